This is an optimization exercise on Yosys and OpenROAD, whose aim is small area, a short achievable clock period and few clock cycles, not a production implementation. The RTL was checked by simulation tests, not by an equivalence proof against the original design. Runs are listed by start time; runs that overlapped did not see each other's results, and the first one shown may already differ from the original design. The series may have gaps, and a smaller design here may also do less where the tests do not look. Power figures rest on the tool's default switching activity, not on a simulated workload.

--- design/flow/run.sh ---
#!/bin/bash
# synth_recipe.tcl (not shown) runs the flow's synth.tcl, then flattens the netlist and writes it again
# the make line also repeats each setting of config.mk as NAME=value (left out here)
make -C /OpenROAD-flow-scripts/flow DESIGN_CONFIG=/design/flow/config.mk WORK_HOME=/design/flow/orfs CLKGATE_MAP_FILE= SYNTH_SCRIPT=/design/flow/synth_recipe.tcl finish
--- design/flow/config.mk ---
export PLATFORM = sky130hd
export DESIGN_NAME = tofq_top
export DESIGN_NICKNAME = tofq_top
export VERILOG_FILES = /design/flow/design.v
export SDC_FILE = /design/flow/constraint.sdc
export NUM_CORES = 4
export LEC_CHECK = 0
export CAP_MARGIN = 20
export CORE_MARGIN = 2
export CORE_UTILIZATION = 40
export SLEW_MARGIN = 20
--- design/flow/constraint.sdc ---
create_clock -name core_clock -period 5.5 [get_ports {clk_i}]
set_input_delay 1.1000 -clock core_clock [delete_from_list [all_inputs] [get_ports {clk_i}]]
set_output_delay 1.1000 -clock core_clock [all_outputs]
set_load 0.01 [all_outputs]
--- design/flow/design.v ---
package tofq_pkg;
  localparam int StampBits = 64;
  localparam int IdBits    = 16;
  localparam int CountBits = 5;
  typedef enum logic [1:0] {
    CMD_PUSH     = 2'd0,
    CMD_POP      = 2'd1,
    CMD_POP_LESS = 2'd2,
    CMD_CLEAR    = 2'd3
  } cmd_e;
  typedef struct packed {
    logic [1:0]                  cmd;
    logic signed [StampBits-1:0] stamp;
    logic [IdBits-1:0]           frame_id;
  } in_item_t;
  typedef struct packed {
    logic                        popped;
    logic [IdBits-1:0]           out_frame_id;
    logic signed [StampBits-1:0] out_stamp;
    logic [CountBits-1:0]        entry_count;
    logic                        push_refused;
  } out_item_t;
  typedef struct packed {
    logic push;
    logic pop;
  } cell_ctrl_t;
endpackage
module tofq_cell #(
  parameter int FrameBits = 16
) (
  input  logic                        clk_i,
  input  tofq_pkg::cell_ctrl_t                  ctrl_i,
  input  logic                        valid_i,
  input  logic signed [tofq_pkg::StampBits-1:0] new_stamp_i,
  input  logic [FrameBits-1:0]        new_frame_i,
  input  logic                        left_lt_i,
  input  logic signed [tofq_pkg::StampBits-1:0] left_stamp_i,
  input  logic [FrameBits-1:0]        left_frame_i,
  input  logic signed [tofq_pkg::StampBits-1:0] right_stamp_i,
  input  logic [FrameBits-1:0]        right_frame_i,
  output logic                        lt_o,
  output logic signed [tofq_pkg::StampBits-1:0] stamp_o,
  output logic [FrameBits-1:0]        frame_o
);
  logic signed [tofq_pkg::StampBits-1:0] stamp_q, stamp_d;
  logic [FrameBits-1:0]        frame_q, frame_d;
  assign lt_o = valid_i && (stamp_q < new_stamp_i);
  always_comb begin
    stamp_d = stamp_q;
    frame_d = frame_q;
    if (ctrl_i.push) begin
      if (!lt_o) begin
        if (left_lt_i) begin
          stamp_d = new_stamp_i;
          frame_d = new_frame_i;
        end else begin
          stamp_d = left_stamp_i;
          frame_d = left_frame_i;
        end
      end
    end else if (ctrl_i.pop) begin
      stamp_d = right_stamp_i;
      frame_d = right_frame_i;
    end
  end
  always_ff @(posedge clk_i) begin
    stamp_q <= stamp_d;
    frame_q <= frame_d;
  end
  assign stamp_o = stamp_q;
  assign frame_o = frame_q;
endmodule
module timestamp_ordered_frame_queue_unit #(
  parameter int QUEUE_DEPTH = 16,
  parameter int HANDLE_BITS = 16
) (
  input  logic      clk_i,
  input  logic      rst_ni,
  input  logic      in_valid_i,
  output logic      in_stall_o,
  input  tofq_pkg::in_item_t  in_item_i,
  output logic      out_valid_o,
  input  logic      out_stall_i,
  output tofq_pkg::out_item_t out_item_o
);
  localparam int FrameBits = (HANDLE_BITS < tofq_pkg::IdBits) ? HANDLE_BITS : tofq_pkg::IdBits;
  localparam int CntW      = $clog2(QUEUE_DEPTH + 1);
  localparam logic [CntW-1:0] FullCnt = CntW'(QUEUE_DEPTH);
  logic [CntW-1:0] occ_q, occ_d;
  logic            out_valid_q, out_valid_d;
  tofq_pkg::out_item_t       out_q, out_d;
  logic                        in_acc;
  logic                        full;
  logic                        pop_fire;
  tofq_pkg::cell_ctrl_t                  ctrl;
  logic [FrameBits-1:0]        new_frame;
  logic [QUEUE_DEPTH-1:0]      lt;
  logic [QUEUE_DEPTH-1:0]      left_lt;
  logic signed [tofq_pkg::StampBits-1:0] stamps   [QUEUE_DEPTH];
  logic [FrameBits-1:0]        frames   [QUEUE_DEPTH];
  logic signed [tofq_pkg::StampBits-1:0] l_stamps [QUEUE_DEPTH];
  logic [FrameBits-1:0]        l_frames [QUEUE_DEPTH];
  logic signed [tofq_pkg::StampBits-1:0] r_stamps [QUEUE_DEPTH];
  logic [FrameBits-1:0]        r_frames [QUEUE_DEPTH];
  logic [CntW+tofq_pkg::CountBits-1:0]   cnt_ext;
  assign in_stall_o = out_valid_q && out_stall_i;
  assign in_acc     = in_valid_i && !in_stall_o;
  assign full       = (occ_q >= FullCnt);
  assign new_frame  = in_item_i.frame_id[FrameBits-1:0];
  assign pop_fire = in_acc &&
                    (((in_item_i.cmd == tofq_pkg::CMD_POP) && (occ_q != '0)) ||
                     ((in_item_i.cmd == tofq_pkg::CMD_POP_LESS) && lt[0]));
  assign ctrl.push = in_acc && (in_item_i.cmd == tofq_pkg::CMD_PUSH) && !full;
  assign ctrl.pop  = pop_fire;
  for (genvar i = 0; i < QUEUE_DEPTH; i++) begin : g_cell
    localparam logic [CntW-1:0] CellIdx = CntW'(i);
    if (i == 0) begin : g_head
      assign left_lt[i]  = 1'b1;
      assign l_stamps[i] = '0;
      assign l_frames[i] = '0;
    end else begin : g_mid
      assign left_lt[i]  = lt[i-1];
      assign l_stamps[i] = stamps[i-1];
      assign l_frames[i] = frames[i-1];
    end
    if (i == QUEUE_DEPTH - 1) begin : g_tail
      assign r_stamps[i] = '0;
      assign r_frames[i] = '0;
    end else begin : g_body
      assign r_stamps[i] = stamps[i+1];
      assign r_frames[i] = frames[i+1];
    end
    tofq_cell #(
      .FrameBits(FrameBits)
    ) u_cell (
      .clk_i        (clk_i),
      .ctrl_i       (ctrl),
      .valid_i      (CellIdx < occ_q),
      .new_stamp_i  (in_item_i.stamp),
      .new_frame_i  (new_frame),
      .left_lt_i    (left_lt[i]),
      .left_stamp_i (l_stamps[i]),
      .left_frame_i (l_frames[i]),
      .right_stamp_i(r_stamps[i]),
      .right_frame_i(r_frames[i]),
      .lt_o         (lt[i]),
      .stamp_o      (stamps[i]),
      .frame_o      (frames[i])
    );
  end
  always_comb begin
    occ_d = occ_q;
    if (in_acc) begin
      if (in_item_i.cmd == tofq_pkg::CMD_CLEAR) begin
        occ_d = '0;
      end else if (ctrl.push) begin
        occ_d = occ_q + CntW'(1);
      end else if (pop_fire) begin
        occ_d = occ_q - CntW'(1);
      end
    end
  end
  assign cnt_ext = {{tofq_pkg::CountBits{1'b0}}, occ_d};
  always_comb begin
    out_d              = out_q;
    out_d.popped       = pop_fire;
    out_d.out_frame_id = pop_fire ? tofq_pkg::IdBits'(frames[0]) : '0;
    out_d.out_stamp    = pop_fire ? stamps[0] : '0;
    out_d.entry_count  = cnt_ext[tofq_pkg::CountBits-1:0];
    out_d.push_refused = (in_item_i.cmd == tofq_pkg::CMD_PUSH) && full;
  end
  assign out_valid_d = in_acc || (out_valid_q && out_stall_i);
  always_ff @(posedge clk_i or negedge rst_ni) begin
    if (!rst_ni) begin
      occ_q       <= '0;
      out_valid_q <= 1'b0;
    end else begin
      occ_q       <= occ_d;
      out_valid_q <= out_valid_d;
    end
  end
  always_ff @(posedge clk_i) begin
    if (in_acc) begin
      out_q <= out_d;
    end
  end
  assign out_valid_o = out_valid_q;
  assign out_item_o  = out_q;
endmodule
module tofq_top (
  input  logic                        clk_i,
  input  logic                        rst_ni,
  input  logic                        in_valid_i,
  output logic                        in_stall_o,
  input  logic [1:0]                  in_cmd_i,
  input  logic [tofq_pkg::StampBits-1:0]        in_stamp_i,
  input  logic [tofq_pkg::IdBits-1:0]           in_frame_id_i,
  output logic                        out_valid_o,
  input  logic                        out_stall_i,
  output logic                        out_popped_o,
  output logic [tofq_pkg::IdBits-1:0]           out_frame_id_o,
  output logic [tofq_pkg::StampBits-1:0]        out_stamp_o,
  output logic [tofq_pkg::CountBits-1:0]        out_entry_count_o,
  output logic                        out_push_refused_o
);
  tofq_pkg::in_item_t  in_item;
  tofq_pkg::out_item_t out_item;
  assign in_item.cmd      = in_cmd_i;
  assign in_item.stamp    = in_stamp_i;
  assign in_item.frame_id = in_frame_id_i;
  timestamp_ordered_frame_queue_unit #(
    .QUEUE_DEPTH(16),
    .HANDLE_BITS(16)
  ) u_queue (
    .clk_i      (clk_i),
    .rst_ni     (rst_ni),
    .in_valid_i (in_valid_i),
    .in_stall_o (in_stall_o),
    .in_item_i  (in_item),
    .out_valid_o(out_valid_o),
    .out_stall_i(out_stall_i),
    .out_item_o (out_item)
  );
  assign out_popped_o       = out_item.popped;
  assign out_frame_id_o     = out_item.out_frame_id;
  assign out_stamp_o        = out_item.out_stamp;
  assign out_entry_count_o  = out_item.entry_count;
  assign out_push_refused_o = out_item.push_refused;
endmodule
==> impl_results.md, run 1 <==
- Syn avg cell area: ~10 sq um
- Total Power: approximately 30 mW
- Switching share of total power: between 30% and 40%
- YS warnings: 12
- Total track usage: 27.9%
- Syn nets: 9382
- Leakage: 41.7 nW
- Ports: about 180
- Synth area leaders: edfxtp_1, ha_1, mux2i_1
- Netlist cell types: 74
- Max-capacitance violation count: 0
- Crit share post-route: a little under 100%
- CTS Sinks: 1373
- Crit path DAT: 5.96 ns
- Psw: around 9.5 mW
- Worst-Margin Slew: 1.10 ns
- CTS max path bufs: 3
- # rows: 171
- Clock power frac: 36.4%
- Unrepaired setup endpoints after global routing: no
- # H-tree levels: 4
- Fmax: 0.186 GHz
- GR Util met1: 37.8%
- Synth area leader: edfxtp_1
- Gate power share: about 22%
- Mapped Cells: ~8300
- DP HPWL: 231 mm
- Finished Core Util: 47.1%
- Post-synth top area share: 47.2%
- Post-synth top flop: edfxtp_1
- Sequential share of power: 41.7%
- Via count: 71800
- Nets: 9733
- Max Slew Vio Count: 0
- Seq/Total Area, Yosys: 47.4%
- Layout cell share with drive strength beyond 1: 9.86%
- Die Area: 221000 sq um
- DR DRC count: 0
- Crit Reg-Reg Startpoint: u_queue.g_cell[6].u_cell.stamp_q[63]
- R2R depth: 15
- Pre-antenna DRT Iters: 8
- Starting DRT DRC Count: 8026
- Global-route wire length before repair: 467 mm
- R2r endpoint: u_queue.g_cell[7].u_cell.stamp_q[38]
- Worst vdd ir: 0.000303 V
- EDFF count, synth: 1367
- Reg clk slew, reported paths: 0.06 ns
- Startpoint Class: input pin
- Number of global-route vias before repair: 70200
- Critical Path RT: 6.08 ns
- Root Buffer: clkbuf_16
- IO Port Bufs: 174
- Met3 Use GR: 4.25%
- Rel. slew slack: 25.9%
- Mapped cell area: 86900 sq um
- CP Class: input pin to flip-flop
- Min cycle time layout: about 5.4 ns
- Internal power: 21.1 mW
- TritonCTS clock tree: built
- Height of the die: 470 um
- Worst clock skew: 0.0447 ns
- GRT met2 Usage: 44.2%
- ANT nets after route: 0
- Overflow after GRT: 0
- Drt total wl: 318 mm
- CP max stage delay: 0.70 ns
- Worst skew pair latency: 0.86 ns
- Largest net degree at the start of global routing: 130
- Initial core utilization: 40.1%
- Outcome: timing/DRC/antenna clean
- Total CTS buffers: 164
- CP Cell Sequence: clkdlybuf4s50_1 -> buf_4 -> inv_1 -> ha_1 -> nand4_1 -> or3_1 -> nor4_1 -> buf_4 -> o21ai_0 -> buf_4 -> nand3_1 -> mux2i_1 -> buf_4 -> o21ai_4 -> buf_4 -> buf_12 -> mux2i_1 -> o21ai_0
- GR peak layer: met2
- Hold Crit Class: input pin to asynchronous set/reset pin
- Initial antenna violation count: 6
- Critical path capture point type: flip-flop
- Vias/cell: a little over 6
- Critical-path top delay cell: nor4_1
- Post-synth ARST share: less than 1%
- Die extent in x: 470 um
- CP delay by family, top: buffers and inverters
- Final GP Congestion: around 0.97
- CP Buf/Inv Count: 8
- Cell Pwr Density: 300 nW/um^2
- Total core area: 217000 sq um
- Endpoints failing setup: 0
- Avg WL per Cell: 27.2 um
- Area Overhead vs Synth: 17.4%
- Crit Path Max Fanout: 16
- Most used cell, CP: buf_4
- Seq cells post-synth: 1373
- Post-cts hold buffer count: 0
- Fin. Hold Viols: 0
- R2R Setup Slk: 0.53 ns
-- cells by family (layout without fill, tap and decap cells) --
kind of cell / count (synthesis) / after routing / synth area share (%)
AND/OR/NAND/NOR: 2758 / 2758 / 14.1
AO/OA/AOI/OAI: 1966 / 1966 / 14.3
flip-flops: 1373 / 1373 / 47.4
adder cells (fa/ha/maj): 948 / 948 / 13.6
buffers and inverters: 652 / 1137 / 3.06
multiplexers: 650 / 650 / 7.49
XOR/XNOR: 1 / 1 / 0.0101
other: 0 / 4 / 0
-- synth_stat cells, drive strengths merged, types with 5 or more instances --
library cell	count
nand2	1495
nor3	53
and4	5
nand2b	31
nand3	619
nor2	201
nor2b	41
o2111ai	9
o21a	22
o211ai	600
clkbuf	429
or2	14
a2111oi	15
nand4	156
a211oi	40
a211o	14
or3	10
and2	85
buf	137
nor4	27
o21bai	5
edfxtp	1367
inv	86
ha	948
o221ai	11
dfrtp	6
and3	5
a221oi	8
a21o	215
a21oi	321
mux2i	648
a31oi	20
o21ai	642
-- through the flow --
stage / worst slack, ns / hold slack (ns) / instance area [sq um] / setup TNS [ns] / std cells
2_1_floorplan: -0.227 / 0.514 / 87000 / -156.93 / 8348
3_3_place_gp: -0.803 / 0.529 / 96700 / -535.92 / 11400
3_5_place_dp: -0.720 / 0.536 / 96700 / -444.98 / 11400
4_1_cts: 0.150 / 0.450 / 102000 / 0 / 11700
5_1_grt: 0.103 / 0.493 / 102000 / 0 / 11700
6_report: 0.119 / 0.499 / 102000 / 0 / 11700
-- power groups by stage --
stage | sequential (mW) | clock, mW | combinational, mW
after detailed placement | 12.9 | 0 | 6.61
after CTS | 12.7 | 11.3 | 6.63
after floorplan | 12.7 | 0 | 3.74
final | 12.8 | 11.1 | 6.73
after global routing | 12.8 | 11.6 | 7.17
after global placement | 12.9 | 0 | 6.48
-- final cells by class --
cell class | instances | area (sq um)
inverters | 86 | 329
flip-flops and latches | 1373 | 41200
diodes | 4 | 10.0
repair buffers | 751 | 8190
well taps | 2854 | 3570
multi-input cells | 6323 | 43400
fillers | 19900 | 114000
clock inverters | 102 | 1080
clock buffers | 198 | 4280
-- sequential cells by signal (all words and copies together) (netlist names) --
name                           count
u_queue.g_cell.u_cell.stamp_q   1024
u_queue.occ_q                      5
u_queue.g_cell.u_cell.frame_q    256
u_queue.out_valid_q                1
u_queue.out_q                     87
-- placed cells by master (no fill, tap or decap), drive strengths merged, types with 15 or more instances in the layout --
| cell | netlist | routed |
|---|---|---|
| buf | 137 | 577 |
| nor2 | 201 | 201 |
| clkdlybuf4s50 | 0 | 174 |
| clkinv | 0 | 79 |
| o21a | 22 | 22 |
| o21ai | 642 | 642 |
| edfxtp | 1367 | 1367 |
| clkbuf | 429 | 198 |
| nor4 | 27 | 27 |
| a21oi | 321 | 321 |
| inv | 86 | 89 |
| nand2 | 1495 | 1495 |
| o211ai | 600 | 600 |
| a31oi | 20 | 20 |
| a211oi | 40 | 40 |
| nand3 | 619 | 619 |
| ha | 948 | 948 |
| a21o | 215 | 215 |
| nor3 | 53 | 53 |
| mux2i | 648 | 648 |
| nor2b | 41 | 41 |
| a2111oi | 15 | 15 |
| nand2b | 31 | 31 |
| and2 | 85 | 85 |
| nand4 | 156 | 156 |
-- how the worst max path moves through the flow --
stage	from	to	slack (ns)	cells after the start
after global placement	in_stamp_i[13]	u_queue.g_cell[5].u_cell.stamp_q[5]	-0.80	15
after global routing	in_stamp_i[63]	u_queue.g_cell[7].u_cell.stamp_q[18]	0.10	18
after floorplan	in_stamp_i[17]	u_queue.g_cell[0].u_cell.frame_q[0]	-0.23	13
final	in_stamp_i[63]	u_queue.g_cell[7].u_cell.stamp_q[38]	0.12	18
after detailed placement	in_stamp_i[27]	u_queue.g_cell[8].u_cell.stamp_q[37]	-0.72	15
after CTS	in_stamp_i[63]	u_queue.g_cell[6].u_cell.stamp_q[2]	0.15	16
-- worst reg2reg max path, delay by kind of cell, from the launching register on --
kind	cells	cell delay (ns)
mux	2	0.70
fa+ha+maj	1	0.46
compound gates	3	0.32
simple gates	4	1.67
flops	1	0.49
buf+inv	5	1.05
-- what timing repair did --
item	CTS	global route
setup buffers	0	3
gates resized for setup	0	1
endpoints found under the setup margin	0	36
-- layer usage --
layer	vias up	wire length, um
li1	32400	-
met1	35500	136000
met2	3236	144000
met3	616	23200
met4	4	14900
met5	-	26
Testbench counts, summed over its fixed seeds: cycles 16,008.
==> run 2, diff against run 1 <==
==> design/flow/design.v (replaced) <==
package tofq_pkg;
  localparam int StampBits = 64;
  localparam int IdBits    = 16;
  localparam int CountBits = 5;
  typedef enum logic [1:0] {
    CMD_PUSH     = 2'd0,
    CMD_POP      = 2'd1,
    CMD_POP_LESS = 2'd2,
    CMD_CLEAR    = 2'd3
  } cmd_e;
  typedef struct packed {
    logic [1:0]                  cmd;
    logic signed [StampBits-1:0] stamp;
    logic [IdBits-1:0]           frame_id;
  } in_item_t;
  typedef struct packed {
    logic                        popped;
    logic [IdBits-1:0]           out_frame_id;
    logic signed [StampBits-1:0] out_stamp;
    logic [CountBits-1:0]        entry_count;
    logic                        push_refused;
  } out_item_t;
  typedef struct packed {
    logic push;
    logic pop;
  } cell_ctrl_t;
endpackage
module tofq_cell #(
  parameter int FrameBits = 16
) (
  input  logic                                  clk_i,
  input  logic                                  we_i,
  input  logic signed [tofq_pkg::StampBits-1:0] new_stamp_i,
  input  logic [FrameBits-1:0]                  new_frame_i,
  output logic                                  lt_o,
  output logic signed [tofq_pkg::StampBits-1:0] stamp_o,
  output logic [FrameBits-1:0]                  frame_o
);
  logic signed [tofq_pkg::StampBits-1:0] stamp_q;
  logic [FrameBits-1:0]                  frame_q;
  assign lt_o = (stamp_q < new_stamp_i);
  always_ff @(posedge clk_i) begin
    if (we_i) begin
      stamp_q <= new_stamp_i;
      frame_q <= new_frame_i;
    end
  end
  assign stamp_o = stamp_q;
  assign frame_o = frame_q;
endmodule
module timestamp_ordered_frame_queue_unit #(
  parameter int QUEUE_DEPTH = 16,
  parameter int HANDLE_BITS = 16
) (
  input  logic      clk_i,
  input  logic      rst_ni,
  input  logic      in_valid_i,
  output logic      in_stall_o,
  input  tofq_pkg::in_item_t  in_item_i,
  output logic      out_valid_o,
  input  logic      out_stall_i,
  output tofq_pkg::out_item_t out_item_o
);
  localparam int N         = QUEUE_DEPTH;
  localparam int FrameBits = (HANDLE_BITS < tofq_pkg::IdBits) ? HANDLE_BITS : tofq_pkg::IdBits;
  localparam int CntW      = $clog2(QUEUE_DEPTH + 1);
  localparam logic [CntW-1:0] FullCnt = CntW'(QUEUE_DEPTH);
  logic                                  cmd_v_q;
  logic [1:0]                            cmd_q;
  logic signed [tofq_pkg::StampBits-1:0] cmd_stamp_q;
  logic [FrameBits-1:0]                  cmd_frame_q;
  logic [N-1:0]    live_q, live_d;
  logic [CntW-1:0] occ_q, occ_d;
  logic            before_q [N][N];    
  logic                out_valid_q;
  tofq_pkg::out_item_t out_q, out_d;
  logic                        out_free;
  logic                        proc;
  logic                        load;
  logic                        full;
  logic                        is_push, is_pop, is_less, is_clear;
  logic                        push_fire, pop_fire;
  logic [N-1:0]                lt;
  logic [N-1:0]                head;
  logic [N-1:0]                free_one;
  logic [N-1:0]                we;
  logic signed [tofq_pkg::StampBits-1:0] stamps [N];
  logic [FrameBits-1:0]        frames [N];
  logic signed [tofq_pkg::StampBits-1:0] head_stamp;
  logic [FrameBits-1:0]        head_frame;
  logic [CntW+tofq_pkg::CountBits-1:0]   cnt_ext;
  assign out_free   = !out_valid_q || !out_stall_i;
  assign proc       = cmd_v_q && out_free;
  assign in_stall_o = cmd_v_q && !out_free;
  assign load       = !in_stall_o;
  always_ff @(posedge clk_i or negedge rst_ni) begin
    if (!rst_ni) begin
      cmd_v_q <= 1'b0;
    end else if (load) begin
      cmd_v_q <= in_valid_i;
    end
  end
  always_ff @(posedge clk_i) begin
    if (load) begin
      cmd_q       <= in_item_i.cmd;
      cmd_stamp_q <= in_item_i.stamp;
      cmd_frame_q <= in_item_i.frame_id[FrameBits-1:0];
    end
  end
  assign full     = (occ_q >= FullCnt);
  assign is_push  = (cmd_q == tofq_pkg::CMD_PUSH);
  assign is_pop   = (cmd_q == tofq_pkg::CMD_POP);
  assign is_less  = (cmd_q == tofq_pkg::CMD_POP_LESS);
  assign is_clear = (cmd_q == tofq_pkg::CMD_CLEAR);
  always_comb begin
    for (int i = 0; i < N; i++) begin
      head[i] = live_q[i];
      for (int j = 0; j < N; j++) begin
        if (j < i) begin
          if (live_q[j] && before_q[j][i]) head[i] = 1'b0;
        end else if (j > i) begin
          if (live_q[j] && !before_q[i][j]) head[i] = 1'b0;
        end
      end
    end
  end
  always_comb begin
    free_one = '0;
    for (int i = N - 1; i >= 0; i--) begin
      if (!live_q[i]) free_one = '0;
      if (!live_q[i]) free_one[i] = 1'b1;
    end
  end
  assign push_fire = proc && is_push && !full;
  assign pop_fire  = proc && ((is_pop && (live_q != '0)) || (is_less && ((head & lt) != '0)));
  assign we        = push_fire ? free_one : '0;
  for (genvar i = 0; i < N; i++) begin : g_slot
    tofq_cell #(
      .FrameBits(FrameBits)
    ) u_cell (
      .clk_i      (clk_i),
      .we_i       (we[i]),
      .new_stamp_i(cmd_stamp_q),
      .new_frame_i(cmd_frame_q),
      .lt_o       (lt[i]),
      .stamp_o    (stamps[i]),
      .frame_o    (frames[i])
    );
  end
  for (genvar i = 0; i < N; i++) begin : g_row
    for (genvar j = i + 1; j < N; j++) begin : g_col
      always_ff @(posedge clk_i) begin
        if (we[j]) begin
          before_q[i][j] <= lt[i];
        end else if (we[i]) begin
          before_q[i][j] <= !lt[j];
        end
      end
    end
  end
  always_comb begin
    head_stamp = '0;
    head_frame = '0;
    for (int i = 0; i < N; i++) begin
      head_stamp = head_stamp | (head[i] ? stamps[i] : '0);
      head_frame = head_frame | (head[i] ? frames[i] : '0);
    end
  end
  always_comb begin
    live_d = live_q;
    occ_d  = occ_q;
    if (proc) begin
      if (is_clear) begin
        live_d = '0;
        occ_d  = '0;
      end else if (push_fire) begin
        live_d = live_q | free_one;
        occ_d  = occ_q + CntW'(1);
      end else if (pop_fire) begin
        live_d = live_q & ~head;
        occ_d  = occ_q - CntW'(1);
      end
    end
  end
  always_ff @(posedge clk_i or negedge rst_ni) begin
    if (!rst_ni) begin
      live_q <= '0;
      occ_q  <= '0;
    end else begin
      live_q <= live_d;
      occ_q  <= occ_d;
    end
  end
  assign cnt_ext = {{tofq_pkg::CountBits{1'b0}}, occ_d};
  always_comb begin
    out_d              = out_q;
    out_d.popped       = pop_fire;
    out_d.out_frame_id = pop_fire ? tofq_pkg::IdBits'(head_frame) : '0;
    out_d.out_stamp    = pop_fire ? head_stamp : '0;
    out_d.entry_count  = cnt_ext[tofq_pkg::CountBits-1:0];
    out_d.push_refused = is_push && full;
  end
  always_ff @(posedge clk_i or negedge rst_ni) begin
    if (!rst_ni) begin
      out_valid_q <= 1'b0;
    end else if (out_free) begin
      out_valid_q <= proc;
    end
  end
  always_ff @(posedge clk_i) begin
    if (proc) begin
      out_q <= out_d;
    end
  end
  assign out_valid_o = out_valid_q;
  assign out_item_o  = out_q;
endmodule
module tofq_top (
  input  logic                        clk_i,
  input  logic                        rst_ni,
  input  logic                        in_valid_i,
  output logic                        in_stall_o,
  input  logic [1:0]                  in_cmd_i,
  input  logic [tofq_pkg::StampBits-1:0]        in_stamp_i,
  input  logic [tofq_pkg::IdBits-1:0]           in_frame_id_i,
  output logic                        out_valid_o,
  input  logic                        out_stall_i,
  output logic                        out_popped_o,
  output logic [tofq_pkg::IdBits-1:0]           out_frame_id_o,
  output logic [tofq_pkg::StampBits-1:0]        out_stamp_o,
  output logic [tofq_pkg::CountBits-1:0]        out_entry_count_o,
  output logic                        out_push_refused_o
);
  tofq_pkg::in_item_t  in_item;
  tofq_pkg::out_item_t out_item;
  assign in_item.cmd      = in_cmd_i;
  assign in_item.stamp    = in_stamp_i;
  assign in_item.frame_id = in_frame_id_i;
  timestamp_ordered_frame_queue_unit #(
    .QUEUE_DEPTH(16),
    .HANDLE_BITS(16)
  ) u_queue (
    .clk_i      (clk_i),
    .rst_ni     (rst_ni),
    .in_valid_i (in_valid_i),
    .in_stall_o (in_stall_o),
    .in_item_i  (in_item),
    .out_valid_o(out_valid_o),
    .out_stall_i(out_stall_i),
    .out_item_o (out_item)
  );
  assign out_popped_o       = out_item.popped;
  assign out_frame_id_o     = out_item.out_frame_id;
  assign out_stamp_o        = out_item.out_stamp;
  assign out_entry_count_o  = out_item.entry_count;
  assign out_push_refused_o = out_item.push_refused;
endmodule
==> run 2 against run 1 <==
Net effect: now fails the layout checks on setup timing; highest routed layer unchanged; largest cell class is now sequential cells; non-clock buffer count decreased by 259; cell count down 21%; critical path type is now flip-flop to flip-flop; critical path depth shrank 1.
==> impl_results.md, run 2 <==
- Synth cell count leaders: edfxtp_1, ha_1, a21oi_1
- Total track usage: 31.1% (+3.1 points)
- Rel. slew slack: 22.1% (-3.8 points)
- EDFF count, synth: 1569 (+15%)
- Pre-CTS WS: -0.00276 ns (+0.717 ns)
- CTS max path bufs: 3 (unchanged)
- Min cycle time layout: 5.52 ns (+0.141 ns)
- Top reg by flops: u_queue.g_slot.u_cell.stamp_q
- Total CTS buffers: 177 (+7.9%)
- Vias/cell: 6.58 (+7.2%)
- Syn avg cell area: 13.5 sq um (+30%)
- Crit share post-route: 100% (+2.6 points)
- Setup bufs post-CTS: 0 (unchanged)
- Pre-antenna DRT Iters: 6 (-2)
- Mapped cell area: 80200 sq um (-7.8%)
- TritonCTS clock tree: built
- Syn nets: 7034 (-25%)
- Post-synth ARST share: 1.44% (+1.0 points)
- # H-tree levels: 4 (unchanged)
- CTS Sinks: 1592 (+16%)
- Commonest non-fill, non-tap cell in the layout: edfxtp_1
- Height of the die: 452 um (-3.9%)
- Max-capacitance violation count: 0 (unchanged)
- Synth area leader: edfxtp_1
- Largest net degree at the start of global routing: 82 (-37%)
- DR DRC count: 0 (unchanged)
- Top flop regs: u_queue.g_slot.u_cell.stamp_q x1024, u_queue.g_slot.u_cell.frame_q x256, u_queue.before_q x120
- Post-synth top flop: edfxtp_1
- Crit path DAT: 6.19 ns (+0.23 ns)
- Hold Crit Class: flip-flop to flip-flop
- Critical-path top delay cell: nor4_1
- Cell Pwr Density: 330 nW/um^2 (+10%)
- R2R Setup Slk: -0.02 ns (-0.55 ns)
- Drt total wl: 325 mm (+2.2%)
- Overflow after GRT: 0 (unchanged)
- Nets: 7495 (-23%)
- Finished Core Util: 46.9% (-0.28 points)
- Mapped Cells: 5938 (-29%)
- Worst skew pair latency: 0.86 ns (about the same)
- # rows: 164 (-4.1%)
- Outcome: complete, but fails checks
- TNS Setup: -0.0557 ns (-0.0557 ns)
- Layout cell share with drive strength beyond 1: 9.75% (-0.11 points)
- Number of global-route vias before repair: 58400 (-17%)
- CP Class: flip-flop to flip-flop
- Crit Path Max Fanout: 17 (+1)
- Seq cells post-synth: 1592 (+16%)
- Filler cells: 17600 (-12%)
- WHS Path Cells: 1
- Fmax: 0.181 GHz (-2.6%)
- Fin area: 93500 sq um (-8.4%)
- Hold worst-path end: u_queue.out_valid_q
- Most frequent cells in the layout: edfxtp_1, ha_1, a21oi_1
- Critical path capture point type: flip-flop
- Endpoints failing setup: 7 (+7)
- Crit Reg-Reg Startpoint: u_queue.cmd_stamp_q[54]
- Fin. Hold Viols: 0 (unchanged)
- R2R depth: 17 (+2)
- Synth area leaders: edfxtp_1, ha_1, a21oi_1
- Worst-Margin Slew: 1.17 ns (+0.0682 ns)
- Via count: 60600 (-16%)
- Leakage: 34.5 nW (-17%)
- Avg WL per Cell: 35.3 um (+30%)
- R2r endpoint: u_queue.out_q[3]
- Setup WS post-layout: -0.0218 ns (-0.141 ns)
- Placed cell count: 8876 (-22%)
- Placed cell area: 87600 sq um (-9.4%)
- Unrepaired setup endpoints after global routing: no
- Ports: 175 (unchanged)
- Starting DRT DRC Count: 8106 (+1.0%)
- Max reg flops: 1024 (unchanged)
- Reg clk slew, reported paths: 0.06 ns (about the same)
- Netlist cell types: 78 (+5.4%)
- Multi-input gate area: 31400 sq um (-28%)
- Area Overhead vs Synth: 16.6%
- Max Slew Vio Count: 0 (unchanged)
- Failed Checks: setup timing
- Global-route wire length before repair: 449 mm (-3.9%)
- Initial core utilization: 40.2% (+0.049 points)
- Worst vdd ir: 0.000443 V (+46%)
- Root Buffer: clkbuf_16
- Post-synth top area share: 58.8% (+12 points)
- ANT nets after route: 0 (unchanged)
- Layout Cells excl Fill: 9210 (-21%)
- Startpoint Class: flip-flop
- Min-Delay Startpoint: u_queue.cmd_v_q
- Initial antenna violation count: 18 (+12)
- Storage cell area: 47700 sq um (+16%)
- Final GP Congestion: 0.997 (+2.5%)
- Critical Path RT: 6.17 ns (+0.09 ns)
- Most used cell, CP: nand4_1
- Die Area: 204000 sq um (-7.7%)
- Seq/Total Area, Yosys: 59.5% (+12 points)
- DP HPWL: 219 mm (-4.9%)
- Total core area: 199000 sq um (-7.9%)
- Die extent in x: 452 um (-3.9%)
- CP Cell Sequence: inv_1 -> ha_1 -> nand4_1 -> nor4_1 -> buf_4 -> nand4_1 -> nor3_1 -> o21ai_0 -> nand4_1 -> xnor2_2 -> o221ai_1 -> a2111oi_4 -> buf_4 -> a211o_4 -> buf_12 -> o21ai_2 -> mux2i_1
- YS warnings: 6 (-6)
- CP max stage delay: 0.89 ns (+0.19 ns)
- Worst clock skew: 0.0535 ns (+0.00882 ns)
- Count leader, synth: edfxtp_1
- IO Port Bufs: 174 (unchanged)
## run 2: cell types whose count changed in the layout (fill, tap and decap cells not counted), moves of 116 or more
| cell | previous run | this run |
|---|---|---|
| o21ai_0 | 572 | 240 |
| a221oi_1 | 8 | 235 |
| o211ai_1 | 600 | 15 |
| a21o_1 | 214 | 98 |
| edfxtp_1 | 1367 | 1569 |
| a21oi_1 | 320 | 445 |
| a22oi_1 | 4 | 244 |
| buf_12 | 169 | 46 |
| nand3_1 | 619 | 126 |
| buf_4 | 408 | 273 |
| a22o_1 | 1 | 216 |
| mux2i_1 | 643 | 5 |
| nand2_1 | 1486 | 410 |
## run 2: layout make-up
class | count | share of cell area (%)
multi-input cells | 4005 | 33.6
repair buffers | 492 | 5.03
well taps | 2656 | 3.55
inverters | 131 | 0.588
clock buffers | 225 | 5.04
clock inverters | 106 | 1.21
diodes | 3 | 0.00803
flip-flops and latches | 1592 | 51.0
## run 2: critical path, delay by kind of cell, from the launching register on
kind / cells / cell delay, ns
AND/OR/NAND/NOR: 5 / 1.79
AO/OA/AOI/OAI: 5 / 1.07
buffers and inverters: 4 / 1.06
flip-flops: 1 / 0.66
adder cells (fa/ha/maj): 1 / 0.41
multiplexers: 1 / 0.23
XOR/XNOR: 1 / 0.11
## run 2: where the power goes
| group | switching, mW | internal (mW) |
|---|---|---|
| clock network | 5.20 | 6.90 |
| registers | 0.280 | 13.7 |
| logic | 3.12 | 1.61 |
## run 2: cell families (layout without fill, tap and decap cells)
kind of cell | Yosys count | in the layout | share of synthesized area (%)
and+or+nand+nor | 1168 | 1168 | 7.24
xor gates and xnor gates | 10 | 10 | 0.109
adders and majority gates | 1010 | 1010 | 15.8
muxes | 9 | 9 | 0.119
buffers and inverters | 341 | 954 | 1.65
other | 0 | 3 | 0
DFF | 1592 | 1592 | 59.5
AOI/OAI and AO/OA | 1808 | 1808 | 15.6
## run 2: what timing repair did
item,4_1_cts,5_1_grt
endpoints found under the setup margin,18,98
hold buffers,0,0
resized for setup,1,4
## run 2: how the worst max path moves through the flow
stage | from | end | cells after the start
floorplan | out_stall_i | u_queue.before_q[140] | 13
global placement | u_queue.cmd_stamp_q[11] | u_queue.live_q[3] | 18
detailed placement | u_queue.cmd_stamp_q[11] | u_queue.out_q[3] | 17
CTS | u_queue.cmd_stamp_q[11] | u_queue.out_q[3] | 17
global route | u_queue.cmd_stamp_q[9] | u_queue.live_q[8] | 18
finish | u_queue.cmd_stamp_q[54] | u_queue.out_q[3] | 17
## run 2: through the flow
stage | power (mW) | hold WS, ns
2_1_floorplan | 16.5 | 0.457
3_5_place_dp | 18.8 | 0.566
4_1_cts | 30.8 | 0.582
5_1_grt | 31.7 | 0.623
3_3_place_gp | 18.8 | 0.527
6_report | 30.8 | 0.576
## run 2: routing by layer
layer / part of all wire (%) / up-vias / wire (um) / global-route usage (%)
li1: - / 25400 / - / -
met2: 44 / 3975 / 144000 / 47.3
met3: 11 / 846 / 36500 / 7.73
met5: 0.044 / - / 142 / 0
met1: 39 / 30400 / 125000 / 40.9
met4: 6.0 / 22 / 19600 / 16.4
Testbench counts for the RTL of run 2, summed over its fixed seeds: cycles 16,016.
==> run 3, diff against run 2 <==
--- a/design/flow/design.v
+++ b/design/flow/design.v
@@ -32,13 +32,11 @@
   input  logic                                  we_i,
   input  logic signed [tofq_pkg::StampBits-1:0] new_stamp_i,
   input  logic [FrameBits-1:0]                  new_frame_i,
-  output logic                                  lt_o,
   output logic signed [tofq_pkg::StampBits-1:0] stamp_o,
   output logic [FrameBits-1:0]                  frame_o
 );
   logic signed [tofq_pkg::StampBits-1:0] stamp_q;
   logic [FrameBits-1:0]                  frame_q;
-  assign lt_o = (stamp_q < new_stamp_i);
   always_ff @(posedge clk_i) begin
     if (we_i) begin
       stamp_q <= new_stamp_i;
@@ -47,6 +45,37 @@
   end
   assign stamp_o = stamp_q;
   assign frame_o = frame_q;
+endmodule
+module tofq_lt (
+  input  logic [tofq_pkg::StampBits-1:0] a_i,
+  input  logic [tofq_pkg::StampBits-1:0] b_i,
+  output logic                           lt_o
+);
+  localparam int W = tofq_pkg::StampBits;
+  logic [W-1:0] lt_b, le_b;
+  for (genvar b = 0; b < W; b++) begin : g_bit
+    if (b == W - 1) begin : g_sign
+      assign lt_b[b] = a_i[b] & ~b_i[b];
+      assign le_b[b] = a_i[b] | ~b_i[b];
+    end else begin : g_mag
+      assign lt_b[b] = ~a_i[b] & b_i[b];
+      assign le_b[b] = ~a_i[b] | b_i[b];
+    end
+  end
+  for (genvar l = 1; l <= $clog2(W); l++) begin : g_lvl
+    localparam int M = W >> l;
+    logic [M-1:0] lt_l, le_l;
+    for (genvar k = 0; k < M; k++) begin : g_node
+      if (l == 1) begin : g_first
+        assign lt_l[k] = lt_b[2*k+1] | (le_b[2*k+1] & lt_b[2*k]);
+        assign le_l[k] = lt_b[2*k+1] | (le_b[2*k+1] & le_b[2*k]);
+      end else begin : g_next
+        assign lt_l[k] = g_lvl[l-1].lt_l[2*k+1] | (g_lvl[l-1].le_l[2*k+1] & g_lvl[l-1].lt_l[2*k]);
+        assign le_l[k] = g_lvl[l-1].lt_l[2*k+1] | (g_lvl[l-1].le_l[2*k+1] & g_lvl[l-1].le_l[2*k]);
+      end
+    end
+  end
+  assign lt_o = g_lvl[$clog2(W)].lt_l[0];
 endmodule
 module timestamp_ordered_frame_queue_unit #(
   parameter int QUEUE_DEPTH = 16,
@@ -69,6 +98,7 @@
   logic [1:0]                            cmd_q;
   logic signed [tofq_pkg::StampBits-1:0] cmd_stamp_q;
   logic [FrameBits-1:0]                  cmd_frame_q;
+  logic [N-1:0]                          cmd_lt_q;    
   logic [N-1:0]    live_q, live_d;
   logic [CntW-1:0] occ_q, occ_d;
   logic            before_q [N][N];    
@@ -81,6 +111,8 @@
   logic                        is_push, is_pop, is_less, is_clear;
   logic                        push_fire, pop_fire;
   logic [N-1:0]                lt;
+  logic [N-1:0]                slot_lt;
+  logic                        cmd_lt;
   logic [N-1:0]                head;
   logic [N-1:0]                free_one;
   logic [N-1:0]                we;
@@ -105,8 +137,24 @@
       cmd_q       <= in_item_i.cmd;
       cmd_stamp_q <= in_item_i.stamp;
       cmd_frame_q <= in_item_i.frame_id[FrameBits-1:0];
-    end
-  end
+      for (int i = 0; i < N; i++) begin
+        cmd_lt_q[i] <= we[i] ? cmd_lt : slot_lt[i];
+      end
+    end
+  end
+  for (genvar i = 0; i < N; i++) begin : g_cmp
+    tofq_lt u_lt (
+      .a_i (stamps[i]),
+      .b_i (in_item_i.stamp),
+      .lt_o(slot_lt[i])
+    );
+  end
+  tofq_lt u_cmd_lt (
+    .a_i (cmd_stamp_q),
+    .b_i (in_item_i.stamp),
+    .lt_o(cmd_lt)
+  );
+  assign lt = cmd_lt_q;
   assign full     = (occ_q >= FullCnt);
   assign is_push  = (cmd_q == tofq_pkg::CMD_PUSH);
   assign is_pop   = (cmd_q == tofq_pkg::CMD_POP);
@@ -142,7 +190,6 @@
       .we_i       (we[i]),
       .new_stamp_i(cmd_stamp_q),
       .new_frame_i(cmd_frame_q),
-      .lt_o       (lt[i]),
       .stamp_o    (stamps[i]),
       .frame_o    (frames[i])
     );
--- a/design/flow/config.mk
+++ b/design/flow/config.mk
@@ -5,7 +5,10 @@
 export SDC_FILE = /design/flow/constraint.sdc
 export NUM_CORES = 4
 export LEC_CHECK = 0
+export ABC_CLOCK_PERIOD_IN_PS = 2500
 export CAP_MARGIN = 20
 export CORE_MARGIN = 2
-export CORE_UTILIZATION = 40
+export CORE_UTILIZATION = 50
+export SETUP_SLACK_MARGIN = 2.9
 export SLEW_MARGIN = 20
+export TNS_END_PERCENT = 5
==> run 3 against run 2 <==
Net effect: now clean on timing, DRC and antenna; clock power down 3%; fmax up 60%; synthesized cell count grew 19%; critical path depth decreased by 8; first-iteration DRC count is 72% higher; sequential share of layout area decreased by 2.4 points; hold slack got worse by 0.11 ns; critical endpoint is now u_queue.out_q[54]; highest routed layer unchanged.
==> impl_results.md, run 3 <==
- Hold worst-path end: u_queue.g_slot[1].u_cell.stamp_q[49]
- Avg WL per Cell: 39.5 um (+12%)
- Via count: 72200 (+19%)
- Height of the die: 407 um (-9.9%)
- Die extent in x: 407 um (-9.9%)
- Crit Reg-Reg Startpoint: u_queue.live_q[15]
- Pre-antenna DRT Iters: 7 (+1)
- DP HPWL: 219 mm (about the same)
- Reg clk slew, reported paths: 0.06 ns (about the same)
- IO Port Bufs: 174 (unchanged)
- Nets: 7673 (+2.4%)
- Storage cell area: 48200 sq um (+1.1%)
- Overflow after GRT: 0 (unchanged)
- Placed cell count: 9242 (+4.1%)
- CTS max path bufs: 3 (unchanged)
- Leakage: 33.8 nW (-2.1%)
- Mapped Cells: 7071 (+19%)
- Critical Path RT: 6.05 ns (-0.12 ns)
- Startpoint Class: flip-flop
- TritonCTS clock tree: built
- Count leader, synth: edfxtp_1
- Largest net degree at the start of global routing: 83 (+1.2%)
- Global-route wire length before repair: 524 mm (+17%)
- Post-synth ARST share: 1.43% (-0.014 points)
- Total core area: 161000 sq um (-19%)
- Fmax: 0.289 GHz (+60%)
- # H-tree levels: 4 (unchanged)
- Max Slew Vio Count: 0 (unchanged)
- Min-Delay Startpoint: u_queue.cmd_stamp_q[49]
- Fin. Hold Viols: 0 (unchanged)
- EDFF count, synth: 1585 (+1.0%)
- TNS Setup: 0 ns (+0.0557 ns)
- Crit Path Max Fanout: 81 (+64)
- Outcome: timing/DRC/antenna clean
- Most frequent cells in the layout: edfxtp_1, a21oi_1, nand2_1
- Number of global-route vias before repair: 65700 (+12%)
- Initial antenna violation count: 26 (+8)
- Die Area: 166000 sq um (-19%)
- Worst-Margin Slew: 1.20 ns (+0.0318 ns)
- YS warnings: 6 (unchanged)
- Final hold slack: 0.469 ns (-0.106 ns)
- CP Cell Sequence: inv_6 -> o2111ai_1 -> nor4_4 -> buf_4 -> buf_16 -> a22oi_1 -> nand4_1 -> nor2_1 -> nor2_1
- Initial core utilization: 50.5% (+10 points)
- Synth area leaders: edfxtp_1, maj3_1, a21oi_1
- Layout cell share with drive strength beyond 1: 18.1% (+8.3 points)
- DR DRC count: 0 (unchanged)
- Syn avg cell area: 11.5 sq um (-15%)
- Synth cell count leaders: edfxtp_1, a21oi_1, nand2_1
- Mapped cell area: 81300 sq um (+1.4%)
- Unrepaired setup endpoints after global routing: yes
- Max-capacitance violation count: 0 (unchanged)
- Final GP Congestion: 0.991 (-0.62%)
- Worst clock skew: 0.0319 ns (-0.0217 ns)
- ANT nets after route: 0 (unchanged)
- Critical-path top delay cell: nor2_1
- R2R Setup Slk: 2.04 ns (+2.06 ns)
- Rel. slew slack: 20.0% (-2.1 points)
- CTS Sinks: 1608 (+1.0%)
- CP Buf/Inv Count: 3 (-1)
- Worst skew pair latency: 0.85 ns (about the same)
- Syn nets: 7159 (+1.8%)
- R2R depth: 9 (-8)
- Max reg flops: 1024 (unchanged)
- Seq cells post-synth: 1608 (+1.0%)
- Ports: 175 (unchanged)
- Drt total wl: 391 mm (+20%)
- Commonest non-fill, non-tap cell in the layout: edfxtp_1
- # rows: 147 (-10%)
- Area Overhead vs Synth: 22.0%
- Total CTS buffers: 175 (-1.1%)
- Worst vdd ir: 0.000381 V (-14%)
- Top flop regs: u_queue.g_slot.u_cell.stamp_q x1024, u_queue.g_slot.u_cell.frame_q x256, u_queue.before_q x120
- Total track usage: 45.2% (+14 points)
- Post-synth top flop: edfxtp_1
- Vias/cell: 7.30 (+11%)
- R2r endpoint: u_queue.out_q[54]
- Post-synth top area share: 58.6% (-0.20 points)
- Starting DRT DRC Count: 13900 (+72%)
- Cell Pwr Density: 327 nW/um^2 (-0.97%)
- CP Class: flip-flop to flip-flop
- Hold Crit Class: flip-flop to flip-flop
- WHS Path Cells: 0 (-1)
- Root Buffer: clkbuf_16
- CP delay by family, top: simple AND/OR/NAND/NOR gates
- Crit share post-route: 62.9% (-37 points)
- Crit path DAT: 4.01 ns (-2.18 ns)
- Multi-input gate area: 32100 sq um (+2.4%)
- Critical path capture point type: flip-flop
- Filler cells: 12800 (-27%)
- CP max stage delay: 0.69 ns (-0.20 ns)
- Synth area leader: edfxtp_1
- Endpoints failing setup: 0 (-7)
- Min cycle time layout: 3.46 ns (-2.06 ns)
- Top reg by flops: u_queue.g_slot.u_cell.stamp_q
- Seq/Total Area, Yosys: 59.3% (-0.21 points)
- Netlist cell types: 81 (+3.8%)
- Most used cell, CP: nor2_1
- Layout Cells excl Fill: 9893 (+7.4%)
run 3: cell types whose count changed after synthesis, sizes merged, moves of 82 or more:
| cell | change |
|---|---|
| nand2b | +152 |
| ha | -1008 |
| nand4 | -164 |
| nand2 | +109 |
| clkbuf | +216 |
| o21ai | +266 |
| a21oi | +173 |
| a22oi | +99 |
| o22ai | +108 |
| nand3 | -82 |
| nor2 | +173 |
| o21a | +156 |
| maj3 | +423 |
| inv | +222 |
run 3: report_power, final:
group          switching, mW  internal, mW  total, mW
Combinational           4.10          2.16       6.26
Sequential             0.425          13.9       14.4
Clock                   5.17          6.58       11.7
Total                   9.70          22.7       32.4
run 3: how the worst max path moves through the flow:
stage / from / end / cells after the start
5_1_grt: u_queue.cmd_stamp_q[40] / u_queue.cmd_lt_q[11] / 10
6_report: u_queue.live_q[15] / u_queue.out_q[54] / 9
4_1_cts: u_queue.cmd_stamp_q[0] / u_queue.cmd_lt_q[10] / 13
3_3_place_gp: in_stamp_i[1] / u_queue.cmd_lt_q[10] / 12
2_1_floorplan: out_stall_i / u_queue.g_slot[9].u_cell.frame_q[0] / 7
3_5_place_dp: in_stamp_i[0] / u_queue.cmd_lt_q[11] / 12
run 3: cell type report:
| class | count | area share [%] |
|---|---|---|
| Sequential cell | 1608 | 48.6 |
| Multi-Input combinational cell | 4632 | 32.4 |
| Timing Repair Buffer | 799 | 8.91 |
| Timing Repair inverter | 8 | 0.0883 |
| Clock buffer | 195 | 4.49 |
| Tap cell | 2160 | 2.73 |
| Antenna cell | 10 | 0.0252 |
| Clock inverter | 120 | 1.07 |
| Inverter | 361 | 1.68 |
run 3: kinds of logic after synthesis:
group,share of synthesized area [%]
compound gates,23.2
flops,59.3
simple gates,8.24
buf+inv,3.92
fa+ha+maj,5.25
xor+xnor,0.0323
mux,0.0246
run 3: what timing repair did:
item                                    in CTS  in global routing
endpoints found under the hold margin        0                  0
gates cloned                                42                 17
resized for setup                          633                290
endpoints found under the setup margin    1812               1781
setup buffers                              186                 81
hold buffers                                 0                  0
pin swaps                                  100                118
run 3: layer usage:
layer	vias to the layer above	wire, um	GRT usage, %
met5	-	149	0
met4	22	29400	27.7
met3	1408	58800	14.4
met2	6458	161000	63.7
met1	35500	141000	60.6
li1	28800	-	-
run 3: worst register-to-register path: cells and delay by family, from the launching register on:
family | cells | cell delay (ns)
DFF | 1 | 0.50
and+or+nand+nor | 4 | 1.03
buffers and inverters | 3 | 0.48
AOI/OAI and AO/OA | 2 | 1.15
run 3: metrics by stage:
step,area (sq um),power (mW),setup slack (ns),util (%)
6_report,99200,32.4,2.04,61.6
5_1_grt,99100,32.9,2.21,61.6
4_1_cts,97200,31.9,2.25,60.4
3_5_place_dp,87100,19.4,0.0802,54.1
3_3_place_gp,87100,19.4,0.116,54.1
2_1_floorplan,81400,17.0,1.69,-
Testbench counts for the RTL of run 3, summed over its fixed seeds: cycles 16,016.
==> run 4, diff against run 3 <==
--- a/design/flow/design.v
+++ b/design/flow/design.v
@@ -51,31 +51,31 @@
   input  logic [tofq_pkg::StampBits-1:0] b_i,
   output logic                           lt_o
 );
-  localparam int W = tofq_pkg::StampBits;
-  logic [W-1:0] lt_b, le_b;
-  for (genvar b = 0; b < W; b++) begin : g_bit
-    if (b == W - 1) begin : g_sign
-      assign lt_b[b] = a_i[b] & ~b_i[b];
-      assign le_b[b] = a_i[b] | ~b_i[b];
+  logic [63:0] l0, e0;
+  logic [15:0] l1, e1;
+  logic [3:0]  l2, e2;
+  for (genvar b = 0; b < 64; b++) begin : g_bit
+    if (b == 63) begin : g_sign
+      assign l0[b] = a_i[b] & ~b_i[b];
+      assign e0[b] = a_i[b] | ~b_i[b];
     end else begin : g_mag
-      assign lt_b[b] = ~a_i[b] & b_i[b];
-      assign le_b[b] = ~a_i[b] | b_i[b];
+      assign l0[b] = ~a_i[b] & b_i[b];
+      assign e0[b] = ~a_i[b] | b_i[b];
     end
   end
-  for (genvar l = 1; l <= $clog2(W); l++) begin : g_lvl
-    localparam int M = W >> l;
-    logic [M-1:0] lt_l, le_l;
-    for (genvar k = 0; k < M; k++) begin : g_node
-      if (l == 1) begin : g_first
-        assign lt_l[k] = lt_b[2*k+1] | (le_b[2*k+1] & lt_b[2*k]);
-        assign le_l[k] = lt_b[2*k+1] | (le_b[2*k+1] & le_b[2*k]);
-      end else begin : g_next
-        assign lt_l[k] = g_lvl[l-1].lt_l[2*k+1] | (g_lvl[l-1].le_l[2*k+1] & g_lvl[l-1].lt_l[2*k]);
-        assign le_l[k] = g_lvl[l-1].lt_l[2*k+1] | (g_lvl[l-1].le_l[2*k+1] & g_lvl[l-1].le_l[2*k]);
-      end
-    end
+  for (genvar k = 0; k < 16; k++) begin : g_l1
+    assign l1[k] = l0[4*k+3] | (e0[4*k+3] & l0[4*k+2]) | (e0[4*k+3] & e0[4*k+2] & l0[4*k+1]) |
+                   (e0[4*k+3] & e0[4*k+2] & e0[4*k+1] & l0[4*k]);
+    assign e1[k] = l0[4*k+3] | (e0[4*k+3] & l0[4*k+2]) | (e0[4*k+3] & e0[4*k+2] & l0[4*k+1]) |
+                   (e0[4*k+3] & e0[4*k+2] & e0[4*k+1] & e0[4*k]);
+  end
+  for (genvar k = 0; k < 4; k++) begin : g_l2
+    assign l2[k] = l1[4*k+3] | (e1[4*k+3] & l1[4*k+2]) | (e1[4*k+3] & e1[4*k+2] & l1[4*k+1]) |
+                   (e1[4*k+3] & e1[4*k+2] & e1[4*k+1] & l1[4*k]);
+    assign e2[k] = l1[4*k+3] | (e1[4*k+3] & l1[4*k+2]) | (e1[4*k+3] & e1[4*k+2] & l1[4*k+1]) |
+                   (e1[4*k+3] & e1[4*k+2] & e1[4*k+1] & e1[4*k]);
   end
-  assign lt_o = g_lvl[$clog2(W)].lt_l[0];
+  assign lt_o = l2[3] | (e2[3] & l2[2]) | (e2[3] & e2[2] & l2[1]) | (e2[3] & e2[2] & e2[1] & l2[0]);
 endmodule
 module timestamp_ordered_frame_queue_unit #(
   parameter int QUEUE_DEPTH = 16,
@@ -94,27 +94,29 @@
   localparam int FrameBits = (HANDLE_BITS < tofq_pkg::IdBits) ? HANDLE_BITS : tofq_pkg::IdBits;
   localparam int CntW      = $clog2(QUEUE_DEPTH + 1);
   localparam logic [CntW-1:0] FullCnt = CntW'(QUEUE_DEPTH);
-  logic                                  cmd_v_q;
-  logic [1:0]                            cmd_q;
-  logic signed [tofq_pkg::StampBits-1:0] cmd_stamp_q;
-  logic [FrameBits-1:0]                  cmd_frame_q;
-  logic [N-1:0]                          cmd_lt_q;    
+  logic            cmd_v_q;
+  logic            is_push, is_pop, is_less, is_clear;
+  logic [N-1:0]    cmd_slot_q;   
+  logic [N-1:0]    cmd_lt_q;     
   logic [N-1:0]    live_q, live_d;
   logic [CntW-1:0] occ_q, occ_d;
-  logic            before_q [N][N];    
+  logic          before_q [N][N];   
+  logic [N-1:0]    head_q, head_d;   
   logic                out_valid_q;
   tofq_pkg::out_item_t out_q, out_d;
   logic                        out_free;
   logic                        proc;
   logic                        load;
   logic                        full;
-  logic                        is_push, is_pop, is_less, is_clear;
   logic                        push_fire, pop_fire;
-  logic [N-1:0]                lt;
+  logic                        in_push;
   logic [N-1:0]                slot_lt;
-  logic                        cmd_lt;
   logic [N-1:0]                head;
+  logic [N-1:0]                second;
+  logic [N-1:0]                head_lt;
+  logic [N-1:0]                taken;
   logic [N-1:0]                free_one;
+  logic [N-1:0]                new_slot;
   logic [N-1:0]                we;
   logic signed [tofq_pkg::StampBits-1:0] stamps [N];
   logic [FrameBits-1:0]        frames [N];
@@ -125,6 +127,43 @@
   assign proc       = cmd_v_q && out_free;
   assign in_stall_o = cmd_v_q && !out_free;
   assign load       = !in_stall_o;
+  assign full     = (occ_q >= FullCnt);
+  assign head = head_q;
+  always_comb begin
+    for (int i = 0; i < N; i++) begin
+      second[i] = live_q[i] && !head_q[i];
+      for (int j = 0; j < N; j++) begin
+        if (j < i) begin
+          if (live_q[j] && !head_q[j] && before_q[j][i]) second[i] = 1'b0;
+        end else if (j > i) begin
+          if (live_q[j] && !head_q[j] && !before_q[i][j]) second[i] = 1'b0;
+        end
+      end
+    end
+  end
+  assign push_fire = proc && is_push && !full;
+  assign pop_fire  = proc && ((is_pop && (live_q != '0)) || (is_less && ((head & cmd_lt_q) != '0)));
+  assign taken = live_q | (cmd_v_q ? cmd_slot_q : '0);
+  always_comb begin
+    free_one = '0;
+    for (int i = N - 1; i >= 0; i--) begin
+      if (!taken[i]) free_one = '0;
+      if (!taken[i]) free_one[i] = 1'b1;
+    end
+  end
+  always_comb begin
+    if (taken != '1) begin
+      new_slot = free_one;
+    end else if (cmd_v_q && is_clear) begin
+      new_slot = N'(1);
+    end else if (pop_fire) begin
+      new_slot = head;
+    end else begin
+      new_slot = '0;
+    end
+  end
+  assign in_push = load && in_valid_i && (in_item_i.cmd == tofq_pkg::CMD_PUSH);
+  assign we      = in_push ? new_slot : '0;
   always_ff @(posedge clk_i or negedge rst_ni) begin
     if (!rst_ni) begin
       cmd_v_q <= 1'b0;
@@ -134,12 +173,12 @@
   end
   always_ff @(posedge clk_i) begin
     if (load) begin
-      cmd_q       <= in_item_i.cmd;
-      cmd_stamp_q <= in_item_i.stamp;
-      cmd_frame_q <= in_item_i.frame_id[FrameBits-1:0];
-      for (int i = 0; i < N; i++) begin
-        cmd_lt_q[i] <= we[i] ? cmd_lt : slot_lt[i];
-      end
+      is_push    <= (in_item_i.cmd == tofq_pkg::CMD_PUSH);
+      is_pop     <= (in_item_i.cmd == tofq_pkg::CMD_POP);
+      is_less    <= (in_item_i.cmd == tofq_pkg::CMD_POP_LESS);
+      is_clear   <= (in_item_i.cmd == tofq_pkg::CMD_CLEAR);
+      cmd_slot_q <= we;
+      cmd_lt_q   <= slot_lt;
     end
   end
   for (genvar i = 0; i < N; i++) begin : g_cmp
@@ -149,47 +188,14 @@
       .lt_o(slot_lt[i])
     );
   end
-  tofq_lt u_cmd_lt (
-    .a_i (cmd_stamp_q),
-    .b_i (in_item_i.stamp),
-    .lt_o(cmd_lt)
-  );
-  assign lt = cmd_lt_q;
-  assign full     = (occ_q >= FullCnt);
-  assign is_push  = (cmd_q == tofq_pkg::CMD_PUSH);
-  assign is_pop   = (cmd_q == tofq_pkg::CMD_POP);
-  assign is_less  = (cmd_q == tofq_pkg::CMD_POP_LESS);
-  assign is_clear = (cmd_q == tofq_pkg::CMD_CLEAR);
-  always_comb begin
-    for (int i = 0; i < N; i++) begin
-      head[i] = live_q[i];
-      for (int j = 0; j < N; j++) begin
-        if (j < i) begin
-          if (live_q[j] && before_q[j][i]) head[i] = 1'b0;
-        end else if (j > i) begin
-          if (live_q[j] && !before_q[i][j]) head[i] = 1'b0;
-        end
-      end
-    end
-  end
-  always_comb begin
-    free_one = '0;
-    for (int i = N - 1; i >= 0; i--) begin
-      if (!live_q[i]) free_one = '0;
-      if (!live_q[i]) free_one[i] = 1'b1;
-    end
-  end
-  assign push_fire = proc && is_push && !full;
-  assign pop_fire  = proc && ((is_pop && (live_q != '0)) || (is_less && ((head & lt) != '0)));
-  assign we        = push_fire ? free_one : '0;
   for (genvar i = 0; i < N; i++) begin : g_slot
     tofq_cell #(
       .FrameBits(FrameBits)
     ) u_cell (
       .clk_i      (clk_i),
       .we_i       (we[i]),
-      .new_stamp_i(cmd_stamp_q),
-      .new_frame_i(cmd_frame_q),
+      .new_stamp_i(in_item_i.stamp),
+      .new_frame_i(in_item_i.frame_id[FrameBits-1:0]),
       .stamp_o    (stamps[i]),
       .frame_o    (frames[i])
     );
@@ -197,10 +203,10 @@
   for (genvar i = 0; i < N; i++) begin : g_row
     for (genvar j = i + 1; j < N; j++) begin : g_col
       always_ff @(posedge clk_i) begin
-        if (we[j]) begin
-          before_q[i][j] <= lt[i];
-        end else if (we[i]) begin
-          before_q[i][j] <= !lt[j];
+        if (push_fire && cmd_slot_q[j]) begin
+          before_q[i][j] <= cmd_lt_q[i];
+        end else if (push_fire && cmd_slot_q[i]) begin
+          before_q[i][j] <= !cmd_lt_q[j];
         end
       end
     end
@@ -221,7 +227,7 @@
         live_d = '0;
         occ_d  = '0;
       end else if (push_fire) begin
-        live_d = live_q | free_one;
+        live_d = live_q | cmd_slot_q;
         occ_d  = occ_q + CntW'(1);
       end else if (pop_fire) begin
         live_d = live_q & ~head;
@@ -229,13 +235,28 @@
       end
     end
   end
+  assign head_lt = cmd_lt_q & live_q;
+  always_comb begin
+    head_d = head_q;
+    if (proc) begin
+      if (is_clear) begin
+        head_d = '0;
+      end else if (push_fire) begin
+        if (head_lt == '0) head_d = cmd_slot_q;
+      end else if (pop_fire) begin
+        head_d = second;
+      end
+    end
+  end
   always_ff @(posedge clk_i or negedge rst_ni) begin
     if (!rst_ni) begin
       live_q <= '0;
       occ_q  <= '0;
+      head_q <= '0;
     end else begin
       live_q <= live_d;
       occ_q  <= occ_d;
+      head_q <= head_d;
     end
   end
   assign cnt_ext = {{tofq_pkg::CountBits{1'b0}}, occ_d};
==> design/flow/config.mk (replaced) <==
export PLATFORM = sky130hd
export DESIGN_NAME = tofq_top
export DESIGN_NICKNAME = tofq_top
export VERILOG_FILES = /design/flow/design.v
export SDC_FILE = /design/flow/constraint.sdc
export NUM_CORES = 4
export LEC_CHECK = 0
export CAP_MARGIN = 20
export CORE_MARGIN = 2
export CORE_UTILIZATION = 45
export SETUP_SLACK_MARGIN = 2.7
export SLEW_MARGIN = 20
export TNS_END_PERCENT = 5
==> run 4 against run 3 <==
Net effect: non-clock buffer count down 97; fmax up 7.5%; cell area down 5.7%; cell count down 7.5%; count of clock-buffer cells in the layout up 7; setup slack better by 0.24 ns; critical path type unchanged; largest cell class unchanged.
==> impl_results.md, run 4 <==
- Total CTS buffers: 171 (-2.3%)
- Most used cell, CP: buf_4
- Seq/Total Area, Yosys: 61.5% (+2.2 points)
- Vias/cell: 7.25 (-0.68%)
- Top flop regs: u_queue.g_slot.u_cell.stamp_q x1024, u_queue.g_slot.u_cell.frame_q x256, u_queue.before_q x120
- Leakage: 32.0 nW (-5.3%)
- Pre-CTS WS: 0.108 ns (+0.0277 ns)
- # H-tree levels: 4 (unchanged)
- Overflow after GRT: 0 (unchanged)
- YS warnings: 6 (unchanged)
- Most frequent cells in the layout: edfxtp_1, nand2_1, o21ai_0
- Drt total wl: 356 mm (-8.9%)
- CP delay by family, top: buffers and inverters
- Final GP Congestion: 1.02 (+2.5%)
- Outcome: timing/DRC/antenna clean
- Max-capacitance violation count: 0 (unchanged)
- Critical path capture point type: flip-flop
- Layout cell share with drive strength beyond 1: 18.1% (about the same)
- Cell Pwr Density: 391 nW/um^2 (+20%)
- Initial antenna violation count: 24 (-7.7%)
- Met3 Use GR: 10.6% (-3.8 points)
- Fin. Hold Viols: 0 (unchanged)
- Top reg by flops: u_queue.g_slot.u_cell.stamp_q
- Post-synth top flop: edfxtp_1
- Critical Path RT: 6.06 ns (about the same)
- Fmax: 0.311 GHz (+7.5%)
- Crit share post-route: 58.5% (-4.4 points)
- # rows: 150 (+2.0%)
- Commonest non-fill, non-tap cell in the layout: edfxtp_1
- Via count: 66400 (-8.1%)
- Synth area leaders: edfxtp_1, a221oi_1, a22o_1
- DP HPWL: 212 mm (-3.5%)
- Seq cells post-synth: 1562 (-2.9%)
- Worst-Margin Slew: 1.12 ns (-0.0781 ns)
- Avg WL per Cell: 38.9 um (-1.5%)
- Critical-path top delay cell: bufbuf_16
- Setup WS post-layout: 2.28 ns (+0.243 ns)
- Synth area leader: edfxtp_1
- Max Slew Vio Count: 0 (unchanged)
- Height of the die: 415 um (+1.9%)
- Endpoints failing setup: 0 (unchanged)
- Netlist cell types: 77 (-4.9%)
- Crit path DAT: 3.78 ns (-0.23 ns)
- GR peak layer: met2
- Min cycle time layout: 3.22 ns (-0.243 ns)
- Root Buffer: clkbuf_16
- EDFF count, synth: 1523 (-3.9%)
- Total track usage: 39.5% (-5.7 points)
- CP Buf/Inv Count: 5 (+2)
- IO Port Bufs: 174 (unchanged)
- Count leader, synth: edfxtp_1
- Die Area: 172000 sq um (+3.8%)
- Rel. slew slack: 25.2% (+5.2 points)
- Area Overhead vs Synth: 23.2%
- CP max stage delay: 0.52 ns (-0.17 ns)
- Initial core utilization: 45.4% (-5.1 points)
- TritonCTS clock tree: built
- Reg clk slew, reported paths: 0.06 ns (about the same)
- ANT nets after route: 0 (unchanged)
- Total Power: 36.5 mW (+13%)
- Starting DRT DRC Count: 12200 (-13%)
- Total core area: 167000 sq um (+4.0%)
- Post-synth top area share: 60.2% (+1.7 points)
- Mapped Cells: 6356 (-10%)
- Unrepaired setup endpoints after global routing: yes
- Pre-antenna DRT Iters: 10 (+3)
- Syn nets: 6444 (-10%)
- Crit Reg-Reg Startpoint: u_queue.cmd_lt_q[1]
- CTS max path bufs: 3 (unchanged)
- Max reg flops: 1024 (unchanged)
- Worst clock skew: 0.0476 ns (+0.0158 ns)
- Worst skew pair latency: 0.89 ns (+0.04 ns)
- R2R depth: 11 (+2)
- Die extent in x: 415 um (+1.9%)
- GRT met2 Usage: 59.0% (-4.7 points)
- CTS Sinks: 1562 (-2.9%)
- Number of global-route vias before repair: 61400 (-6.5%)
- CP Class: flip-flop to flip-flop
- Mapped cell area: 75900 sq um (-6.6%)
- GR Util met1: 51.2% (-9.4 points)
- Startpoint Class: flip-flop
- DR DRC count: 0 (unchanged)
- Synth cell count leaders: edfxtp_1, nand2_1, o21ai_0
- Hold Crit Class: input pin to asynchronous set/reset pin
- CP Cell Sequence: buf_12 -> a22o_4 -> a221oi_4 -> nand3_1 -> o21a_1 -> o21ai_4 -> buf_4 -> buf_4 -> buf_4 -> bufbuf_16 -> a31oi_1
- Post-synth ARST share: 2.50% (+1.1 points)
- Crit Path Max Fanout: 41 (-49%)
- Largest net degree at the start of global routing: 73 (-12%)
- Global-route wire length before repair: 481 mm (-8.3%)
- Worst vdd ir: 0.000411 V (+8.0%)
- Nets: 6882 (-10%)
- Syn avg cell area: 11.9 sq um (+4.0%)
- Post-cts hold buffer count: 0 (unchanged)
- R2R Setup Slk: 2.28 ns (+0.24 ns)
- R2r endpoint: u_queue.out_q[46]
- Ports: 175 (unchanged)
-- run 4: cell families (layout without fill, tap and decap cells) --
family / Yosys count / in the layout / share of synthesized area (%)
other: 0 / 14 / 0
adders and majority gates: 159 / 159 / 2.11
muxes: 16 / 16 / 0.287
DFF: 1562 / 1562 / 61.5
buffers and inverters: 807 / 1387 / 4.05
and+or+nand+nor: 1172 / 1172 / 7.35
xor gates and xnor gates: 3 / 3 / 0.0346
AOI/OAI and AO/OA: 2637 / 2638 / 24.7
-- run 4: through the flow --
stage          cell area [sq um]  hold WS, ns  TNS, ns  instances  util [%]
2_1_floorplan              76100        0.508   -23.17       6356         -
3_3_place_gp               81200        0.557        0       8534      48.5
3_5_place_dp               81200        0.568        0       8535      48.5
4_1_cts                    91900        0.391        0       9065      54.9
5_1_grt                    93500        0.445        0       9145      55.8
6_report                   93500        0.378        0       9155      55.9
-- run 4: area by class of cell --
cell class,count,area (sq um)
inverters,359,1510
diodes,14,35.0
multi-input cells,3988,28400
flip-flops and latches,1562,46800
clock inverters,114,1440
repair inverters,10,65.1
fillers,13900,73900
clock buffers,202,4450
well taps,2204,2760
repair buffers,702,8090
-- run 4: power by group --
group / internal (mW) / total [mW] / switching [mW] / leakage (nW)
Clock: 6.92 / 12.2 / 5.27 / 2.86
Sequential: 13.6 / 14.2 / 0.591 / 14.3
Combinational: 3.55 / 10.2 / 6.65 / 14.8
-- run 4: timing repair --
| item | in CTS | in global routing |
|---|---|---|
| pin swaps | 110 | 68 |
| cloned | 44 | 18 |
| setup buffers | 170 | 58 |
| endpoints found under the setup margin | 1686 | 1612 |
| gates resized for setup | 605 | 251 |
-- run 4: worst max-delay path by stage --
| stage | startpoint | endpoint | depth (start not counted) |
|---|---|---|---|
| after floorplan | out_stall_i | u_queue.cmd_slot_q[15] | 7 |
| after global placement | in_stamp_i[57] | u_queue.cmd_lt_q[6] | 10 |
| after detailed placement | in_stamp_i[57] | u_queue.cmd_lt_q[6] | 10 |
| after CTS | u_queue.cmd_v_q | in_stall_o | 5 |
| after global routing | u_queue.cmd_v_q | u_queue.g_slot[3].u_cell.stamp_q[40] | 13 |
| final | u_queue.cmd_lt_q[1] | u_queue.out_q[46] | 11 |
-- run 4: layer usage --
layer,vias to the layer above,share of wire (%)
met5,-,0.087
met4,30,7.6
met3,1391,13
met2,5607,43
met1,33000,36
li1,26400,-
-- run 4: worst reg2reg max path, stage by stage, from the launching register on --
cell and delay, ns:
edfxtp_1 0.47, buf_12 0.18, a22o_4 0.26, a221oi_4 0.23
nand3_1 0.12, o21a_1 0.23, o21ai_4 0.15, buf_4 0.13
buf_4 0.18, buf_4 0.21, bufbuf_16 0.53, a31oi_1 0.22
Testbench counts for the RTL of run 4, summed over its fixed seeds: cycles 16,016.
==> run 5, diff against run 4 <==
--- a/design/flow/design.v
+++ b/design/flow/design.v
@@ -49,7 +49,9 @@
 module tofq_lt (
   input  logic [tofq_pkg::StampBits-1:0] a_i,
   input  logic [tofq_pkg::StampBits-1:0] b_i,
-  output logic                           lt_o
+  output logic                           lt_hi_o,
+  output logic                           le_hi_o,
+  output logic                           lt_lo_o
 );
   logic [63:0] l0, e0;
   logic [15:0] l1, e1;
@@ -75,7 +77,9 @@
     assign e2[k] = l1[4*k+3] | (e1[4*k+3] & l1[4*k+2]) | (e1[4*k+3] & e1[4*k+2] & l1[4*k+1]) |
                    (e1[4*k+3] & e1[4*k+2] & e1[4*k+1] & e1[4*k]);
   end
-  assign lt_o = l2[3] | (e2[3] & l2[2]) | (e2[3] & e2[2] & l2[1]) | (e2[3] & e2[2] & e2[1] & l2[0]);
+  assign lt_hi_o = l2[3] | (e2[3] & l2[2]);
+  assign le_hi_o = l2[3] | (e2[3] & e2[2]);
+  assign lt_lo_o = l2[1] | (e2[1] & l2[0]);
 endmodule
 module timestamp_ordered_frame_queue_unit #(
   parameter int QUEUE_DEPTH = 16,
@@ -97,11 +101,16 @@
   logic            cmd_v_q;
   logic            is_push, is_pop, is_less, is_clear;
   logic [N-1:0]    cmd_slot_q;   
-  logic [N-1:0]    cmd_lt_q;     
+  logic [N-1:0]    cmd_lh_q;     
+  logic [N-1:0]    cmd_eh_q;     
+  logic [N-1:0]    cmd_ll_q;     
+  logic [N-1:0]    cmd_lt;       
   logic [N-1:0]    live_q, live_d;
   logic [CntW-1:0] occ_q, occ_d;
   logic          before_q [N][N];   
   logic [N-1:0]    head_q, head_d;   
+  logic [N-1:0]    free_q;           
+  logic            full_q;           
   logic                out_valid_q;
   tofq_pkg::out_item_t out_q, out_d;
   logic                        out_free;
@@ -110,12 +119,12 @@
   logic                        full;
   logic                        push_fire, pop_fire;
   logic                        in_push;
-  logic [N-1:0]                slot_lt;
+  logic [N-1:0]                slot_lh, slot_eh, slot_ll;
   logic [N-1:0]                head;
   logic [N-1:0]                second;
   logic [N-1:0]                head_lt;
-  logic [N-1:0]                taken;
-  logic [N-1:0]                free_one;
+  logic [N-1:0]                taken_d;
+  logic [N-1:0]                free_d;
   logic [N-1:0]                new_slot;
   logic [N-1:0]                we;
   logic signed [tofq_pkg::StampBits-1:0] stamps [N];
@@ -141,19 +150,11 @@
       end
     end
   end
-  assign push_fire = proc && is_push && !full;
-  assign pop_fire  = proc && ((is_pop && (live_q != '0)) || (is_less && ((head & cmd_lt_q) != '0)));
-  assign taken = live_q | (cmd_v_q ? cmd_slot_q : '0);
+  assign push_fire = proc && (cmd_slot_q != '0);
+  assign pop_fire  = proc && ((is_pop && (head != '0)) || (is_less && ((head & cmd_lt) != '0)));
   always_comb begin
-    free_one = '0;
-    for (int i = N - 1; i >= 0; i--) begin
-      if (!taken[i]) free_one = '0;
-      if (!taken[i]) free_one[i] = 1'b1;
-    end
-  end
-  always_comb begin
-    if (taken != '1) begin
-      new_slot = free_one;
+    if (!full_q) begin
+      new_slot = free_q;
     end else if (cmd_v_q && is_clear) begin
       new_slot = N'(1);
     end else if (pop_fire) begin
@@ -166,9 +167,11 @@
   assign we      = in_push ? new_slot : '0;
   always_ff @(posedge clk_i or negedge rst_ni) begin
     if (!rst_ni) begin
-      cmd_v_q <= 1'b0;
+      cmd_v_q    <= 1'b0;
+      cmd_slot_q <= '0;
     end else if (load) begin
-      cmd_v_q <= in_valid_i;
+      cmd_v_q    <= in_valid_i;
+      cmd_slot_q <= we;
     end
   end
   always_ff @(posedge clk_i) begin
@@ -177,17 +180,21 @@
       is_pop     <= (in_item_i.cmd == tofq_pkg::CMD_POP);
       is_less    <= (in_item_i.cmd == tofq_pkg::CMD_POP_LESS);
       is_clear   <= (in_item_i.cmd == tofq_pkg::CMD_CLEAR);
-      cmd_slot_q <= we;
-      cmd_lt_q   <= slot_lt;
+      cmd_lh_q   <= slot_lh;
+      cmd_eh_q   <= slot_eh;
+      cmd_ll_q   <= slot_ll;
     end
   end
   for (genvar i = 0; i < N; i++) begin : g_cmp
     tofq_lt u_lt (
       .a_i (stamps[i]),
       .b_i (in_item_i.stamp),
-      .lt_o(slot_lt[i])
+      .lt_hi_o(slot_lh[i]),
+      .le_hi_o(slot_eh[i]),
+      .lt_lo_o(slot_ll[i])
     );
   end
+  assign cmd_lt = cmd_lh_q | (cmd_eh_q & cmd_ll_q);
   for (genvar i = 0; i < N; i++) begin : g_slot
     tofq_cell #(
       .FrameBits(FrameBits)
@@ -203,10 +210,10 @@
   for (genvar i = 0; i < N; i++) begin : g_row
     for (genvar j = i + 1; j < N; j++) begin : g_col
       always_ff @(posedge clk_i) begin
-        if (push_fire && cmd_slot_q[j]) begin
-          before_q[i][j] <= cmd_lt_q[i];
-        end else if (push_fire && cmd_slot_q[i]) begin
-          before_q[i][j] <= !cmd_lt_q[j];
+        if (proc && cmd_slot_q[j]) begin
+          before_q[i][j] <= cmd_lt[i];
+        end else if (proc && cmd_slot_q[i]) begin
+          before_q[i][j] <= !cmd_lt[j];
         end
       end
     end
@@ -235,7 +242,24 @@
       end
     end
   end
-  assign head_lt = cmd_lt_q & live_q;
+  assign taken_d = live_d | (load ? we : cmd_slot_q);
+  for (genvar i = 0; i < N; i++) begin : g_free
+    if (i == 0) begin : g_first
+      assign free_d[i] = !taken_d[i];
+    end else begin : g_next
+      assign free_d[i] = !taken_d[i] && (&taken_d[i-1:0]);
+    end
+  end
+  always_ff @(posedge clk_i or negedge rst_ni) begin
+    if (!rst_ni) begin
+      free_q <= N'(1);
+      full_q <= 1'b0;
+    end else begin
+      free_q <= free_d;
+      full_q <= (taken_d == '1);
+    end
+  end
+  assign head_lt = cmd_lt & live_q;
   always_comb begin
     head_d = head_q;
     if (proc) begin
==> design/flow/flow/run.sh (new file) <==
#!/bin/bash
# Layout: the standard flow (standard.sh, all steps to finish), with one
# change: the buffers that buffer_ports puts on every input and output port
# are buf_4 cells instead of the delay buffer it picks by default.
# make's output goes to standard.log; each ORFS step logs under orfs/logs/.
set -euo pipefail
export BUFFER_PORTS_ARGS="-buffer_cell sky130_fd_sc_hd__buf_4"
bash standard.sh finish > standard.log 2>&1
==> design/flow/standard.sh (new file) <==
#!/bin/bash
# synth_recipe.tcl (not shown) runs the flow's synth.tcl, then flattens the netlist and writes it again
# the make line also repeats each setting of config.mk as NAME=value (left out here)
make -C /OpenROAD-flow-scripts/flow DESIGN_CONFIG=/design/flow/config.mk WORK_HOME=/design/flow/orfs CLKGATE_MAP_FILE= SYNTH_SCRIPT=/design/flow/synth_recipe.tcl "${@:-finish}"
--- a/design/flow/config.mk
+++ b/design/flow/config.mk
@@ -7,7 +7,7 @@
 export LEC_CHECK = 0
 export CAP_MARGIN = 20
 export CORE_MARGIN = 2
-export CORE_UTILIZATION = 45
+export CORE_UTILIZATION = 40
 export SETUP_SLACK_MARGIN = 2.7
 export SLEW_MARGIN = 20
-export TNS_END_PERCENT = 5
+export TNS_END_PERCENT = 30
removed: design/flow/run.sh
==> run 5 against run 4 <==
Net effect: critical path type unchanged; synthesized cell count rose by 4.6%; count of clock-buffer cells in the layout up 7; fmax shrank 8.4%; utilization down 5.4 points; cell area is 3.9% higher; sequential share of layout area is 0.53 points lower; sequential power is 3% lower; via count grew 3.3%; total power fell by 19%; combinational power is 65% lower; area after synthesis increased by 2.1%; cell count is 7.7% higher.
==> impl_results.md, run 5 <==
- Outcome: timing/DRC/antenna clean
- Clock power frac: 41.1% (+7.7 points)
- Fmax: 0.285 GHz (-8.4%)
- Routed length on met2: 153 mm (-0.40%)
- Root Buffer: clkbuf_16
- EDFF count, synth: 1539 (+1.1%)
- Ports: 175 (unchanged)
- Synth cell count leaders: edfxtp_1, o21ai_0, nand2_1
- Die Area: 197000 sq um (+15%)
- Cell Pwr Density: 303 nW/um^2 (-23%)
- ANT nets after route: 0 (unchanged)
- Post-synth ARST share: 4.47% (+2.0 points)
- Die extent in x: 444 um (+7.1%)
- Psw: 7.82 mW (-37%)
- Starting DRT DRC Count: 14300 (+17%)
- Drt total wl: 363 mm (+1.9%)
- Setup WS post-layout: 1.99 ns (-0.295 ns)
- Total track usage: 33.7% (-5.8 points)
- CTS Sinks: 1611 (+3.1%)
- YS warnings: 6 (unchanged)
- Met3 routed WL: 51.3 mm (+11%)
- Total core area: 193000 sq um (+15%)
- Commonest non-fill, non-tap cell in the layout: edfxtp_1
- Nets: 7258 (+5.5%)
- Via count: 68600 (+3.3%)
- Count leader, synth: edfxtp_1
- Unrepaired setup endpoints after global routing: yes
- Post-synth top flop: edfxtp_1
- Avg WL per Cell: 36.8 um (-5.4%)
- Synth area leader: edfxtp_1
- Worst clock skew: 0.0649 ns (+0.0173 ns)
- Crit Path Max Fanout: 42 (+2.4%)
- Min cycle time layout: 3.51 ns (+0.295 ns)
- Number of global-route vias before repair: 60600 (-1.4%)
- Hold Crit Class: input pin to asynchronous set/reset pin
- CP Class: flip-flop to flip-flop
- Switching share of total power: 26.6% (-7.7 points)
- Top flop regs: u_queue.g_slot.u_cell.stamp_q x1024, u_queue.g_slot.u_cell.frame_q x256, u_queue.before_q x120
- Worst vdd ir: 0.000346 V (-16%)
- Max Slew Vio Count: 0 (unchanged)
- Pre-antenna DRT Iters: 11 (+1)
- # rows: 161 (+7.3%)
- Max-capacitance violation count: 0 (unchanged)
- Max reg flops: 1024 (unchanged)
- Mapped Cells: 6651 (+4.6%)
- Wl on met1: 130 mm (+0.92%)
- Critical path capture point type: flip-flop
- Final GP Congestion: 0.965 (-5.0%)
- DR DRC count: 0 (unchanged)
- Crit path DAT: 4.31 ns (+0.53 ns)
- TritonCTS clock tree: built
- Rel. slew slack: 19.6% (-5.6 points)
- Post-cts hold buffer count: 0 (unchanged)
- Leakage: 33.2 nW (+3.6%)
- Global-route wire length before repair: 472 mm (-1.8%)
- Endpoints failing setup: 0 (unchanged)
- Gate power share: 12.0% (-16 points)
- Post-synth top area share: 59.6% (-0.59 points)
- Sequential share of power: 46.9% (+8.2 points)
- Worst-Margin Slew: 1.21 ns (+0.0834 ns)
- Startpoint Class: flip-flop
- Initial antenna violation count: 39 (+63%)
- Height of the die: 444 um (+7.1%)
- DP HPWL: 199 mm (-6.1%)
- Fin. Hold Viols: 0 (unchanged)
- Initial core utilization: 40.2% (-5.1 points)
- Placed cell area: 81600 sq um (+0.56%)
- TNS Setup: 0 ns (unchanged)
- CTS max path bufs: 3 (unchanged)
- Critical Path RT: 6.29 ns (+0.23 ns)
- Seq cells post-synth: 1611 (+3.1%)
- Syn nets: 6739 (+4.6%)
- Total CTS buffers: 175 (+2.3%)
- Synth area leaders: edfxtp_1, o21ai_0, a221oi_1
- Pre-CTS WS: 0.640 ns (+0.532 ns)
- Largest net degree at the start of global routing: 82 (+12%)
- Fin area: 97200 sq um (+3.9%)
- Reg clk slew, reported paths: 0.06 ns (about the same)
- Worst skew pair latency: 0.88 ns (about the same)
- Syn avg cell area: 11.7 sq um (-2.5%)
- Netlist cell types: 90 (+17%)
- Overflow after GRT: 0 (unchanged)
- Most frequent cells in the layout: edfxtp_1, o21ai_0, nand2_1
- Layout cell share with drive strength beyond 1: 20.3% (+2.3 points)
- Internal power: 21.6 mW (-10%)
- Final hold slack: 0.0422 ns (-0.336 ns)
- # H-tree levels: 4 (unchanged)
- IO Port Bufs: 174 (unchanged)
- Area Overhead vs Synth: 25.4%
- Mapped cell area: 77500 sq um (+2.1%)
- Seq/Total Area, Yosys: 62.0% (+0.45 points)
- Filler cells: 16500 (+18%)
- Vias/cell: 6.95 (-4.1%)
- Top layer reached by signal wires: met5
- Crit share post-route: 63.9% (+5.4 points)
- Top reg by flops: u_queue.g_slot.u_cell.stamp_q
## run 5: changes by cell type after synthesis, moves of 27 or more
cell	change
dfrtp_1	+32
nand2_1	+215
a211oi_1	-43
a22o_1	-110
a222oi_1	+43
o21a_1	-92
a22oi_1	-42
nand2b_1	-49
a21o_1	-52
o211ai_1	-27
a21boi_0	+73
inv_1	+42
o21ai_0	+319
## run 5: stage by stage
step	instances	util (%)	total power, mW
6_report	9864	50.4	29.4
5_1_grt	9858	50.4	30.1
4_1_cts	9552	47.4	28.8
3_5_place_dp	9033	42.4	16.7
3_3_place_gp	9033	42.4	16.7
2_1_floorplan	6651	-	15.4
## run 5: kinds of logic (layout without fill, tap and decap cells)
logic type,Yosys count,in the layout,synth area share [%]
other,0,23,0
multiplexers,1,1,0.0129
flip-flops,1611,1611,62.0
adder cells (fa/ha/maj),156,156,2.02
AND/OR/NAND/NOR,1321,1324,7.88
buffers and inverters,834,1495,4.06
AO/OA/AOI/OAI,2728,2728,24.1
## run 5: what timing repair did
| action | in CTS | in global routing |
|---|---|---|
| pin swaps | 43 | 217 |
| setup buffers | 138 | 213 |
| setup endpoints to repair | 1593 | 1528 |
| resized for setup | 278 | 630 |
| gates cloned | 59 | 76 |
## run 5: power by group through the flow
stage               clock (mW)  combinational, mW  sequential (mW)
floorplan                    0               1.41             14.0
global placement             0               2.60             14.1
detailed placement           0               2.62             14.1
CTS                       12.1               2.91             13.8
global route              12.6               3.63             13.8
finish                    12.1               3.53             13.8
## run 5: worst paths after layout
kind | from | end | slack (ns) | cells past startpoint
worst max-delay path | u_queue.head_q[7] | u_queue.full_q | 1.99 | 9
worst min-delay path | rst_ni | u_queue.occ_q[3] | 0.04 | 1
worst max register to register | u_queue.head_q[7] | u_queue.full_q | 1.99 | 9
worst min register to register | u_queue.is_push | u_queue.out_q[0] | 0.58 | 1
max in group asynchronous | rst_ni | u_queue.head_q[6] | 4.21 | 2
min in group core_clock | in_stamp_i[1] | u_queue.g_slot[7].u_cell.stamp_q[1] | 0.45 | 1
## run 5: final cells by class
type / count / area, sq um / area share, %
timing repair inverter: 24 / 170 / 0.175
sequential: 1611 / 48100 / 49.5
clock inverter: 113 / 1270 / 1.31
clock buffer: 209 / 4510 / 4.64
tap: 2526 / 3160 / 3.25
inverter: 398 / 1710 / 1.76
multi-input combinational: 4209 / 28800 / 29.6
antenna: 23 / 57.6 / 0.0592
timing repair buffer: 751 / 9420 / 9.69
## run 5: critical path: stages, from the launching register on
cell and delay [ns]:
dfrtp_4 0.47, buf_6 0.54, buf_6 0.67, a22oi_2 0.14, o21ai_0 0.33, nand2b_1 0.24
nand4b_4 0.13, or4b_4 0.54, nand2b_4 0.16, nor2_2 0.10
## run 5: routing by layer
metal	vias to the layer above	global-route usage, %
met5	-	0
met4	24	19.9
met3	1360	8.94
met2	6217	49.2
met1	33600	45.0
li1	27400	-
Testbench counts for the RTL of run 5, summed over its fixed seeds: cycles 16,016.
==> run 6, diff against run 5 <==
--- a/design/flow/design.v
+++ b/design/flow/design.v
@@ -114,6 +114,7 @@
   logic                out_valid_q;
   tofq_pkg::out_item_t out_q, out_d;
   logic                        out_free;
+  logic                        busy_q, busy_d;
   logic                        proc;
   logic                        load;
   logic                        full;
@@ -134,8 +135,16 @@
   logic [CntW+tofq_pkg::CountBits-1:0]   cnt_ext;
   assign out_free   = !out_valid_q || !out_stall_i;
   assign proc       = cmd_v_q && out_free;
-  assign in_stall_o = cmd_v_q && !out_free;
-  assign load       = !in_stall_o;
+  assign load       = !(cmd_v_q && !out_free);
+  assign in_stall_o = busy_q && out_stall_i;
+  assign busy_d     = (load ? in_valid_i : cmd_v_q) && (out_free ? proc : out_valid_q);
+  always_ff @(posedge clk_i or negedge rst_ni) begin
+    if (!rst_ni) begin
+      busy_q <= 1'b0;
+    end else begin
+      busy_q <= busy_d;
+    end
+  end
   assign full     = (occ_q >= FullCnt);
   assign head = head_q;
   always_comb begin
==> design/flow/run.sh (new file) <==
#!/bin/bash
# synth_recipe.tcl (not shown) runs the flow's synth.tcl, then flattens the netlist and writes it again
# the make line also repeats each setting of config.mk as NAME=value (left out here)
make -C /OpenROAD-flow-scripts/flow DESIGN_CONFIG=/design/flow/config.mk WORK_HOME=/design/flow/orfs CLKGATE_MAP_FILE= SYNTH_SCRIPT=/design/flow/synth_recipe.tcl finish
--- a/design/flow/config.mk
+++ b/design/flow/config.mk
@@ -5,6 +5,7 @@
 export SDC_FILE = /design/flow/constraint.sdc
 export NUM_CORES = 4
 export LEC_CHECK = 0
+export ABC_AREA = 1
 export CAP_MARGIN = 20
 export CORE_MARGIN = 2
 export CORE_UTILIZATION = 40
removed: design/flow/flow/run.sh
removed: design/flow/standard.sh
==> run 6 against run 5 <==
Net effect: via count is 0.38% lower; register-to-register slack better by 0.45 ns; wire length is 6.8% lower; die area is 0.18% lower; total power is 1.7% higher; fmax is 15% higher; sequential share of layout area is 1.9 points higher; clock skew is 0.011 ns lower; global-route usage is 1.7 points lower; critical path type unchanged; largest power group unchanged.
==> impl_results.md, run 6 <==
- Commonest non-fill, non-tap cell in the layout: edfxtp_1
- TNS Setup: 0 ns (unchanged)
- Top reg by flops: u_queue.g_slot.u_cell.stamp_q
- Syn nets: 7590 (+13%)
- Internal power: 21.5 mW (-0.45%)
- Ports: 175 (unchanged)
- Post-synth ARST share: 4.53% (+0.059 points)
- Root Buffer: clkbuf_16
- Synth area leader: edfxtp_1
- YS warnings: 6 (unchanged)
- CTS max path bufs: 3 (unchanged)
- DR DRC count: 0 (unchanged)
- Drt total wl: 338 mm (-6.8%)
- Vias/cell: 6.43 (-7.5%)
- Total track usage: 32.0% (-1.7 points)
- Leakage: 34.1 nW (+2.9%)
- Min cycle time layout: 3.06 ns (-0.451 ns)
- Most used cell, CP: a21oi_1
- Rel. slew slack: 35.6% (+16 points)
- Total CTS buffers: 174 (-0.57%)
- Psw: 8.41 mW (+7.6%)
- Starting DRT DRC Count: 11100 (-22%)
- Worst clock skew: 0.0539 ns (-0.0110 ns)
- Startpoint Class: flip-flop
- Reg clk slew, reported paths: 0.07 ns (about the same)
- Fmax: 0.327 GHz (+15%)
- Die Area: 197000 sq um (-0.18%)
- Max-capacitance violation count: 0 (unchanged)
- Via count: 68300 (-0.38%)
- Crit path DAT: 3.62 ns (-0.69 ns)
- Outcome: timing/DRC/antenna clean
- TritonCTS clock tree: built
- CTS Sinks: 1612 (+0.062%)
- Worst-Margin Slew: 0.965 ns (-0.240 ns)
- ANT nets after route: 0 (unchanged)
- CP Class: flip-flop to flip-flop
- Unrepaired setup endpoints after global routing: yes
- Mapped cell area: 77300 sq um (-0.19%)
- Fin area: 93500 sq um (-3.7%)
- Total core area: 192000 sq um (-0.10%)
- Seq cells post-synth: 1612 (+0.062%)
- Avg WL per Cell: 31.9 um (-13%)
- Max Slew Vio Count: 0 (unchanged)
- Critical Path RT: 6.06 ns (-0.23 ns)
- IO Port Bufs: 174 (unchanged)
- Clock power frac: 38.8% (-2.3 points)
- Final GP Congestion: 1.02 (+5.9%)
- Hold Crit Class: input pin to asynchronous set/reset pin
- Placed cell area: 83000 sq um (+1.7%)
- Layout cell share with drive strength beyond 1: 14.3% (-6.0 points)
- Endpoints failing setup: 0 (unchanged)
- Filler cells: 17200 (+4.5%)
- Worst skew pair latency: 0.86 ns (-0.02 ns)
- EDFF count, synth: 1539 (unchanged)
- Height of the die: 444 um (about the same)
- Initial antenna violation count: 29 (-26%)
- Top flop regs: u_queue.g_slot.u_cell.stamp_q x1024, u_queue.g_slot.u_cell.frame_q x256, u_queue.before_q x120
- Global-route wire length before repair: 453 mm (-4.0%)
- Initial core utilization: 40.2% (about the same)
- Overflow after GRT: 0 (unchanged)
- Post-synth top area share: 59.8% (+0.11 points)
- Synth cell count leaders: edfxtp_1, nand2_1, inv_1
- Switching share of total power: 28.1% (+1.5 points)
- Synth area leaders: edfxtp_1, nand2_1, o21ai_0
- Syn avg cell area: 10.3 sq um (-12%)
- Count leader, synth: edfxtp_1
- Max reg flops: 1024 (unchanged)
- Nets: 8028 (+11%)
- Mapped Cells: 7502 (+13%)
- CP max stage delay: 0.66 ns (about the same)
- Critical path capture point type: flip-flop
- Post-cts hold buffer count: 0 (unchanged)
- Netlist cell types: 63 (-30%)
- Seq/Total Area, Yosys: 62.1% (+0.15 points)
- Number of global-route vias before repair: 61800 (+2.1%)
- Crit share post-route: 55.7% (-8.2 points)
- Cell Pwr Density: 320 nW/um^2 (+5.6%)
- Critical-path top delay cell: buf_4
- DP HPWL: 201 mm (+1.3%)
- Pre-antenna DRT Iters: 8 (-3)
- Die extent in x: 444 um (about the same)
- Post-synth top flop: edfxtp_1
- Fin. Hold Viols: 0 (unchanged)
- CP Cell Sequence: buf_4 -> buf_4 -> a221oi_1 -> nand3_1 -> a21oi_1 -> nand2_1 -> a21oi_1 -> nand4_1 -> a21oi_1 -> a31oi_1
- Sequential share of power: 46.5% (-0.4 points)
- Gate power share: 14.7% (+2.7 points)
- Worst vdd ir: 0.000302 V (-13%)
- # H-tree levels: 4 (unchanged)
- Largest net degree at the start of global routing: 81 (-1.2%)
- # rows: 161 (unchanged)
- Most frequent cells in the layout: edfxtp_1, nand2_1, o21ai_0
- Area Overhead vs Synth: 20.9%
- Crit Path Max Fanout: 31 (-26%)
## run 6: changes by cell type in the layout (fill, tap and decap cells not counted), sizes merged, moves of 210 or more
cell,change
buf,-261
nand2,+781
inv,+345
nand3,+210
nor3,+237
a22oi,-225
## run 6: cells by family (layout without fill, tap and decap cells)
| group | Yosys count | in the layout | synth area share [%] |
|---|---|---|---|
| flops | 1612 | 1612 | 62.1 |
| other cells | 0 | 18 | 0 |
| compound gates | 2237 | 2237 | 18.7 |
| fa+ha+maj | 2 | 2 | 0.0323 |
| buf+inv | 1163 | 1736 | 5.72 |
| simple gates | 2486 | 2488 | 13.4 |
| xor+xnor | 2 | 2 | 0.0227 |
## run 6: layout make-up
class	instances	area, sq um	share of cell area [%]
Antenna cell	18	45.0	0.0482
Clock buffer	219	4600	4.91
Clock inverter	94	895	0.957
Inverter	757	3050	3.26
Multi-Input combinational cell	4729	26400	28.2
Sequential cell	1612	48100	51.4
Tap cell	2526	3160	3.38
Timing Repair Buffer	644	7180	7.68
Timing Repair inverter	22	135	0.144
## run 6: routing by layer
metal  global-route usage, %  vias up  wire length, um
li1                        -    28600                -
met1                    42.2    33100           122000
met2                    48.7     5326           146000
met3                    6.96     1189            44200
met4                    18.8       24            26100
met5                       0        -              161
## run 6: worst max-delay path: cells and delay by family, from the launching register on
family                 cells  cell delay [ns]
DFF                        1             0.50
buffers and inverters      2             0.98
AOI/OAI and AO/OA          5             0.88
and+or+nand+nor            3             0.36
## run 6: power by group through the flow
stage / Clock [mW] / Sequential (mW) / Combinational (mW)
floorplan: 0 / 14.1 / 1.91
global placement: 0 / 14.2 / 3.58
detailed placement: 0 / 14.2 / 3.59
CTS: 11.7 / 13.9 / 3.91
global route: 12.1 / 13.9 / 4.55
finish: 11.6 / 13.9 / 4.40
## run 6: stage by stage
stage	worst slack, ns	utilization (%)	std cells	hold slack (ns)	power [mW]
2_1_floorplan	1.28	-	7502	0.446	16.0
3_3_place_gp	0.644	43.1	10000	0.513	17.8
3_5_place_dp	0.611	43.1	10000	0.513	17.8
4_1_cts	2.47	47.1	10500	0.224	29.5
5_1_grt	2.52	48.6	10600	0.269	30.6
6_report	2.44	48.6	10600	0.243	29.9
## run 6: final timing paths
kind / slack, ns / startpoint / depth (start not counted) / endpoint
worst min register to register: 0.52 / u_queue.is_push / 2 / u_queue.out_q[0]
worst max-delay path: 2.44 / u_queue.head_q[3] / 10 / u_queue.out_q[85]
min in group core_clock: 0.52 / u_queue.is_push / 2 / u_queue.out_q[0]
max in group asynchronous: 4.24 / rst_ni / 2 / u_queue.head_q[15]
worst max register to register: 2.44 / u_queue.head_q[3] / 10 / u_queue.out_q[85]
worst min-delay path: 0.24 / rst_ni / 1 / u_queue.busy_q
## run 6: what timing repair did
action,CTS,global route
gates cloned,22,45
gates resized for setup,281,360
endpoints found under the setup margin,1687,1443
pin swaps,22,50
setup buffers,107,97
Testbench counts for the RTL of run 6, summed over its fixed seeds: cycles 16,016.
==> run 7, diff against run 6 <==
==> design/flow/flow/run.sh (new file) <==
#!/bin/bash
# Layout: the standard flow (standard.sh, all steps to finish), with two
# changes to how the resizer works:
#  - the buffers that buffer_ports puts on every input and output port are
#    buf_4 cells instead of the delay buffer it picks by default;
#  - MATCH_CELL_FOOTPRINT=0, so that timing repair may also swap a gate for an
#    equivalent one of another footprint (for example a low-power inverter
#    for a stronger one), not only for another size of the same footprint.
# make's output goes to standard.log; each ORFS step logs under orfs/logs/.
set -euo pipefail
export BUFFER_PORTS_ARGS="-buffer_cell sky130_fd_sc_hd__buf_4"
bash standard.sh MATCH_CELL_FOOTPRINT=0 finish > standard.log 2>&1
==> design/flow/standard.sh (new file) <==
#!/bin/bash
# synth_recipe.tcl (not shown) runs the flow's synth.tcl, then flattens the netlist and writes it again
# the make line also repeats each setting of config.mk as NAME=value (left out here)
make -C /OpenROAD-flow-scripts/flow DESIGN_CONFIG=/design/flow/config.mk WORK_HOME=/design/flow/orfs CLKGATE_MAP_FILE= SYNTH_SCRIPT=/design/flow/synth_recipe.tcl "${@:-finish}"
removed: design/flow/run.sh
==> run 7 against run 6 <==
Net effect: still clean on timing, DRC and antenna; non-clock buffer count is 166 lower; sequential share of layout area is 1.5 points higher; die area stayed put; synthesized cell count stayed put; clock power hardly changed; hold slack worse by 0.0088 ns; count of clock-buffer cells in the layout is 4 higher; cell area is 2.9% lower; critical path type unchanged.
==> impl_results.md, run 7 <==
- Outcome: timing/DRC/antenna clean
- ANT nets after route: 0 (unchanged)
- Rel. slew slack: 32.3% (-3.3 points)
- Drt total wl: 338 mm (about the same)
- Crit share post-route: 56.0% (+0.37 points)
- Reg clk slew, reported paths: 0.06 ns (about the same)
- Global-route wire length before repair: 450 mm (-0.83%)
- Min cycle time layout: 3.08 ns (+0.0202 ns)
- IO Port Bufs: 174 (unchanged)
- Cell Pwr Density: 328 nW/um^2 (+2.5%)
- Total track usage: 31.9% (-0.075 points)
- Total CTS buffers: 175 (+0.57%)
- Synth area leaders: edfxtp_1, nand2_1, o21ai_0
- Critical Path RT: 6.05 ns (about the same)
- Startpoint Class: flip-flop
- Initial core utilization: 40.2% (unchanged)
- Commonest non-fill, non-tap cell in the layout: edfxtp_1
- Largest net degree at the start of global routing: 81 (unchanged)
- Worst-Margin Slew: 1.02 ns (+0.0502 ns)
- DP HPWL: 205 mm (+1.7%)
- Total core area: 192000 sq um (unchanged)
- # rows: 161 (unchanged)
- Worst vdd ir: 0.000314 V (+4.0%)
- Max Slew Vio Count: 0 (unchanged)
- Seq/Total Area, Yosys: 62.1% (unchanged)
- Post-synth ARST share: 4.53% (unchanged)
- Crit path DAT: 3.63 ns (about the same)
- Post-synth top area share: 59.8% (unchanged)
- Top reg by flops: u_queue.g_slot.u_cell.stamp_q
- Die Area: 197000 sq um (unchanged)
- TNS Setup: 0 ns (unchanged)
- Synth cell count leaders: edfxtp_1, nand2_1, inv_1
- Number of global-route vias before repair: 60800 (-1.6%)
- Netlist cell types: 63 (unchanged)
- Finished Core Util: 47.2% (-1.4 points)
- Syn avg cell area: 10.3 sq um (unchanged)
- Synth area leader: edfxtp_1
- Avg WL per Cell: 32.4 um (+1.7%)
- Top flop regs: u_queue.g_slot.u_cell.stamp_q x1024, u_queue.g_slot.u_cell.frame_q x256, u_queue.before_q x120
- Post-synth top flop: edfxtp_1
- CTS Sinks: 1612 (unchanged)
- # H-tree levels: 4 (unchanged)
- EDFF count, synth: 1539 (unchanged)
- Final GP Congestion: 0.990 (-3.1%)
- Fin. Hold Viols: 0 (unchanged)
- Max-capacitance violation count: 0 (unchanged)
- Most frequent cells in the layout: edfxtp_1, nand2_1, o21ai_0
- Ports: 175 (unchanged)
- Max reg flops: 1024 (unchanged)
- Syn nets: 7590 (unchanged)
- Worst skew pair latency: 0.86 ns (about the same)
- CP Class: flip-flop to flip-flop
- TritonCTS clock tree: built
- Area Overhead vs Synth: 17.4%
- Leakage: 33.2 nW (-2.9%)
- Height of the die: 444 um (unchanged)
- Endpoints failing setup: 0 (unchanged)
- Worst clock skew: 0.0502 ns (-0.00371 ns)
- Layout cell share with drive strength beyond 1: 13.0% (-1.3 points)
- Starting DRT DRC Count: 11400 (+2.1%)
- Nets: 7851 (-2.2%)
- Crit Path Max Fanout: 29 (-6.5%)
- CTS max path bufs: 3 (unchanged)
- Count leader, synth: edfxtp_1
- Die extent in x: 444 um (unchanged)
- Pre-antenna DRT Iters: 9 (+1)
- Via count: 67300 (-1.5%)
- Fmax: 0.324 GHz (-0.65%)
- Mapped cell area: 77300 sq um (unchanged)
- Overflow after GRT: 0 (unchanged)
- Initial antenna violation count: 24 (-17%)
- Critical path capture point type: flip-flop
- Unrepaired setup endpoints after global routing: yes
- Hold Crit Class: input pin to asynchronous set/reset pin
- YS warnings: 6 (unchanged)
- Seq cells post-synth: 1612 (unchanged)
- DR DRC count: 0 (unchanged)
- Vias/cell: 6.44 (+0.17%)
- Root Buffer: clkbuf_16
- Mapped Cells: 7502 (unchanged)
==> run 7: stage by stage <==
stage                     hold slack, ns  cells  instance area [sq um]  power [mW]  setup slack, ns
after floorplan                    0.446   7502                  77600        16.0             1.28
after global placement             0.481   9940                  81800        17.8             1.23
after detailed placement           0.468   9940                  81800        17.8             1.17
after CTS                          0.219  10300                  88400        29.4             2.41
after global routing               0.256  10400                  90800        30.4             2.53
final                              0.234  10400                  90800        29.8             2.42
==> run 7: layout make-up <==
class | count | area (sq um)
flip-flops and latches | 1612 | 48100
diodes | 13 | 32.5
repair inverters | 12 | 77.6
clock buffers | 223 | 4630
repair buffers | 478 | 5040
multi-input cells | 4727 | 25900
fillers | 17400 | 102000
inverters | 757 | 3060
well taps | 2526 | 3160
clock inverters | 92 | 865
==> run 7: cells by family (layout without fill, tap and decap cells) <==
logic type	count (synthesis)	count (layout)	share of synthesized area, %
adder cells (fa/ha/maj)	2	2	0.0323
AND/OR/NAND/NOR	2486	2486	13.4
other	0	13	0
flip-flops	1612	1612	62.1
XOR/XNOR	2	2	0.0227
buffers and inverters	1163	1562	5.72
AO/OA/AOI/OAI	2237	2237	18.7
==> run 7: worst paths after layout <==
kind / start / end / slack [ns] / cells past startpoint
min: rst_ni / u_queue.busy_q / 0.23 / 1
max reg2reg: u_queue.head_q[8] / u_queue.out_q[39] / 2.42 / 6
min in group core_clock: u_queue.occ_q[4] / u_queue.occ_q[4] / 0.49 / 1
max in group asynchronous: rst_ni / u_queue.head_q[7] / 4.25 / 2
max: u_queue.head_q[8] / u_queue.out_q[39] / 2.42 / 6
min reg2reg: u_queue.occ_q[4] / u_queue.occ_q[4] / 0.49 / 1
==> run 7: worst max-delay path, cell delays in order, from the launching register on <==
cell      delay (ns)
dfrtp_4         0.58
buf_4           0.63
buf_6           0.52
nand2_1         0.12
nand2_1         0.12
a221oi_1        0.06
a41oi_1         0.64
==> run 7: where the power goes <==
group	switching [mW]	total, mW	internal (mW)
Combinational	2.97	4.21	1.24
Clock	5.20	11.6	6.44
Sequential	0.197	13.9	13.7
==> run 7: per-layer routing <==
layer / up-vias / wire [um] / track usage [%]
li1: 28300 / - / -
met3: 1029 / 41200 / 6.46
met4: 14 / 24500 / 18.8
met5: - / 90 / 0
met1: 32900 / 126000 / 42.5
met2: 5064 / 147000 / 48.5
==> run 7: timing repair <==
item / in CTS / in global routing
endpoints found under the hold margin: 0 / 0
endpoints found under the setup margin: 1473 / 1402
pin swaps: 1 / 43
setup buffers: 49 / 74
cloned: 5 / 44
resized for setup: 96 / 262
hold buffers: 0 / 0
==> run 8, diff against run 7 <==
==> design/flow/run.sh (new file) <==
#!/bin/bash
# synth_recipe.tcl (not shown) runs the flow's synth.tcl, then flattens the netlist and writes it again
# the make line also repeats each setting of config.mk as NAME=value (left out here)
make -C /OpenROAD-flow-scripts/flow DESIGN_CONFIG=/design/flow/config.mk WORK_HOME=/design/flow/orfs CLKGATE_MAP_FILE= SYNTH_SCRIPT=/design/flow/synth_recipe.tcl finish
--- a/design/flow/config.mk
+++ b/design/flow/config.mk
@@ -9,6 +9,8 @@
 export CAP_MARGIN = 20
 export CORE_MARGIN = 2
 export CORE_UTILIZATION = 40
+export CTS_CLUSTER_DIAMETER = 100
+export CTS_CLUSTER_SIZE = 20
 export SETUP_SLACK_MARGIN = 2.7
 export SLEW_MARGIN = 20
 export TNS_END_PERCENT = 30
removed: design/flow/flow/run.sh
removed: design/flow/standard.sh
==> run 8 against run 7 <==
Net effect: count of clock-buffer cells in the layout fell by 114; wire length rose by 0.85%; non-clock buffer count rose by 206; largest cell class unchanged; utilization rose by 0.42 points; cell count rose by 0.34%; sequential power barely moved; setup slack got worse by 0.0056 ns; flip-flop and latch count did not move; largest power group unchanged; fmax fell by 0.18%.
==> impl_results.md, run 8 <==
- Outcome: timing/DRC/antenna clean
- Commonest non-fill, non-tap cell in the layout: edfxtp_1
- CTS Sinks: 1612 (unchanged)
- Initial antenna violation count: 30 (+25%)
- Fmax: 0.324 GHz (-0.18%)
- Initial core utilization: 40.2% (unchanged)
- Top reg by flops: u_queue.g_slot.u_cell.stamp_q
- Post-synth top flop: edfxtp_1
- Endpoints failing setup: 0 (unchanged)
- DR DRC count: 0 (unchanged)
- Syn nets: 7590 (unchanged)
- CP Class: flip-flop to flip-flop
- # rows: 161 (unchanged)
- Netlist cell types: 63 (unchanged)
- Top flop regs: u_queue.g_slot.u_cell.stamp_q x1024, u_queue.g_slot.u_cell.frame_q x256, u_queue.before_q x120
- DP HPWL: 201 mm (-1.6%)
- Ports: 175 (unchanged)
- Reg clk slew, reported paths: 0.09 ns (+0.03 ns)
- Total CTS buffers: 92 (-47%)
- ANT nets after route: 0 (unchanged)
- Die Area: 197000 sq um (unchanged)
- Critical path capture point type: flip-flop
- Crit Reg-Reg Startpoint: u_queue.cmd_ll_q[5]
- Avg WL per Cell: 32.5 um (+0.50%)
- Number of global-route vias before repair: 61300 (+0.87%)
- Worst skew pair latency: 0.79 ns (-0.07 ns)
- Vias/cell: 6.52 (+1.1%)
- Largest net degree at the start of global routing: 81 (unchanged)
- Max reg flops: 1024 (unchanged)
- Mapped Cells: 7502 (unchanged)
- Height of the die: 444 um (unchanged)
- Final GP Congestion: 1.02 (+3.2%)
- Syn avg cell area: 10.3 sq um (unchanged)
- Mapped cell area: 77300 sq um (unchanged)
- Min cycle time layout: 3.09 ns (+0.00560 ns)
- R2R depth: 11 (+5)
- Starting DRT DRC Count: 11400 (+0.77%)
- Nets: 7986 (+1.7%)
- # H-tree levels: 3 (-1)
- Synth area leader: edfxtp_1
- EDFF count, synth: 1539 (unchanged)
- Worst vdd ir: 0.000249 V (-21%)
- CTS max path bufs: 3 (unchanged)
- Most used cell, CP: nand2_1
- Startpoint Class: flip-flop
- Most frequent cells in the layout: edfxtp_1, nand2_1, o21ai_0
- IO Port Bufs: 174 (unchanged)
- Critical Path RT: 5.89 ns (-0.16 ns)
- Worst-Margin Slew: 1.10 ns (+0.0872 ns)
- Drt total wl: 341 mm (+0.85%)
- Post-synth ARST share: 4.53% (unchanged)
- Root Buffer: clkbuf_16
- Total Power: 25.8 mW (-13%)
- Global-route wire length before repair: 453 mm (+0.83%)
- Fin. Hold Viols: 0 (unchanged)
- Overflow after GRT: 0 (unchanged)
- Rel. slew slack: 26.5% (-5.8 points)
- Worst clock skew: 0.0553 ns (+0.00513 ns)
- Area Overhead vs Synth: 18.5%
- TNS Setup: 0 ns (unchanged)
- Crit share post-route: 56.1% (+0.10 points)
- Max Slew Vio Count: 0 (unchanged)
- CP max stage delay: 0.55 ns (-0.09 ns)
- Critical-path top delay cell: buf_4
- R2r endpoint: u_queue.out_q[31]
- CP Cell Sequence: nand2_1 -> nand2_1 -> nand2_1 -> nand2_1 -> nor2_1 -> nand2_1 -> o21ai_4 -> nand2_4 -> nand2_8 -> buf_4 -> a41oi_1
- Synth cell count leaders: edfxtp_1, nand2_1, inv_1
- Die extent in x: 444 um (unchanged)
- Count leader, synth: edfxtp_1
- Cell Pwr Density: 281 nW/um^2 (-14%)
- Synth area leaders: edfxtp_1, nand2_1, o21ai_0
- Hold Crit Class: input pin to asynchronous set/reset pin
- YS warnings: 6 (unchanged)
- R2R Setup Slk: 2.41 ns (about the same)
- Max-capacitance violation count: 0 (unchanged)
- Seq/Total Area, Yosys: 62.1% (unchanged)
- Unrepaired setup endpoints after global routing: yes
- Crit path DAT: 3.48 ns (-0.15 ns)
- Layout cell share with drive strength beyond 1: 13.6% (+0.62 points)
- Pre-antenna DRT Iters: 8 (-1)
- Total core area: 192000 sq um (unchanged)
- Seq cells post-synth: 1612 (unchanged)
- Crit Path Max Fanout: 29 (unchanged)
- Leakage: 33.1 nW (about the same)
- Via count: 68300 (+1.5%)
- TritonCTS clock tree: built
- Post-synth top area share: 59.8% (unchanged)
- Total track usage: 32.1% (+0.11 points)
==> run 8: cells by family (layout without fill, tap and decap cells) <==
family / after synthesis / after routing / synth area share [%]
AOI/OAI and AO/OA: 2237 / 2237 / 18.7
xor gates and xnor gates: 2 / 2 / 0.0227
adders and majority gates: 2 / 2 / 0.0323
buffers and inverters: 1163 / 1584 / 5.72
DFF: 1612 / 1612 / 62.1
other: 0 / 24 / 0
and+or+nand+nor: 2486 / 2489 / 13.4
==> run 8: how the worst max path moves through the flow <==
stage | start | to | slack, ns | cells past startpoint
3_3_place_gp | in_stamp_i[59] | u_queue.cmd_eh_q[9] | 0.64 | 11
2_1_floorplan | out_stall_i | u_queue.g_slot[14].u_cell.frame_q[0] | 1.28 | 8
3_5_place_dp | in_stamp_i[59] | u_queue.cmd_eh_q[9] | 0.61 | 11
6_report | u_queue.cmd_ll_q[5] | u_queue.out_q[31] | 2.41 | 11
5_1_grt | u_queue.cmd_ll_q[5] | u_queue.g_slot[10].u_cell.frame_q[6] | 2.44 | 17
4_1_cts | u_queue.head_q[10] | u_queue.g_slot[13].u_cell.stamp_q[38] | 2.52 | 11
==> run 8: per-layer routing <==
layer	GRT usage [%]	part of all wire (%)	up-vias
li1	-	-	28500
met1	42.7	37	33200
met2	48.5	43	5490
met3	6.17	13	1083
met4	19.4	7.3	26
met5	0	0.052	-
==> run 8: layout make-up <==
| class | instances | area, sq um |
|---|---|---|
| fillers | 17400 | 101000 |
| flip-flops and latches | 1612 | 48100 |
| multi-input cells | 4730 | 26400 |
| repair buffers | 684 | 8110 |
| well taps | 2526 | 3160 |
| inverters | 757 | 3060 |
| clock buffers | 109 | 2410 |
| clock inverters | 13 | 184 |
| repair inverters | 21 | 138 |
| diodes | 24 | 60.1 |
==> run 8: critical path: cells and delay by family (launching register included) <==
kind	cells	cell delay (ns)
AOI/OAI and AO/OA	2	0.62
and+or+nand+nor	8	0.95
buffers and inverters	1	0.55
DFF	1	0.54
==> run 8: what timing repair did <==
action,4_1_cts,5_1_grt
cloned,39,49
setup buffers,144,80
pin swaps,36,49
resized for setup,367,337
hold buffers,0,0
endpoints found under the setup margin,1639,1470
==> run 8: power by group <==
group | total (mW) | switching (mW) | internal [mW]
Clock | 7.45 | 4.27 | 3.18
Sequential | 13.9 | 0.176 | 13.7
Combinational | 4.45 | 3.04 | 1.41
Total | 25.8 | 7.49 | 18.3
==> run 8: metrics by stage <==
step	std cells	util [%]	setup WS, ns	hold slack (ns)	instance area, sq um
3_3_place_gp	10000	43.1	0.644	0.513	83000
3_5_place_dp	10000	43.1	0.611	0.513	83000
5_1_grt	10500	47.6	2.44	0.333	91600
2_1_floorplan	7502	-	1.28	0.446	77600
6_report	10500	47.6	2.41	0.296	91600
4_1_cts	10300	46.1	2.52	0.279	88700

-- static timing again, ports no longer ideal --
How much do the figures lean on ideal ports? The routed layouts below were timed once more, with nothing changed but the port constraints. Step 1, drivers: a clkbuf_16 drives clk_i and a buf_2 each remaining input, both assumed. Step 2 adds t to the input delays and takes it off the output delays; t is the mean of the earliest and latest rising clock arrival at the registers after step 1. Input paths then give back, and output paths get back, about the clock's delay inside the block. Three values: no drivers, after step 1, after step 2; two values: the first two.
run	t (ns)	setup slack, ns	hold WS [ns]	latest minus earliest clock arrival (ns)	worst register clock-pin slew, ns	worst data-port slew with drivers (ns)
run 1	0.930	0.119 / 0.182 / -0.748	0.499 / 0.432 / 0.548	0.045 / 0.044	0.06 / 0.06	0.17
run 2	0.928	-0.022 / -0.022 / -0.022	0.576 / 0.576 / 0.576	0.053 / 0.053	0.07 / 0.07	0.11
run 3	0.929	2.040 / 2.040 / 1.282	0.469 / 0.469 / 0.469	0.041 / 0.041	0.07 / 0.07	0.15
run 4	0.962	2.282 / 2.282 / 1.344	0.378 / 0.309 / 0.571	0.051 / 0.052	0.07 / 0.07	0.29
run 5	0.931	1.987 / 1.987 / 1.100	0.042 / -0.016 / 0.583	0.065 / 0.065	0.07 / 0.07	0.18
run 6	0.929	2.438 / 2.438 / 1.670	0.243 / 0.175 / 0.521	0.053 / 0.054	0.07 / 0.07	0.23
run 7	0.931	2.417 / 2.417 / 1.679	0.234 / 0.179 / 0.493	0.051 / 0.051	0.07 / 0.07	0.21
run 8	0.859	2.412 / 2.412 / 1.636	0.296 / 0.231 / 0.520	0.059 / 0.059	0.10 / 0.10	0.22
With both steps, setup timing fails in run 1, where it was met with ideal ports. The setup slack of run 4, which loses most, moves by 0.000 ns with the drivers and by -0.938 ns with both steps.
